This is an optimization exercise on Yosys and OpenROAD, whose aim is small area, not a production implementation. The RTL was checked by simulation tests, not by an equivalence proof against the original design. Runs are listed by start time; runs that overlapped did not see each other's results, and the first one shown may already differ from the original design. The series may have gaps, and a smaller design here may also do less where the tests do not look. Power and IR drop assume default switching activity.

==> flow/design.v <==
package mips_pkg;
    typedef logic [4:0]  reg_addr_t;
    typedef logic [31:0] instr_t;
    typedef logic [5:0]  funct_t;
    typedef logic [5:0]  opcode_t;
    typedef enum logic [1:0] {
        sel_funct,
        sel_add,
        sel_slt,
        sel_sltu
    } alu_sel_t;
    localparam reg_addr_t reg_zero = 5'd0;
    localparam opcode_t op_rtype = 6'h00;
    localparam opcode_t op_addi  = 6'h08;
    localparam opcode_t op_addiu = 6'h09;
    localparam opcode_t op_slti  = 6'h0a;
    localparam opcode_t op_sltiu = 6'h0b;
    localparam funct_t fn_sll  = 6'h00;
    localparam funct_t fn_srl  = 6'h02;
    localparam funct_t fn_sra  = 6'h03;
    localparam funct_t fn_add  = 6'h20;
    localparam funct_t fn_addu = 6'h21;
    localparam funct_t fn_sub  = 6'h22;
    localparam funct_t fn_subu = 6'h23;
    localparam funct_t fn_and  = 6'h24;
    localparam funct_t fn_or   = 6'h25;
    localparam funct_t fn_xor  = 6'h26;
    localparam funct_t fn_nor  = 6'h27;
    localparam funct_t fn_slt  = 6'h2a;
    localparam funct_t fn_sltu = 6'h2b;
endpackage
`timescale 1ns/10ps
module reg_file #(
    parameter int data_width = 32
) (
    input  logic                  clk_i,
    input  logic                  reset_i,
    input  mips_pkg::reg_addr_t   ra1,
    input  mips_pkg::reg_addr_t   ra2,
    output logic [data_width-1:0] rd1,
    output logic [data_width-1:0] rd2,
    input  logic                  wb_valid,
    input  mips_pkg::reg_addr_t   wb_dest,
    input  logic [data_width-1:0] wb_data,
    input  logic                  wb_enable_wreg
);
    typedef logic [data_width-1:0] data_t;
    data_t               regs [1:31];  
    logic                wr_en;
    mips_pkg::reg_addr_t wr_dest;
    data_t               wr_data;
    assign wr_en   = wb_valid && wb_enable_wreg && (wb_dest != mips_pkg::reg_zero);
    assign wr_dest = wb_dest;
    assign wr_data = wb_data;
    always_ff @(posedge clk_i, posedge reset_i)
    begin
        if (reset_i)
        begin
            for (int i = 1; i < 32; i++)
                regs[i] <= '0;
        end
        else if (wr_en)
            regs[wr_dest] <= wr_data;
    end
    assign rd1 = (ra1 == mips_pkg::reg_zero)    ? '0      :
                 (wr_en && (wr_dest == ra1))    ? wr_data : regs[ra1];
    assign rd2 = (ra2 == mips_pkg::reg_zero)    ? '0      :
                 (wr_en && (wr_dest == ra2))    ? wr_data : regs[ra2];
endmodule
`timescale 1ns/10ps
module decode_stage #(
    parameter int data_width = 32
) (
    input  logic                  instr_valid,
    input  mips_pkg::instr_t      instr,
    output mips_pkg::reg_addr_t   rf_ra1,
    output mips_pkg::reg_addr_t   rf_ra2,
    input  logic [data_width-1:0] rf_rd1,
    input  logic [data_width-1:0] rf_rd2,
    output logic                  dec_valid,
    output mips_pkg::funct_t      dec_funct,
    output logic [data_width-1:0] dec_rd1,
    output logic [data_width-1:0] dec_rd2,
    output mips_pkg::reg_addr_t   dec_rs,
    output mips_pkg::reg_addr_t   dec_rt,
    output mips_pkg::reg_addr_t   dec_rd,
    output logic [data_width-1:0] dec_sign_imm,
    output logic [data_width-1:0] dec_se_shamt,
    output logic                  dec_enable_wreg,
    output mips_pkg::alu_sel_t    dec_alu_alt_ctrl,
    output logic                  dec_b_alu_input,
    output logic                  dec_apply_shift,
    output logic                  dec_reg_dst_rtrd
);
    typedef logic [data_width-1:0] data_t;
    mips_pkg::opcode_t   opcode;
    mips_pkg::funct_t    funct;
    mips_pkg::reg_addr_t rs;
    mips_pkg::reg_addr_t rt;
    mips_pkg::reg_addr_t rd;
    logic [4:0]          shamt;
    logic                supported;
    logic                use_rd;
    assign opcode = instr[31:26];
    assign rs     = instr[25:21];
    assign rt     = instr[20:16];
    assign rd     = instr[15:11];
    assign shamt  = instr[10:6];
    assign funct  = instr[5:0];
    assign rf_ra1 = rs;
    assign rf_ra2 = rt;
    assign dec_valid    = instr_valid;
    assign dec_funct    = funct;
    assign dec_rd1      = rf_rd1;
    assign dec_rd2      = rf_rd2;
    assign dec_rs       = rs;
    assign dec_rt       = rt;
    assign dec_rd       = rd;
    assign dec_sign_imm = data_t'($signed(instr[15:0]));
    assign dec_se_shamt = data_t'($signed(shamt));
    always_comb
    begin
        supported        = 1'b0;
        use_rd           = 1'b0;
        dec_alu_alt_ctrl = mips_pkg::sel_funct;
        dec_b_alu_input  = 1'b0;
        dec_apply_shift  = 1'b0;
        case (opcode)
            mips_pkg::op_rtype:
            begin
                use_rd = 1'b1;
                case (funct)
                    mips_pkg::fn_sll, mips_pkg::fn_srl, mips_pkg::fn_sra:
                    begin
                        supported       = 1'b1;
                        dec_apply_shift = 1'b1;
                    end
                    mips_pkg::fn_add, mips_pkg::fn_addu, mips_pkg::fn_sub,
                    mips_pkg::fn_subu, mips_pkg::fn_and, mips_pkg::fn_or,
                    mips_pkg::fn_xor, mips_pkg::fn_nor, mips_pkg::fn_slt,
                    mips_pkg::fn_sltu:
                        supported = 1'b1;
                    default:
                        supported = 1'b0;  
                endcase
            end
            mips_pkg::op_addi, mips_pkg::op_addiu:
            begin
                supported        = 1'b1;
                dec_alu_alt_ctrl = mips_pkg::sel_add;
                dec_b_alu_input  = 1'b1;
            end
            mips_pkg::op_slti:
            begin
                supported        = 1'b1;
                dec_alu_alt_ctrl = mips_pkg::sel_slt;
                dec_b_alu_input  = 1'b1;
            end
            mips_pkg::op_sltiu:
            begin
                supported        = 1'b1;
                dec_alu_alt_ctrl = mips_pkg::sel_sltu;
                dec_b_alu_input  = 1'b1;
            end
            default:
                supported = 1'b0;
        endcase
    end
    assign dec_reg_dst_rtrd = use_rd;
    assign dec_enable_wreg  = supported && ((use_rd ? rd : rt) != mips_pkg::reg_zero);
endmodule
`timescale 1ns/10ps
module id_ex_flopr #(
    parameter int data_width = 32
) (
    input  logic                  clk_i,
    input  logic                  reset_i,
    input  logic                  flush,
    input  logic                  id_valid,
    input  mips_pkg::funct_t      id_funct,
    input  logic [data_width-1:0] id_rd1,
    input  logic [data_width-1:0] id_rd2,
    input  mips_pkg::reg_addr_t   id_rs,
    input  mips_pkg::reg_addr_t   id_rt,
    input  mips_pkg::reg_addr_t   id_rd,
    input  logic [data_width-1:0] id_sign_imm,
    input  logic [data_width-1:0] id_se_shamt,
    input  logic                  id_enable_wreg,
    input  mips_pkg::alu_sel_t    id_alu_alt_ctrl,
    input  logic                  id_b_alu_input,
    input  logic                  id_apply_shift,
    input  logic                  id_reg_dst_rtrd,
    output logic                  ex_valid,
    output mips_pkg::funct_t      ex_funct,
    output logic [data_width-1:0] ex_rd1,
    output logic [data_width-1:0] ex_rd2,
    output mips_pkg::reg_addr_t   ex_rs,
    output mips_pkg::reg_addr_t   ex_rt,
    output mips_pkg::reg_addr_t   ex_rd,
    output logic [data_width-1:0] ex_sign_imm,
    output logic [data_width-1:0] ex_se_shamt,
    output logic                  ex_enable_wreg,
    output mips_pkg::alu_sel_t    ex_alu_alt_ctrl,
    output logic                  ex_b_alu_input,
    output logic                  ex_apply_shift,
    output logic                  ex_reg_dst_rtrd
);
    localparam logic [data_width-1:0] zero_word = '0;
    always_ff @(posedge clk_i, posedge reset_i)
    begin
        if (reset_i)
        begin
            ex_valid        <= 1'b0;
            ex_funct        <= '0;
            ex_rd1          <= zero_word;
            ex_rd2          <= zero_word;
            ex_rs           <= '0;
            ex_rt           <= '0;
            ex_rd           <= '0;
            ex_sign_imm     <= zero_word;
            ex_se_shamt     <= zero_word;
            ex_enable_wreg  <= 1'b0;
            ex_alu_alt_ctrl <= mips_pkg::sel_funct;
            ex_b_alu_input  <= 1'b0;
            ex_apply_shift  <= 1'b0;
            ex_reg_dst_rtrd <= 1'b0;
        end
        else if (flush)              
        begin
            ex_valid        <= 1'b0;
            ex_funct        <= '0;
            ex_rd1          <= zero_word;
            ex_rd2          <= zero_word;
            ex_rs           <= '0;
            ex_rt           <= '0;
            ex_rd           <= '0;
            ex_sign_imm     <= zero_word;
            ex_se_shamt     <= zero_word;
            ex_enable_wreg  <= 1'b0;
            ex_alu_alt_ctrl <= mips_pkg::sel_funct;
            ex_b_alu_input  <= 1'b0;
            ex_apply_shift  <= 1'b0;
            ex_reg_dst_rtrd <= 1'b0;
        end
        else
        begin
            ex_valid        <= id_valid;
            ex_funct        <= id_funct;
            ex_rd1          <= id_rd1;
            ex_rd2          <= id_rd2;
            ex_rs           <= id_rs;
            ex_rt           <= id_rt;
            ex_rd           <= id_rd;
            ex_sign_imm     <= id_sign_imm;
            ex_se_shamt     <= id_se_shamt;
            ex_enable_wreg  <= id_enable_wreg;
            ex_alu_alt_ctrl <= id_alu_alt_ctrl;
            ex_b_alu_input  <= id_b_alu_input;
            ex_apply_shift  <= id_apply_shift;
            ex_reg_dst_rtrd <= id_reg_dst_rtrd;
        end
    end
endmodule
`timescale 1ns/10ps
module execute_stage #(
    parameter int data_width = 32
) (
    input  logic                  clk_i,
    input  logic                  reset_i,
    input  logic                  ex_valid,
    input  mips_pkg::funct_t      ex_funct,
    input  logic [data_width-1:0] ex_rd1,
    input  logic [data_width-1:0] ex_rd2,
    input  mips_pkg::reg_addr_t   ex_rs,
    input  mips_pkg::reg_addr_t   ex_rt,
    input  mips_pkg::reg_addr_t   ex_rd,
    input  logic [data_width-1:0] ex_sign_imm,
    input  logic [data_width-1:0] ex_se_shamt,
    input  logic                  ex_enable_wreg,
    input  mips_pkg::alu_sel_t    ex_alu_alt_ctrl,
    input  logic                  ex_b_alu_input,
    input  logic                  ex_apply_shift,
    input  logic                  ex_reg_dst_rtrd,
    output logic                  wb_valid,
    output mips_pkg::reg_addr_t   wb_dest,
    output logic [data_width-1:0] wb_data,
    output logic                  wb_enable_wreg
);
    typedef logic [data_width-1:0] data_t;
    logic                fwd_ok;
    data_t               rs_val;
    data_t               rt_val;
    data_t               alu_b;
    data_t               alu_res;
    data_t               shift_res;
    data_t               result;
    logic [4:0]          shamt;
    mips_pkg::reg_addr_t dest;
    assign fwd_ok = wb_valid && wb_enable_wreg;
    assign rs_val = (fwd_ok && (wb_dest == ex_rs)) ? wb_data : ex_rd1;
    assign rt_val = (fwd_ok && (wb_dest == ex_rt)) ? wb_data : ex_rd2;
    assign alu_b = ex_b_alu_input ? ex_sign_imm : rt_val;
    assign shamt = ex_se_shamt[4:0];
    always_comb
    begin
        case (ex_alu_alt_ctrl)
            mips_pkg::sel_add:  alu_res = rs_val + alu_b;
            mips_pkg::sel_slt:  alu_res = data_t'($signed(rs_val) < $signed(alu_b));
            mips_pkg::sel_sltu: alu_res = data_t'(rs_val < alu_b);
            default:
            begin
                case (ex_funct)
                    mips_pkg::fn_add, mips_pkg::fn_addu:
                        alu_res = rs_val + alu_b;       
                    mips_pkg::fn_sub, mips_pkg::fn_subu:
                        alu_res = rs_val - alu_b;
                    mips_pkg::fn_and:  alu_res = rs_val & alu_b;
                    mips_pkg::fn_or:   alu_res = rs_val | alu_b;
                    mips_pkg::fn_xor:  alu_res = rs_val ^ alu_b;
                    mips_pkg::fn_nor:  alu_res = ~(rs_val | alu_b);
                    mips_pkg::fn_slt:
                        alu_res = data_t'($signed(rs_val) < $signed(alu_b));
                    mips_pkg::fn_sltu:
                        alu_res = data_t'(rs_val < alu_b);
                    default: alu_res = '0;
                endcase
            end
        endcase
    end
    always_comb
    begin
        case (ex_funct)
            mips_pkg::fn_srl: shift_res = rt_val >> shamt;
            mips_pkg::fn_sra: shift_res = $signed(rt_val) >>> shamt;
            default:          shift_res = rt_val << shamt;
        endcase
    end
    assign result = ex_apply_shift ? shift_res : alu_res;
    assign dest   = ex_reg_dst_rtrd ? ex_rd : ex_rt;
    always_ff @(posedge clk_i, posedge reset_i)
    begin
        if (reset_i)
        begin
            wb_valid       <= 1'b0;
            wb_enable_wreg <= 1'b0;
        end
        else
        begin
            wb_valid       <= ex_valid;
            wb_enable_wreg <= ex_enable_wreg;
        end
    end
    always_ff @(posedge clk_i)
    begin
        wb_dest <= dest;
        wb_data <= result;
    end
endmodule
`timescale 1ns/10ps
module mips_core_top #(
    parameter int data_width = 32
) (
    input  logic                  clk_i,
    input  logic                  reset_i,
    input  logic                  instr_valid,
    input  mips_pkg::instr_t      instr,
    input  logic                  flush,
    output logic                  wb_valid,
    output mips_pkg::reg_addr_t   wb_reg,
    output logic [data_width-1:0] wb_data
);
    mips_pkg::reg_addr_t   rf_ra1;
    mips_pkg::reg_addr_t   rf_ra2;
    logic [data_width-1:0] rf_rd1;
    logic [data_width-1:0] rf_rd2;
    logic                  dec_valid;
    mips_pkg::funct_t      dec_funct;
    logic [data_width-1:0] dec_rd1;
    logic [data_width-1:0] dec_rd2;
    mips_pkg::reg_addr_t   dec_rs;
    mips_pkg::reg_addr_t   dec_rt;
    mips_pkg::reg_addr_t   dec_rd;
    logic [data_width-1:0] dec_sign_imm;
    logic [data_width-1:0] dec_se_shamt;
    logic                  dec_enable_wreg;
    mips_pkg::alu_sel_t    dec_alu_alt_ctrl;
    logic                  dec_b_alu_input;
    logic                  dec_apply_shift;
    logic                  dec_reg_dst_rtrd;
    logic                  ex_valid;
    mips_pkg::funct_t      ex_funct;
    logic [data_width-1:0] ex_rd1;
    logic [data_width-1:0] ex_rd2;
    mips_pkg::reg_addr_t   ex_rs;
    mips_pkg::reg_addr_t   ex_rt;
    mips_pkg::reg_addr_t   ex_rd;
    logic [data_width-1:0] ex_sign_imm;
    logic [data_width-1:0] ex_se_shamt;
    logic                  ex_enable_wreg;
    mips_pkg::alu_sel_t    ex_alu_alt_ctrl;
    logic                  ex_b_alu_input;
    logic                  ex_apply_shift;
    logic                  ex_reg_dst_rtrd;
    logic                  wbb_valid;
    mips_pkg::reg_addr_t   wbb_dest;
    logic [data_width-1:0] wbb_data;
    logic                  wbb_enable_wreg;
    decode_stage #(.data_width(data_width)) decode_i (
        .instr_valid      (instr_valid),
        .instr            (instr),
        .rf_ra1           (rf_ra1),
        .rf_ra2           (rf_ra2),
        .rf_rd1           (rf_rd1),
        .rf_rd2           (rf_rd2),
        .dec_valid        (dec_valid),
        .dec_funct        (dec_funct),
        .dec_rd1          (dec_rd1),
        .dec_rd2          (dec_rd2),
        .dec_rs           (dec_rs),
        .dec_rt           (dec_rt),
        .dec_rd           (dec_rd),
        .dec_sign_imm     (dec_sign_imm),
        .dec_se_shamt     (dec_se_shamt),
        .dec_enable_wreg  (dec_enable_wreg),
        .dec_alu_alt_ctrl (dec_alu_alt_ctrl),
        .dec_b_alu_input  (dec_b_alu_input),
        .dec_apply_shift  (dec_apply_shift),
        .dec_reg_dst_rtrd (dec_reg_dst_rtrd)
    );
    reg_file #(.data_width(data_width)) reg_file_i (
        .clk_i          (clk_i),
        .reset_i        (reset_i),
        .ra1            (rf_ra1),
        .ra2            (rf_ra2),
        .rd1            (rf_rd1),
        .rd2            (rf_rd2),
        .wb_valid       (wbb_valid),
        .wb_dest        (wbb_dest),
        .wb_data        (wbb_data),
        .wb_enable_wreg (wbb_enable_wreg)
    );
    id_ex_flopr #(.data_width(data_width)) id_ex_i (
        .clk_i           (clk_i),
        .reset_i         (reset_i),
        .flush           (flush),
        .id_valid        (dec_valid),
        .id_funct        (dec_funct),
        .id_rd1          (dec_rd1),
        .id_rd2          (dec_rd2),
        .id_rs           (dec_rs),
        .id_rt           (dec_rt),
        .id_rd           (dec_rd),
        .id_sign_imm     (dec_sign_imm),
        .id_se_shamt     (dec_se_shamt),
        .id_enable_wreg  (dec_enable_wreg),
        .id_alu_alt_ctrl (dec_alu_alt_ctrl),
        .id_b_alu_input  (dec_b_alu_input),
        .id_apply_shift  (dec_apply_shift),
        .id_reg_dst_rtrd (dec_reg_dst_rtrd),
        .ex_valid        (ex_valid),
        .ex_funct        (ex_funct),
        .ex_rd1          (ex_rd1),
        .ex_rd2          (ex_rd2),
        .ex_rs           (ex_rs),
        .ex_rt           (ex_rt),
        .ex_rd           (ex_rd),
        .ex_sign_imm     (ex_sign_imm),
        .ex_se_shamt     (ex_se_shamt),
        .ex_enable_wreg  (ex_enable_wreg),
        .ex_alu_alt_ctrl (ex_alu_alt_ctrl),
        .ex_b_alu_input  (ex_b_alu_input),
        .ex_apply_shift  (ex_apply_shift),
        .ex_reg_dst_rtrd (ex_reg_dst_rtrd)
    );
    execute_stage #(.data_width(data_width)) execute_i (
        .clk_i           (clk_i),
        .reset_i         (reset_i),
        .ex_valid        (ex_valid),
        .ex_funct        (ex_funct),
        .ex_rd1          (ex_rd1),
        .ex_rd2          (ex_rd2),
        .ex_rs           (ex_rs),
        .ex_rt           (ex_rt),
        .ex_rd           (ex_rd),
        .ex_sign_imm     (ex_sign_imm),
        .ex_se_shamt     (ex_se_shamt),
        .ex_enable_wreg  (ex_enable_wreg),
        .ex_alu_alt_ctrl (ex_alu_alt_ctrl),
        .ex_b_alu_input  (ex_b_alu_input),
        .ex_apply_shift  (ex_apply_shift),
        .ex_reg_dst_rtrd (ex_reg_dst_rtrd),
        .wb_valid        (wbb_valid),
        .wb_dest         (wbb_dest),
        .wb_data         (wbb_data),
        .wb_enable_wreg  (wbb_enable_wreg)
    );
    assign wb_valid = wbb_valid & wbb_enable_wreg;  
    assign wb_reg   = wbb_dest;
    assign wb_data  = wbb_data;
endmodule
==> flow/run.sh <==
#!/bin/bash
# synth_recipe.tcl (not shown) runs the flow's synth.tcl, then flattens the netlist and writes it again
# the make line also repeats each setting of config.mk as NAME=value (left out here)
make -C /OpenROAD-flow-scripts/flow DESIGN_CONFIG=/design/flow/config.mk WORK_HOME=/design/flow/orfs CLKGATE_MAP_FILE= SYNTH_SCRIPT=/design/flow/synth_recipe.tcl finish
==> flow/config.mk <==
export PLATFORM = sky130hd
export DESIGN_NAME = mips_core_top
export DESIGN_NICKNAME = mips_core_top
export VERILOG_FILES = /design/flow/design.v
export SDC_FILE = /design/flow/constraint.sdc
export NUM_CORES = 4
export LEC_CHECK = 0
export CAP_MARGIN = 20
export CORE_MARGIN = 2
export CORE_UTILIZATION = 30
export PLACE_DENSITY = 0.45
export SLEW_MARGIN = 20
==> flow/constraint.sdc <==
create_clock -name core_clock -period 8.0 [get_ports {clk_i}]
set_input_delay 1.6000 -clock core_clock [delete_from_list [all_inputs] [get_ports {clk_i}]]
set_output_delay 1.6000 -clock core_clock [all_outputs]
set_load 0.01 [all_outputs]
==> run_results.csv, run 1 <==
group,metric,value,unit
sta,totalNegativeSetupSlack,0,ps
yosys,synth_most_common_cell,"dfrtp_1",
global_routing,grt_max_degree,124,
global_routing,grt_usage,31.7,%
route,route.detailed.drc,0,
floorplan,die-area,215000,um2
floorplan,initial_core_util,30.3,%
cts,cts.path.max_buffers,3,
critical_path,startpoint,"execute_i.wb_dest[3]",
sta,fmax,163,MHz
min_path,min_from,"id_ex_i.ex_valid",
sta,hold_slack,349,ps
yosys,netlist_area,63500,um2
critical_path,critPathCaptureType,"flip-flop",
cts,cts.sinks,1128,
floorplan,coreArea,210000,um2
job,maxCapViolCount,0,
placed_design,portBuffers,73,
finish,syn2layout_area_growth,15.0,%
yosys,synth_top_area_cell,"dfrtp_1",
route,avgRoutedWirePerCell,41.3,um
yosys,ys.flop_type,"dfrtp_1",
power_and_ir_drop,powerDensity,182,nW/um2
critical_path,crit_family,"compound AO/OA/AOI/OAI gates",
floorplan,die_w,464,um
critical_path,start_kind,"flip-flop",
critical_path,slowest_stage,"dfxtp_1",
critical_path,worst_ep_arrival_time,6810,ps
route,drt_iter0_markers,9634,
critical_path,r2r_end,"execute_i.wb_data[30]",
finish,drive_above_1_share,28.8,%
critical_path,crit_path_max_fanout,35,
sta,hold_viol_final,0,
floorplan,num_rows,168,
sta,slew_headroom,14.8,%
route,dr.pass1.iters,10,
critical_path,reg2reg_depth,17,
yosys,synth_nets,5890,
yosys,synth_common_cells,"1091 x dfrtp_1, 1038 x mux2_2, 498 x clkbuf_1",
global_routing,antenna_found_initial,19,
sta,fin_crit,6130,ps
yosys,synth_warnings,5,
cts,cts_buffers,134,
sta,finClkSkew,40.6,ps
global_routing,overflow,0,
yosys,synthTopCellsByArea,"dfrtp_1 43%, mux2_2 18%, a221oi_1 6.5%, a22o_1 5.3%, clkbuf_1 2.9%",
yosys,ys_seq_area_share,44.1,%
floorplan,dieHeight,464,um
power_and_ir_drop,peakVddDrop,0.168,mV
sta,period_share,76.6,%
power_and_ir_drop,p_leak,32.9,nW
cts,clkLatencyLatePin,820,ps
critical_path,reg2reg_slack,1870,ps
sta,setup_viol,0,
critical_path,r2r-start,"execute_i.wb_dest[3]",
yosys,synth_cell_type_count,83,
global_routing,grt_pass1_vias,55100,
critical_path,max_stage_delay,710,ps
placed_design,gp_congestion,0.923,
critical_path,cp.required,8680,ps
sta,rsz0062_at_grt,"false",
route,ant_nets,0,
route,routed_wirelength,352000,um
finish,largest_reg_flops,992,
cts,path_clk_slew,60,ps
cts,tritoncts,"built",
yosys,synth.avg_cell_area,11.1,um2
cts,cts_root_buf,"clkbuf_16",
placed_design,dp_hpwl,210000,um
run_status,status,"no timing/DRC/antenna violations",
finish,final_cell_area,73100,um2
sta,worst_slew_pin_slew,1280,ps
cts,ctsHoldBuffers,0,
global_routing,grt_pass1_wl,479000,um
yosys,ys_ff_latch,1128,
critical_path,worstPathCellList,"xor2_1 > nor4_2 > nand3_4 > mux2i_1 > and2_1 > a21oi_1 > ha_1 > nand2b_1 > a21oi_1 > a211oi_1 > o21ai_0 > nand4_1 > a31oi_1 > nor2_1 > o21ai_0 > mux2i_1 > o32a_1",
yosys,synthCells,5739,
yosys,synth.top_cell.area_share,43.0,%
yosys,synth-async-reset-ratio,96.7,%
min_path,hold_class,"flip-flop to flip-flop",
finish,layout.nets,5749,
cts,cts_resized,0,
yosys,synth_edf_count,0,
min_path,hold_depth,0,
cts,cts_htree_levels,4,
route,vias_per_cell,6.68,
sta,maxSlewViolCount,0,
floorplan,ios,74,
critical_path,crit_cells,17,
route,vias,56900,
critical_path,crit_type,"flip-flop to flip-flop",
finish,fin_cells,8510,
min_path,min_to,"execute_i.wb_valid",
placed_design,dp_cells,8265,
finish,largest-register,"reg_file_i.regs",
placed_design,placed_area,68400,um2
critical_path,critPathBufInv,0,
power_and_ir_drop,finalPower,0.0133,W
cts,post-cts-setup-buffers,0,
report_power, final:
| group | internal, W | switching [W] | total (W) |
|---|---|---|---|
| Sequential | 0.00572 | 0.0000296 | 0.00575 |
| Clock | 0.00389 | 0.00272 | 0.00662 |
| Combinational | 0.000235 | 0.000723 | 0.000958 |
| Total | 0.00985 | 0.00348 | 0.0133 |
how the worst max path moves through the flow:
stage | to | slack, ps
2_1_floorplan | execute_i.wb_enable_wreg | -8650
4_1_cts | execute_i.wb_data[30] | 1890
5_1_grt | execute_i.wb_data[31] | 1490
3_3_place_gp | execute_i.wb_data[30] | 1960
3_5_place_dp | execute_i.wb_data[30] | 1910
6_report | execute_i.wb_data[30] | 1870
kinds of logic after synthesis:
kind of cell / after synthesis / synth area share (%)
AO/OA/AOI/OAI: 1529 / 18.9
multiplexers: 1244 / 22.4
flip-flops: 1128 / 44.1
AND/OR/NAND/NOR: 956 / 6.96
buffers and inverters: 674 / 4.05
adder cells (fa/ha/maj): 115 / 2.29
XOR/XNOR: 93 / 1.28
cell type report:
class | count | area (um2)
fill | 20900 | 137000
multi-input combinational | 3937 | 33700
sequential | 1128 | 28000
clock buffer | 194 | 3980
tap | 2805 | 3510
timing repair buffer | 293 | 2730
clock inverter | 40 | 689
inverter | 104 | 394
antenna | 9 | 22.5
layout by cell type, fill, tap and decap left out, drive strengths merged, types with 83 or more instances in the layout:
cell / instances
a21oi: 211
a221oi: 473
a22o: 388
buf: 221
clkbuf: 194
dfrtp: 1091
ha: 113
inv: 106
mux2: 1042
mux2i: 168
nand2: 262
nand4: 139
nor2: 352
o21ai: 83
o22ai: 89
per-layer routing:
layer,track usage [%],up-vias,wire length (um)
met3,9.70,1278,38500
li1,-,21800,-
met2,46.8,4260,150000
met1,40.7,29500,139000
met5,0.512,-,231
met4,18.3,16,23900
stage by stage:
step | setup slack, ps | utilization (%)
2_1_floorplan | -8650 | -
4_1_cts | 1890 | 34.8
3_3_place_gp | 1960 | 32.5
6_report | 1870 | 34.8
3_5_place_dp | 1910 | 32.6
5_1_grt | 1490 | 34.8
==> inputs of run 2 (changes only) <==
==> flow/design.v (replaced) <==
package mips_pkg;
    typedef logic [4:0]  reg_addr_t;
    typedef logic [31:0] instr_t;
    typedef logic [5:0]  funct_t;
    typedef logic [5:0]  opcode_t;
    typedef enum logic [1:0] {
        sel_funct,
        sel_add,
        sel_slt,
        sel_sltu
    } alu_sel_t;
    localparam reg_addr_t reg_zero = 5'd0;
    localparam opcode_t op_rtype = 6'h00;
    localparam opcode_t op_addi  = 6'h08;
    localparam opcode_t op_addiu = 6'h09;
    localparam opcode_t op_slti  = 6'h0a;
    localparam opcode_t op_sltiu = 6'h0b;
    localparam funct_t fn_sll  = 6'h00;
    localparam funct_t fn_srl  = 6'h02;
    localparam funct_t fn_sra  = 6'h03;
    localparam funct_t fn_add  = 6'h20;
    localparam funct_t fn_addu = 6'h21;
    localparam funct_t fn_sub  = 6'h22;
    localparam funct_t fn_subu = 6'h23;
    localparam funct_t fn_and  = 6'h24;
    localparam funct_t fn_or   = 6'h25;
    localparam funct_t fn_xor  = 6'h26;
    localparam funct_t fn_nor  = 6'h27;
    localparam funct_t fn_slt  = 6'h2a;
    localparam funct_t fn_sltu = 6'h2b;
endpackage
`timescale 1ns/10ps
module c_a222oi (input logic a1, a2, b1, b2, c1, c2, output logic y);
    assign y = ~((a1 & a2) | (b1 & b2) | (c1 & c2));
endmodule
module c_a221oi (input logic a1, a2, b1, b2, c1, output logic y);
    assign y = ~((a1 & a2) | (b1 & b2) | c1);
endmodule
module c_a22oi (input logic a1, a2, b1, b2, output logic y);
    assign y = ~((a1 & a2) | (b1 & b2));
endmodule
module c_a21oi (input logic a1, a2, b1, output logic y);
    assign y = ~((a1 & a2) | b1);
endmodule
module c_o211ai (input logic a1, a2, b1, c1, output logic y);
    assign y = ~((a1 | a2) & b1 & c1);
endmodule
module c_nand2 (input logic a, b, output logic y);
    assign y = ~(a & b);
endmodule
module c_nand3 (input logic a, b, c, output logic y);
    assign y = ~(a & b & c);
endmodule
module c_nand4 (input logic a, b, c, d, output logic y);
    assign y = ~(a & b & c & d);
endmodule
module c_mux2i (input logic a0, a1, s, output logic y);
    assign y = ~(s ? a1 : a0);
endmodule
module c_inv (input logic a, output logic y);
    assign y = ~a;
endmodule
module c_nor2 (input logic a, b, output logic y);
    assign y = ~(a | b);
endmodule
module c_or3 (input logic a, b, c, output logic y);
    assign y = a | b | c;
endmodule
module c_xor2 (input logic a, b, output logic y);
    assign y = a ^ b;
endmodule
module c_xnor2 (input logic a, b, output logic y);
    assign y = ~(a ^ b);
endmodule
module c_ha (input logic a, b, output logic s, co);
    assign {co, s} = {1'b0, a} + {1'b0, b};
endmodule
module rf_tail (input logic t8, t9, a1, a2, b1, b2, output logic y);
    assign y = ~(t8 & t9 & ~((a1 & a2) | (b1 & b2)));
endmodule
module rf_rdbit (
    input  logic [31:0] sel,
    input  logic [31:0] d,
    output logic        y
);
    logic [9:0]  t;
    logic [2:0]  u;
    for (genvar g = 0; g < 10; g++) begin : g_aoi
        c_a222oi a (.a1(sel[3*g+1]), .a2(d[3*g+1]), .b1(sel[3*g+2]), .b2(d[3*g+2]),
                    .c1(sel[3*g+3]), .c2(d[3*g+3]), .y(t[g]));
    end
    rf_tail tl (.t8(t[8]), .t9(t[9]), .a1(sel[31]), .a2(d[31]), .b1(sel[0]), .b2(d[0]), .y(u[2]));
    c_nand4 n0 (.a(t[0]), .b(t[1]), .c(t[2]), .d(t[3]), .y(u[0]));
    c_nand4 n1 (.a(t[4]), .b(t[5]), .c(t[6]), .d(t[7]), .y(u[1]));
    c_or3   o  (.a(u[0]), .b(u[1]), .c(u[2]), .y(y));
endmodule
module rf_rdbit31 (
    input  logic [31:1] sel,
    input  logic [31:1] d,
    output logic        y
);
    logic [10:0] t;
    logic [2:0]  u;
    for (genvar g = 0; g < 10; g++) begin : g_aoi
        c_a222oi a (.a1(sel[3*g+1]), .a2(d[3*g+1]), .b1(sel[3*g+2]), .b2(d[3*g+2]),
                    .c1(sel[3*g+3]), .c2(d[3*g+3]), .y(t[g]));
    end
    c_nand2 n31 (.a(sel[31]), .b(d[31]), .y(t[10]));
    c_nand4 n0 (.a(t[0]), .b(t[1]), .c(t[2]), .d(t[3]), .y(u[0]));
    c_nand4 n1 (.a(t[4]), .b(t[5]), .c(t[6]), .d(t[7]), .y(u[1]));
    c_nand3 n2 (.a(t[8]), .b(t[9]), .c(t[10]), .y(u[2]));
    c_or3   o  (.a(u[0]), .b(u[1]), .c(u[2]), .y(y));
endmodule
`timescale 1ns/10ps
module sh_stage #(
    parameter int S   = 1,
    parameter bit INV = 0     
) (
    input  logic [31:0] x,
    input  logic        n,
    input  logic        r,
    input  logic        l,
    input  logic        fr,
    output logic [31:0] y
);
    always_comb
    begin
        for (int i = 0; i < 32; i++)
            y[i] = ~((n & x[i]) |
                     ((i + S > 31) ? fr : (r & x[(i + S) % 32])) |
                     ((i < S) ? (INV ? l : 1'b0) : (l & x[(i + 32 - S) % 32])));
    end
endmodule
module res_bit (
    input  logic e_sum, sum,
    input  logic k11, g,
    input  logic kx, p,
    input  logic k00, nq,
    input  logic e_sh_n, shn,
    output logic y
);
    assign y = ~((e_sh_n | shn) &
                 ~((e_sum & sum) | (k11 & g) | (kx & p)) &
                 ~(k00 & nq));
endmodule
module res_bit0 (
    input  logic e_sum, sum,
    input  logic k11, g,
    input  logic kx, p,
    input  logic k00, nq,
    input  logic e_lt, lt,
    input  logic e_sh_n, shn,
    output logic y
);
    assign y = ~((e_sh_n | shn) &
                 ~((e_sum & sum) | (k11 & g) | (kx & p)) &
                 ~((k00 & nq) | (e_lt & lt)));
endmodule
`timescale 1ns/10ps
module mips_core_top #(
    parameter int data_width = 32
) (
    input  logic                  clk_i,
    input  logic                  reset_i,
    input  logic                  instr_valid,
    input  mips_pkg::instr_t      instr,
    input  logic                  flush,
    output logic                  wb_valid,
    output mips_pkg::reg_addr_t   wb_reg,
    output logic [data_width-1:0] wb_data
);
    logic [5:0] opcode;
    logic [5:0] funct;
    logic       is_rtype;
    logic       is_itype;
    logic       fn_ok;
    logic [4:0] id_dest;
    logic       id_we;
    assign opcode   = instr[31:26];
    assign funct    = instr[5:0];
    assign is_rtype = (opcode == 6'h00);
    assign is_itype = (opcode[5:2] == 4'b0010);    
    always_comb
    begin
        case (funct)
            6'h00, 6'h02, 6'h03,
            6'h20, 6'h21, 6'h22, 6'h23, 6'h24, 6'h25, 6'h26, 6'h27,
            6'h2a, 6'h2b: fn_ok = 1'b1;
            default:      fn_ok = 1'b0;
        endcase
    end
    assign id_dest = is_rtype ? instr[15:11] : instr[20:16];
    assign id_we   = instr_valid && !flush && (id_dest != 5'd0) &&
                     ((is_rtype && fn_ok) || is_itype);
    logic        ex_we;
    logic [4:0]  ex_rs;
    logic [4:0]  ex_rt;
    logic [15:0] ex_imm;      
    logic        ex_rtype;
    logic [1:0]  ex_op;       
    always_ff @(posedge clk_i, posedge reset_i)
    begin
        if (reset_i)
            ex_we <= 1'b0;
        else
            ex_we <= id_we;
    end
    always_ff @(posedge clk_i)
    begin
        ex_rs    <= instr[25:21];
        ex_rt    <= instr[20:16];
        ex_imm   <= instr[15:0];
        ex_rtype <= is_rtype;
        ex_op    <= opcode[1:0];
    end
    logic [5:0]  fn;
    logic [4:0]  shamt;
    logic [4:0]  ex_dest;
    logic        sub;         
    logic        uns;
    logic        e_sum;       
    logic        e_lt;        
    logic        e_sh;        
    logic        e_log;       
    logic        k11;         
    logic        kx;          
    logic        k00;         
    logic        left;
    assign fn      = ex_imm[5:0];
    assign shamt   = ex_imm[10:6];
    assign ex_dest = ex_rtype ? ex_imm[15:11] : ex_rt;
    assign sub   = ex_rtype ? (fn[1] && !fn[2]) : ex_op[1];
    assign uns   = ex_rtype ? fn[0] : ex_op[0];
    assign e_sh  = ex_rtype && !fn[5];
    assign e_log = ex_rtype && fn[5] && fn[2];
    assign e_lt  = ex_rtype ? (fn[5] && fn[3]) : ex_op[1];
    assign e_sum = ex_rtype ? (fn[5] && !fn[3] && !fn[2]) : !ex_op[1];
    assign k11   = e_log && !fn[1];
    assign kx    = e_log && (fn[1] ^ fn[0]);
    assign k00   = e_log && fn[1] && fn[0];
    assign left  = !fn[1];
    logic [31:0] regs [1:31];
    logic [31:1] rvalid;
    logic [31:1] sel1;
    logic [31:0] sel2;
    logic [31:0] imm_ext;
    logic [31:0] a;
    logic [31:0] b;
    always_comb
    begin
        for (int i = 1; i < 32; i++)
        begin
            sel1[i] = rvalid[i] && (ex_rs == 5'(i));
            sel2[i] = rvalid[i] && ex_rtype && (ex_rt == 5'(i));
        end
        sel2[0] = !ex_rtype;
    end
    assign imm_ext = {{16{ex_imm[15]}}, ex_imm};
    for (genvar j = 0; j < 32; j++) begin : g_rd
        logic [31:1] d1;
        logic [31:0] d2;
        always_comb
        begin
            for (int i = 1; i < 32; i++)
            begin
                d1[i] = regs[i][j];
                d2[i] = regs[i][j];
            end
            d2[0] = imm_ext[j];
        end
        rf_rdbit31 rd1 (.sel(sel1), .d(d1), .y(a[j]));
        rf_rdbit   rd2 (.sel(sel2), .d(d2), .y(b[j]));
    end
    logic [31:0] be;          
    logic [31:0] p;           
    logic [31:0] g;           
    logic [31:0] nq;          
    logic [16:0] c;
    logic [32:17] c0;
    logic [32:17] c1;
    logic [32:17] cs;
    logic [31:0] sum;
    logic        lt;
    assign c[0] = sub;
    for (genvar i = 0; i < 32; i++) begin : g_pg
        c_xor2 bx (.a(b[i]), .b(sub), .y(be[i]));
        c_ha   h  (.a(a[i]), .b(be[i]), .s(p[i]), .co(g[i]));
        c_nor2 nr (.a(a[i]), .b(be[i]), .y(nq[i]));
    end
    for (genvar i = 0; i < 16; i++) begin : g_lo
        if (i % 2 == 0) begin : g_even
            c_a21oi cy (.a1(p[i]), .a2(c[i]), .b1(g[i]), .y(c[i+1]));
            c_xor2  s  (.a(p[i]), .b(c[i]), .y(sum[i]));
        end else begin : g_odd
            c_a21oi cy (.a1(p[i]), .a2(c[i]), .b1(nq[i]), .y(c[i+1]));
            c_xnor2 s  (.a(p[i]), .b(c[i]), .y(sum[i]));
        end
    end
    c_inv   c0_17 (.a(g[16]), .y(c0[17]));
    assign c1[17] = nq[16];
    c_xor2  s16 (.a(p[16]), .b(c[16]), .y(sum[16]));
    for (genvar i = 17; i < 32; i++) begin : g_hi
        c_mux2i cm (.a0(c0[i]), .a1(c1[i]), .s(c[16]), .y(cs[i]));
        if (i % 2 == 0) begin : g_even
            c_a21oi cy0 (.a1(p[i]), .a2(c0[i]), .b1(g[i]), .y(c0[i+1]));
            c_a21oi cy1 (.a1(p[i]), .a2(c1[i]), .b1(g[i]), .y(c1[i+1]));
            c_xnor2 s   (.a(p[i]), .b(cs[i]), .y(sum[i]));
        end else begin : g_odd
            c_a21oi cy0 (.a1(p[i]), .a2(c0[i]), .b1(nq[i]), .y(c0[i+1]));
            c_a21oi cy1 (.a1(p[i]), .a2(c1[i]), .b1(nq[i]), .y(c1[i+1]));
            c_xor2  s   (.a(p[i]), .b(cs[i]), .y(sum[i]));
        end
    end
    c_mux2i cm32 (.a0(c0[32]), .a1(c1[32]), .s(c[16]), .y(cs[32]));
    assign lt = !cs[32] ^ (uns | p[31]);
    logic [31:0] sx [0:5];
    logic        fill;
    logic [4:0]  fr;
    assign sx[0] = b;
    assign fill  = fn[0] && b[31];            
    for (genvar k = 0; k < 5; k++) begin : g_sh
        assign fr[k] = shamt[k] && !left && ((k % 2 == 0) ? fill : !fill);
        sh_stage #(.S(1 << k), .INV(k % 2)) st (
            .x(sx[k]), .n(!shamt[k]), .r(shamt[k] && !left), .l(shamt[k] && left),
            .fr(fr[k]), .y(sx[k+1]));
    end
    logic [31:0] result;
    res_bit0 m0 (.e_sum(e_sum), .sum(sum[0]), .k11(k11), .g(g[0]), .kx(kx), .p(p[0]),
                 .k00(k00), .nq(nq[0]), .e_lt(e_lt), .lt(lt),
                 .e_sh_n(!e_sh), .shn(sx[5][0]), .y(result[0]));
    for (genvar i = 1; i < 32; i++) begin : g_res
        res_bit m (.e_sum(e_sum), .sum(sum[i]), .k11(k11), .g(g[i]), .kx(kx), .p(p[i]),
                   .k00(k00), .nq(nq[i]), .e_sh_n(!e_sh), .shn(sx[5][i]), .y(result[i]));
    end
    logic [31:1] we;
    always_comb
        for (int i = 1; i < 32; i++)
            we[i] = ex_we && (ex_dest == 5'(i));
    always_ff @(posedge clk_i, posedge reset_i)
    begin
        if (reset_i)
        begin
            rvalid   <= '0;
            wb_valid <= 1'b0;
        end
        else
        begin
            wb_valid <= ex_we;
            rvalid   <= rvalid | we;
        end
    end
    always_ff @(posedge clk_i)
    begin
        wb_reg  <= ex_dest;
        wb_data <= result;
        for (int i = 1; i < 32; i++)
            if (we[i])
                regs[i] <= result;
    end
endmodule
==> flow/flow/run.sh (new file) <==
#!/bin/bash
# The standard ORFS layout (standard.sh, unchanged synthesis), with:
#  - clock tree synthesis without dummy loads, with clkbuf_4 clock buffers
#    and sink clusters of up to 10 flip-flops within 40 um;
#  - port buffers of buf_1 cells.
# make's full output goes to flow_make.log in this folder; ORFS's per-step
# logs stay under orfs/logs/.
set -euo pipefail
bash standard.sh \
    'CTS_ARGS=-sink_clustering_enable -repair_clock_nets -dont_use_dummy_load -buf_list {sky130_fd_sc_hd__clkbuf_4} -sink_clustering_size 10 -sink_clustering_max_diameter 40' \
    'BUFFER_PORTS_ARGS=-buffer_cell sky130_fd_sc_hd__buf_1' \
    finish > flow_make.log 2>&1
==> flow/standard.sh (new file) <==
#!/bin/bash
# synth_recipe.tcl (not shown) runs the flow's synth.tcl, then flattens the netlist and writes it again
# the make line also repeats each setting of config.mk as NAME=value (left out here)
make -C /OpenROAD-flow-scripts/flow DESIGN_CONFIG=/design/flow/config.mk WORK_HOME=/design/flow/orfs CLKGATE_MAP_FILE= SYNTH_SCRIPT=/design/flow/synth_recipe.tcl "${@:-finish}"
--- a/flow/config.mk
+++ b/flow/config.mk
@@ -8,5 +8,7 @@
 export CAP_MARGIN = 20
 export CORE_MARGIN = 2
-export CORE_UTILIZATION = 30
-export PLACE_DENSITY = 0.45
+export CORE_UTILIZATION = 40
+export PLACE_DENSITY = 0.5
 export SLEW_MARGIN = 20
+export SYNTH_HIERARCHICAL = 1
+export SYNTH_MINIMUM_KEEP_SIZE = 0
removed: flow/run.sh
==> run_results.csv, run 2 <==
group,metric,value,unit
yosys,synth_comb_area_leader,"compound AO/OA/AOI/OAI gates",
critical_path,critPathCaptureType,"flip-flop",
yosys,synth.avg_cell_area,16.5,um2
finish,drive_above_1_share,14.9,%
placed_design,gp_congestion,1.02,
global_routing,grt_pass1_vias,34100,
critical_path,max_stage_delay,520,ps
finish,multi_input_area,13800,um2
yosys,muxShareOfSynthArea,0.512,%
cts,clkLatencyLatePin,1160,ps
sta,rsz0062_at_grt,"false",
cts,cts_buffers,162,
finish,layout.nets,3213,
finish,largest-register,"regs",
floorplan,dieHeight,343,um
sta,setup_viol,0,
sta,hold_viol_final,0,
min_path,min_from,"rvalid[27]",
route,drt_iter0_markers,8939,
finish,fin_util,44.2,%
global_routing,antenna_found_initial,11,
power_and_ir_drop,powerDensity,202,nW/um2
global_routing,grt_pass1_wl,260000,um
cts,post-cts-setup-buffers,0,
yosys,synthCells,2784,
sta,fin_crit,7540,ps
yosys,synth_most_common_cell,"edfxtp_1",
min_path,hold_class,"flip-flop to flip-flop",
finish,final_common_cell,"edfxtp_1",
floorplan,num_rows,124,
yosys,synth.top_cell.area_share,64.8,%
critical_path,slowest_stage,"or3_1",
yosys,synth_warnings,16,
yosys,synthTopCellsByArea,"edfxtp_1 65%, a222oi_1 17%, dfxtp_1 2.9%, nand4_1 1.9%, dfrtp_1 1.8%",
yosys,synth_cell_type_count,52,
yosys,synth-async-reset-ratio,3.02,%
power_and_ir_drop,p_int,0.00761,W
critical_path,crit_path_max_fanout,32,
power_and_ir_drop,peakVddDrop,0.145,mV
route,route.detailed.drc,0,
global_routing,grt_usage,31.6,%
placed_design,dp_hpwl,118000,um
cts,cts_root_buf,"clkbuf_4",
critical_path,cp.required,8730,ps
cts,tritoncts,"built",
cts,cts.sinks,1091,
finish,final_cell_area,50500,um2
sta,maxSlewViolCount,0,
floorplan,coreArea,114000,um2
critical_path,reg2reg_slack,460,ps
yosys,ys_seq_area_share,69.5,%
critical_path,r2r_end,"regs[1][29]",
sta,fmax,133,MHz
critical_path,worst_ep_arrival_time,8280,ps
cts,path_clk_slew,110,ps
power_and_ir_drop,p_comb_share,9.5,%
global_routing,overflow,0,
yosys,ys.flop_type,"edfxtp_1",
min_path,hold_depth,1,
yosys,synthAdderAreaFrac,0.872,%
route,vias,35600,
sta,slew_headroom,23.9,%
critical_path,start_kind,"flip-flop",
cts,ctsHoldBuffers,0,
run_status,status,"no timing/DRC/antenna violations",
floorplan,die_w,343,um
route,vias_per_cell,7.64,
yosys,ys_ff_latch,1091,
route,ant_nets,0,
floorplan,die-area,118000,um2
critical_path,r2r-start,"ex_rt[0]",
placed_design,placed_area,49300,um2
yosys,netlist_area,45900,um2
global_routing,grt_max_degree,34,
finish,top_regs,"regs: 992 flops, wb_data: 32 flops, rvalid: 31 flops",
cts,cts_htree_levels,4,
sta,totalNegativeSetupSlack,0,ps
critical_path,crit_top_cell,"a21oi_2",
yosys,synth-compound-area-share,20.2,%
sta,finClkSkew,179,ps
power_and_ir_drop,p_clk_share,27.0,%
power_and_ir_drop,switching_share,25.3,%
job,maxCapViolCount,0,
placed_design,portBuffers,73,
critical_path,crit_type,"flip-flop to flip-flop",
route,dr.pass1.iters,15,
power_and_ir_drop,pwr-share-seq,63.5,%
yosys,synth_xor_area_share,1.26,%
power_and_ir_drop,p_leak,15.2,nW
yosys,synth_top_area_cell,"edfxtp_1",
finish,register_area,31900,um2
min_path,min_to,"rvalid[27]",
floorplan,ios,74,
yosys,synth-simple-area-share,6.67,%
yosys,synth_edf_count,992,
cts,cts.path.max_buffers,3,
yosys,synth_nets,2852,
critical_path,reg2reg_depth,30,
floorplan,initial_core_util,40.2,%
route,avgRoutedWirePerCell,41.0,um
sta,period_share,94.3,%
sta,worst_slew_pin_slew,1140,ps
route,routed_wirelength,191000,um
yosys,synth_common_cells,"992 x edfxtp_1, 769 x a222oi_1, 136 x nand4_1",
power_and_ir_drop,p_switching,0.00257,W
finish,largest_reg_flops,992,
finish,num-fill-cells,10200,
finish,final_cell_mix,"992 x edfxtp_1, 769 x a222oi_1, 172 x buf_4, 162 x clkbuf_4, 136 x nand4_1",
finish,syn2layout_area_growth,9.97,%
run 2: changes by cell type in the layout (fill, tap and decap cells not counted), sizes merged, moves of 187 or more:
cell	delta
mux2	-1042
a22o	-388
a221oi	-432
a222oi	+705
dfrtp	-1058
nand2	-187
nor2	-271
edfxtp	+992
run 2: power groups by stage:
| stage | clock, W | sequential, W | combinational (W) |
|---|---|---|---|
| after floorplan | 0 | 0.00660 | 0.000516 |
| after global placement | 0 | 0.00659 | 0.000922 |
| after detailed placement | 0 | 0.00659 | 0.000943 |
| after CTS | 0.00283 | 0.00647 | 0.000945 |
| after global routing | 0.00303 | 0.00647 | 0.00102 |
| final | 0.00275 | 0.00647 | 0.000967 |
run 2: per-stage QoR:
step | power (W) | hold slack (ps) | instances | worst slack [ps]
finish | 0.0102 | 488 | 4658 | 457
detailed placement | 0.00754 | 466 | 4493 | 468
CTS | 0.0102 | 425 | 4655 | 380
floorplan | 0.00712 | 352 | 2784 | 322
global route | 0.0105 | 509 | 4656 | 102
global placement | 0.00752 | 466 | 4493 | 566
run 2: per-module statistics from Yosys (local to each module, per instance), excerpt:
module | cells | flops+latches
c_nor2 | 1 | 0
mips_core_top | 1332 | 1091
res_bit0 | 4 | 0
c_ha | 1 | 0
c_nand2 | 1 | 0
c_a21oi | 1 | 0
c_a222oi | 1 | 0
c_nand4 | 1 | 0
run 2: how the worst max path moves through the flow:
stage / cells after the start / end / from / slack, ps
after detailed placement: 30 / regs[16][29] / ex_rt[0] / 470
after global placement: 30 / regs[23][31] / ex_rt[4] / 570
after CTS: 30 / regs[29][29] / ex_rt[0] / 380
after floorplan: 25 / regs[10][31] / ex_rtype / 320
final: 30 / regs[1][29] / ex_rt[0] / 460
after global routing: 30 / regs[29][29] / ex_rt[0] / 100
run 2: critical path: cells and delay by family, from the launching register on:
family	cells	cell delay, ps
fa+ha+maj	1	350
mux	1	260
xor+xnor	2	290
buf+inv	3	830
flops	1	380
compound gates	18	3440
simple gates	5	1640
run 2: logic make-up after synthesis:
logic type	after synthesis
flops	1091
compound gates	950
simple gates	562
xor+xnor	66
buf+inv	62
fa+ha+maj	32
mux	21
run 2: area by class of cell:
type                            count  share of cell area [%]
Clock buffer                      162                    2.41
Antenna cell                        3                  0.0149
Timing Repair Buffer              245                    3.10
Tap cell                         1512                    3.74
Inverter                           14                   0.114
Multi-Input combinational cell   1631                    27.4
Sequential cell                  1091                    63.2
run 2: per-layer routing:
layer	vias to the layer above	track usage [%]	wire length, um
li1	14100	-	-
met1	17900	41.8	69900
met2	3094	46.0	81500
met3	564	9.33	26700
met4	6	18.8	12700
met5	-	0.721	150
run 2: timing repair:
item,4_1_cts,5_1_grt
hold endpoints to repair,0,0
gates resized for setup,0,1
endpoints found under the setup margin,0,193
==> inputs of run 3 (changes only) <==
==> flow/run.sh (new file) <==
#!/bin/bash
# synth_recipe.tcl (not shown) runs the flow's synth.tcl, then flattens the netlist and writes it again
# the make line also repeats each setting of config.mk as NAME=value (left out here)
make -C /OpenROAD-flow-scripts/flow DESIGN_CONFIG=/design/flow/config.mk WORK_HOME=/design/flow/orfs CLKGATE_MAP_FILE= SYNTH_SCRIPT=/design/flow/synth_recipe.tcl finish
--- a/flow/config.mk
+++ b/flow/config.mk
@@ -9,4 +9,7 @@
 export CORE_MARGIN = 2
 export CORE_UTILIZATION = 40
+export CTS_BUF_LIST = sky130_fd_sc_hd__clkbuf_4
+export CTS_CLUSTER_DIAMETER = 40
+export CTS_CLUSTER_SIZE = 10
 export PLACE_DENSITY = 0.5
 export SLEW_MARGIN = 20
removed: flow/flow/run.sh
removed: flow/standard.sh
==> run_results.csv, run 3 <==
group,metric,value,unit
floorplan,die-area,118000,um2
floorplan,initial_core_util,40.2,%
critical_path,reg2reg_depth,29,
yosys,ys_ff_latch,1091,
placed_design,portBuffers,73,
cts,cts.path.max_buffers,3,
global_routing,grt_max_degree,34,
sta,maxSlewViolCount,0,
finish,final_cell_area,52300,um2
critical_path,cp.required,8830,ps
global_routing,grt_pass1_vias,34400,
cts,cts.sinks,1091,
yosys,synthTopCellsByArea,"edfxtp_1 65%, a222oi_1 17%, dfxtp_1 2.9%, nand4_1 1.9%, dfrtp_1 1.8%",
route,routed_wirelength,191000,um
critical_path,max_stage_delay,510,ps
sta,finClkSkew,89.0,ps
placed_design,placed_area,49600,um2
placed_design,gp_congestion,0.985,
cts,cts_buffers,163,
finish,fin_util,45.8,%
critical_path,reg2reg_slack,630,ps
yosys,synth_warnings,16,
cts,ctsHoldBuffers,0,
route,ant_nets,0,
yosys,synth_cell_type_count,52,
cts,cts_htree_levels,4,
route,wl_met3,26500,um
yosys,ys.flop_type,"edfxtp_1",
yosys,synth_edf_count,992,
finish,final_cell_mix,"992 x edfxtp_1, 769 x a222oi_1, 206 x clkbuf_4, 157 x buf_4, 136 x nand4_1",
finish,layout.nets,3199,
yosys,synth_most_common_cell,"edfxtp_1",
cts,path_clk_slew,100,ps
yosys,synth.avg_cell_area,16.5,um2
critical_path,worst_ep_arrival_time,8200,ps
sta,setup_viol,0,
finish,largest-register,"regs",
sta,period_share,92.1,%
cts,cts_resized,0,
yosys,netlist_area,45900,um2
cts,clkLatencyLatePin,1170,ps
sta,rsz0062_at_grt,"false",
yosys,synth.top_cell.area_share,64.8,%
route,dr.max_layer_used,"met5",
yosys,synthCells,2784,
yosys,synth_common_cells,"992 x edfxtp_1, 769 x a222oi_1, 136 x nand4_1",
global_routing,overflow,0,
global_routing,antenna_found_initial,11,
cts,post-cts-setup-buffers,0,
sta,worst_slew_pin_slew,1160,ps
power_and_ir_drop,p_leak,16.0,nW
cts,tritoncts,"built",
floorplan,die_w,343,um
min_path,hold_class,"flip-flop to flip-flop",
sta,slew_headroom,22.6,%
critical_path,critPathCaptureType,"flip-flop",
finish,final_common_cell,"edfxtp_1",
sta,hold_viol_final,0,
yosys,synth-async-reset-ratio,3.02,%
finish,syn2layout_area_growth,13.9,%
critical_path,crit_path_max_fanout,32,
yosys,synth_top_area_cell,"edfxtp_1",
floorplan,dieHeight,343,um
critical_path,start_kind,"flip-flop",
finish,largest_reg_flops,992,
route,drt_iter0_markers,9187,
route,dr.pass1.iters,15,
min_path,min_from,"rvalid[25]",
finish,top_regs,"regs: 992 flops, wb_data: 32 flops, rvalid: 31 flops",
power_and_ir_drop,powerDensity,222,nW/um2
critical_path,slowest_stage,"or3_1",
route,vias_per_cell,7.51,
cts,cts_root_buf,"clkbuf_4",
route,route.detailed.drc,0,
critical_path,crit_type,"flip-flop to flip-flop",
job,maxCapViolCount,0,
route,vias,36000,
sta,totalNegativeSetupSlack,0,ps
route,avgRoutedWirePerCell,40.0,um
critical_path,r2r_end,"regs[29][29]",
critical_path,r2r-start,"ex_rt[0]",
floorplan,ios,74,
route,m1WireLength,70200,um
global_routing,grt_pass1_wl,262000,um
sta,fin_crit,7370,ps
sta,fmax,136,MHz
critical_path,crit_top_cell,"a21oi_2",
route,wl_met2,83000,um
min_path,min_to,"rvalid[25]",
floorplan,coreArea,114000,um2
min_path,hold_depth,1,
power_and_ir_drop,peakVddDrop,0.135,mV
critical_path,startpoint,"ex_rt[0]",
placed_design,pre_cts_ws,722,ps
finish,num-fill-cells,10100,
placed_design,dp_hpwl,115000,um
yosys,synth_nets,2852,
yosys,ys_seq_area_share,69.5,%
sta,timing.final.ws_setup,634,ps
floorplan,num_rows,124,
run_status,status,"no timing/DRC/antenna violations",
finish,drive_above_1_share,17.8,%
global_routing,grt_usage,31.7,%
run 3: metal layers:
layer  GRT usage, %  up-vias
met5              0        -
met4           17.5        4
met3           9.10      505
met2           46.7     3141
met1           42.2    18100
li1               -    14200
run 3: modules after synthesis, one instance, submodules excluded, excerpt:
module | cells | flops+latches
c_ha | 1 | 0
c_inv | 1 | 0
c_mux2i | 1 | 0
c_nand2 | 1 | 0
c_nand3 | 1 | 0
c_nand4 | 1 | 0
c_or3 | 1 | 0
c_xor2 | 1 | 0
mips_core_top | 1332 | 1091
res_bit | 3 | 0
res_bit0 | 4 | 0
rf_tail | 2 | 0
run 3: cell type report:
cell class	count	area [um2]	area share, %
inverter	14	57.6	0.110
tap	1512	1890	3.61
timing repair buffer	230	1910	3.65
clock inverter	99	1130	2.16
sequential	1091	31900	61.0
clock buffer	206	1550	2.95
multi-input combinational	1631	13900	26.5
antenna	7	17.5	0.0335
run 3: cells by family (layout without fill, tap and decap cells):
family / count (synthesis) / count (layout) / share of synthesized area [%]
flops: 1091 / 1091 / 69.5
fa+ha+maj: 32 / 32 / 0.872
xor+xnor: 66 / 66 / 1.26
compound gates: 950 / 950 / 20.2
simple gates: 562 / 562 / 6.67
mux: 21 / 21 / 0.512
buf+inv: 62 / 549 / 1.00
other cells: 0 / 7 / 0
run 3: how the worst max path moves through the flow:
stage | endpoint | slack (ps)
2_1_floorplan | regs[10][31] | 320
3_5_place_dp | regs[21][29] | 720
4_1_cts | regs[29][29] | 670
6_report | regs[29][29] | 630
3_3_place_gp | regs[19][20] | 580
5_1_grt | regs[6][23] | 180
run 3: metrics by stage:
| stage | power (W) | hold slack [ps] | cells |
|---|---|---|---|
| global route | 0.0120 | 520 | 4788 |
| CTS | 0.0117 | 492 | 4782 |
| finish | 0.0116 | 497 | 4790 |
| floorplan | 0.00712 | 352 | 2784 |
| detailed placement | 0.00756 | 461 | 4477 |
| global placement | 0.00753 | 461 | 4476 |
run 3: critical path, delay by kind of cell, from the launching register on:
kind	cells	cell delay, ps
adders and majority gates	1	350
AOI/OAI and AO/OA	18	3750
DFF	1	410
and+or+nand+nor	5	1480
xor gates and xnor gates	2	280
muxes	1	230
buffers and inverters	2	570
run 3: power by group:
| group | leakage, nW | internal, W | switching, W |
|---|---|---|---|
| sequential | 8.84 | 0.00643 | 0.0000408 |
| clock | 1.44 | 0.00199 | 0.00221 |
| combinational | 5.71 | 0.000295 | 0.000679 |
| total | 16.0 | 0.00872 | 0.00293 |
==> inputs of run 4 (changes only) <==
==> flow/flow/run.sh (new file) <==
#!/bin/bash
# The standard ORFS layout (standard.sh, unchanged synthesis), with:
#  - clock tree synthesis without dummy loads, with clkbuf_4 clock buffers
#    and sink clusters of up to 10 flip-flops within 40 um;
#  - port buffers of buf_1 cells.
# make's full output goes to flow_make.log in this folder; ORFS's per-step
# logs stay under orfs/logs/.
set -euo pipefail
bash standard.sh \
    'CTS_ARGS=-sink_clustering_enable -repair_clock_nets -dont_use_dummy_load -buf_list {sky130_fd_sc_hd__clkbuf_4} -sink_clustering_size 10 -sink_clustering_max_diameter 40' \
    'BUFFER_PORTS_ARGS=-buffer_cell sky130_fd_sc_hd__buf_1' \
    finish > flow_make.log 2>&1
==> flow/standard.sh (new file) <==
#!/bin/bash
# synth_recipe.tcl (not shown) runs the flow's synth.tcl, then flattens the netlist and writes it again
# the make line also repeats each setting of config.mk as NAME=value (left out here)
make -C /OpenROAD-flow-scripts/flow DESIGN_CONFIG=/design/flow/config.mk WORK_HOME=/design/flow/orfs CLKGATE_MAP_FILE= SYNTH_SCRIPT=/design/flow/synth_recipe.tcl "${@:-finish}"
--- a/flow/config.mk
+++ b/flow/config.mk
@@ -8,9 +8,6 @@
 export CAP_MARGIN = 20
 export CORE_MARGIN = 2
-export CORE_UTILIZATION = 40
-export CTS_BUF_LIST = sky130_fd_sc_hd__clkbuf_4
-export CTS_CLUSTER_DIAMETER = 40
-export CTS_CLUSTER_SIZE = 10
-export PLACE_DENSITY = 0.5
+export CORE_UTILIZATION = 50
+export PLACE_DENSITY = 0.6
 export SLEW_MARGIN = 20
 export SYNTH_HIERARCHICAL = 1
removed: flow/run.sh
==> run_results.csv, run 4 <==
group,metric,value,unit
power_and_ir_drop,p_switching,0.00253,W
floorplan,dieHeight,307,um
sta,period_share,94.4,%
global_routing,antenna_found_initial,15,
critical_path,slowest_stage,"mux2i_1",
finish,layout.nets,3210,
yosys,synth_common_cells,"992 x edfxtp_1, 769 x a222oi_1, 136 x nand4_1",
critical_path,start_kind,"flip-flop",
global_routing,grt_pass1_vias,33900,
yosys,synth_top_area_cell,"edfxtp_1",
sta,timing.final.ws_setup,448,ps
cts,path_clk_slew,110,ps
floorplan,die-area,94300,um2
route,ant_nets,0,
global_routing,grt_usage,38.0,%
route,vias,36100,
floorplan,num_rows,111,
cts,cts_root_buf,"clkbuf_4",
floorplan,die_w,307,um
power_and_ir_drop,p_int,0.00754,W
yosys,synth-async-reset-ratio,3.02,%
critical_path,crit_path_max_fanout,13,
yosys,synth.top_cell.area_share,64.8,%
finish,largest_reg_flops,992,
critical_path,critPathCaptureType,"flip-flop",
power_and_ir_drop,switching_share,25.1,%
sta,rsz0062_at_grt,"false",
sta,hold_viol_final,0,
critical_path,cp.required,8780,ps
yosys,synth.avg_cell_area,16.5,um2
finish,largest-register,"regs",
cts,cts.sinks,1091,
power_and_ir_drop,peakVddDrop,0.154,mV
cts,ctsHoldBuffers,0,
critical_path,max_stage_delay,540,ps
power_and_ir_drop,powerDensity,201,nW/um2
route,dr.pass1.iters,19,
power_and_ir_drop,p_leak,15.2,nW
cts,tritoncts,"built",
yosys,synth_most_common_cell,"edfxtp_1",
route,avgRoutedWirePerCell,42.1,um
yosys,ys.flop_type,"edfxtp_1",
cts,clkLatencyLatePin,1130,ps
yosys,ys_seq_area_share,69.5,%
power_and_ir_drop,p_clk_share,26.2,%
yosys,synthTopCellsByArea,"edfxtp_1 65%, a222oi_1 17%, dfxtp_1 2.9%, nand4_1 1.9%, dfrtp_1 1.8%",
placed_design,dp_hpwl,115000,um
critical_path,crit_top_cell,"a21oi_2",
yosys,netlist_area,45900,um2
floorplan,ios,74,
power_and_ir_drop,p_comb_share,9.6,%
floorplan,coreArea,91400,um2
sta,totalNegativeSetupSlack,0,ps
power_and_ir_drop,pwr-share-seq,64.2,%
yosys,synth_cell_type_count,52,
sta,setup_viol,0,
route,drt_iter0_markers,10900,
yosys,synth_edf_count,992,
cts,cts_htree_levels,4,
yosys,ys_ff_latch,1091,
placed_design,gp_congestion,1.00,
finish,syn2layout_area_growth,8.99,%
critical_path,worst_ep_arrival_time,8330,ps
job,maxCapViolCount,0,
yosys,synth_warnings,16,
run_status,status,"no timing/DRC/antenna violations",
placed_design,pre_cts_ws,189,ps
yosys,synth_nets,2852,
sta,fmax,132,MHz
critical_path,crit_type,"flip-flop to flip-flop",
sta,maxSlewViolCount,0,
sta,worst_slew_pin_slew,1090,ps
cts,cts_buffers,150,
sta,fin_crit,7550,ps
route,vias_per_cell,8.34,
finish,final_cell_mix,"992 x edfxtp_1, 769 x a222oi_1, 180 x buf_4, 150 x clkbuf_4, 136 x nand4_1",
finish,drive_above_1_share,14.2,%
finish,final_common_cell,"edfxtp_1",
global_routing,overflow,0,
placed_design,portBuffers,73,
yosys,synthCells,2784,
sta,finClkSkew,118,ps
finish,top_regs,"regs: 992 flops, wb_data: 32 flops, rvalid: 31 flops",
cts,cts.path.max_buffers,3,
global_routing,grt_pass1_wl,252000,um
min_path,hold_class,"flip-flop to flip-flop",
floorplan,initial_core_util,50.3,%
sta,slew_headroom,25.4,%
global_routing,grt_max_degree,34,
route,routed_wirelength,182000,um
route,route.detailed.drc,0,
-- run 4: cell counts after synthesis --
Identical to the previous run, type by type.
-- run 4: cells by family (layout without fill, tap and decap cells) --
logic type	Yosys count	count (layout)	share of synthesized area, %
compound gates	950	950	20.2
other cells	0	5	0
xor+xnor	66	66	1.26
mux	21	21	0.512
flops	1091	1091	69.5
buf+inv	62	418	1.00
simple gates	562	562	6.67
fa+ha+maj	32	32	0.872
-- run 4: layer usage --
| layer | global-route usage [%] | up-vias | part of all wire, % |
|---|---|---|---|
| met3 | 12.3 | 624 | 16 |
| met5 | 0 | - | 0.054 |
| met2 | 54.7 | 3536 | 42 |
| met1 | 50.5 | 17800 | 35 |
| li1 | - | 14100 | - |
| met4 | 22.3 | 16 | 6.8 |
-- run 4: layout make-up --
| class | count | area (um2) |
|---|---|---|
| repair buffers | 254 | 1630 |
| fillers | 7362 | 41300 |
| multi-input cells | 1631 | 13800 |
| well taps | 1186 | 1480 |
| inverters | 14 | 57.6 |
| clock buffers | 150 | 1130 |
| diodes | 5 | 12.5 |
| flip-flops and latches | 1091 | 31900 |
-- run 4: power groups by stage --
stage / combinational (W) / clock, W / sequential, W
after floorplan: 0.000516 / 0 / 0.00660
after global placement: 0.000906 / 0 / 0.00659
after detailed placement: 0.000927 / 0 / 0.00659
after CTS: 0.000929 / 0.00269 / 0.00646
after global routing: 0.00101 / 0.00289 / 0.00647
final: 0.000964 / 0.00264 / 0.00647
-- run 4: worst paths after layout --
path / startpoint / endpoint / slack (ps) / cells after the start
max: ex_rt[0] / regs[5][0] / 450 / 30
max in group asynchronous: reset_i / rvalid[14] / 6740 / 2
max reg2reg: ex_rt[0] / regs[5][0] / 450 / 30
min in group asynchronous: reset_i / ex_we / 630 / 2
min reg2reg: rvalid[3] / rvalid[3] / 510 / 1
min: rvalid[3] / rvalid[3] / 510 / 1
-- run 4: per-stage QoR --
step | hold WS [ps] | instance area [um2] | cells | power (W) | util (%)
2_1_floorplan | 352 | 45900 | 2784 | 0.00712 | -
3_3_place_gp | 480 | 48900 | 4170 | 0.00750 | 53.5
3_5_place_dp | 473 | 48900 | 4171 | 0.00752 | 53.5
4_1_cts | 486 | 50000 | 4321 | 0.0101 | 54.7
5_1_grt | 517 | 50100 | 4327 | 0.0104 | 54.8
6_report | 506 | 50100 | 4331 | 0.0101 | 54.8
-- run 4: worst max-delay path: cells and delay by family, from the launching register on --
family          cells  cell delay (ps)
fa+ha+maj           1              380
buf+inv             2              500
compound gates     18             3440
flops               1              380
mux                 1              540
simple gates        6             1600
xor+xnor            2              320
-- run 4: per-module statistics from Yosys (local to each module, per instance), a selection --
module / cells / cell area [um2] / flip-flops and latches
c_xnor2: 1 / 8.76 / 0
c_mux2i: 1 / 10.0 / 0
c_a21oi: 1 / 8.76 / 0
c_nand4: 1 / 6.26 / 0
c_nor2: 1 / 3.75 / 0
c_nand2: 1 / 3.75 / 0
c_inv: 1 / 3.75 / 0
c_nand3: 1 / 5.00 / 0
c_ha: 1 / 12.5 / 0
c_or3: 1 / 6.26 / 0
c_a222oi: 1 / 10.0 / 0
res_bit0: 4 / 38.8 / 0
mips_core_top: 1332 / 33300 / 1091
c_xor2: 1 / 8.76 / 0
res_bit: 3 / 21.3 / 0
rf_tail: 2 / 12.5 / 0
-- run 4: what timing repair did --
action	CTS	global route
endpoints found under the setup margin	0	76
setup buffers	0	1
gates resized for setup	0	1
==> inputs of run 5 (changes only) <==
==> flow/flow/run.sh (replaced) <==
#!/bin/bash
# The standard ORFS layout (standard.sh, unchanged synthesis), with:
#  - clock tree synthesis without dummy loads, with clkbuf_4 clock buffers
#    and sink clusters of up to 9 flip-flops within 60 um;
#  - port buffers of buf_1 cells.
# make's full output goes to flow_make.log in this folder; ORFS's per-step
# logs stay under orfs/logs/.
set -euo pipefail
bash standard.sh \
    'CTS_ARGS=-sink_clustering_enable -repair_clock_nets -dont_use_dummy_load -buf_list {sky130_fd_sc_hd__clkbuf_4} -sink_clustering_size 9 -sink_clustering_max_diameter 60' \
    'BUFFER_PORTS_ARGS=-buffer_cell sky130_fd_sc_hd__buf_1' \
    finish > flow_make.log 2>&1
--- a/flow/config.mk
+++ b/flow/config.mk
@@ -8,6 +8,6 @@
 export CAP_MARGIN = 20
 export CORE_MARGIN = 2
-export CORE_UTILIZATION = 50
-export PLACE_DENSITY = 0.6
+export CORE_UTILIZATION = 40
+export PLACE_DENSITY = 0.5
 export SLEW_MARGIN = 20
 export SYNTH_HIERARCHICAL = 1
==> run_results.csv, run 5 <==
group,metric,value,unit
finish,layout.nets,3195,
route,avgRoutedWirePerCell,41.1,um
global_routing,grt_max_degree,34,
yosys,synth_cell_type_count,52,
route,drt_iter0_markers,8839,
sta,finClkSkew,111,ps
floorplan,ios,74,
critical_path,reg2reg_depth,30,
finish,register_area,31900,um2
sta,period_share,94.8,%
finish,final_common_cell,"edfxtp_1",
yosys,synth.top_cell.area_share,64.8,%
power_and_ir_drop,p_clk_share,26.3,%
run_status,status,"no timing/DRC/antenna violations",
cts,tritoncts,"built",
finish,fin_cells,4645,
critical_path,crit_cells,30,
yosys,ys_seq_area_share,69.5,%
yosys,synth_common_cells,"992 x edfxtp_1, 769 x a222oi_1, 136 x nand4_1",
min_path,hold_class,"flip-flop to flip-flop",
yosys,synthCells,2784,
sta,setup_viol,0,
critical_path,worst_ep_arrival_time,8340,ps
floorplan,initial_core_util,40.2,%
critical_path,crit_end,"regs[27][29]",
floorplan,num_rows,124,
critical_path,crit_type,"flip-flop to flip-flop",
critical_path,crit_family,"compound AO/OA/AOI/OAI gates",
yosys,ys.flop_type,"edfxtp_1",
sta,totalNegativeSetupSlack,0,ps
sta,fin_crit,7580,ps
route,ant_nets,0,
critical_path,crit_path_max_fanout,32,
power_and_ir_drop,p_switching,0.00258,W
sta,timing.final.ws_setup,417,ps
yosys,synth_most_common_cell,"edfxtp_1",
finish,num-fill-cells,10200,
critical_path,start_kind,"flip-flop",
yosys,synth.avg_cell_area,16.5,um2
power_and_ir_drop,powerDensity,200,nW/um2
placed_design,pre_cts_ws,468,ps
finish,top_regs,"regs: 992 flops, wb_data: 32 flops, rvalid: 31 flops",
global_routing,grt_pass1_vias,34100,
critical_path,max_stage_delay,520,ps
cts,post-cts-setup-buffers,0,
yosys,synth_nets,2852,
placed_design,portBuffers,73,
floorplan,dieHeight,343,um
yosys,synth_warnings,16,
cts,cts_htree_levels,4,
route,vias,35500,
global_routing,antenna_found_initial,9,
yosys,ys_ff_latch,1091,
sta,rsz0062_at_grt,"false",
cts,clkLatencyLatePin,1140,ps
critical_path,reg2reg_slack,420,ps
route,routed_wirelength,191000,um
cts,ctsHoldBuffers,0,
floorplan,die-area,118000,um2
global_routing,overflow,0,
job,maxCapViolCount,0,
power_and_ir_drop,p_int,0.00751,W
power_and_ir_drop,switching_share,25.6,%
placed_design,gp_congestion,1.02,
finish,syn2layout_area_growth,9.70,%
sta,worst_slew_pin_slew,1190,ps
finish,final_cell_mix,"992 x edfxtp_1, 769 x a222oi_1, 172 x buf_4, 144 x clkbuf_4, 136 x nand4_1",
sta,slew_headroom,18.1,%
critical_path,startpoint,"ex_rt[4]",
finish,drive_above_1_share,14.4,%
placed_design,dp_hpwl,118000,um
floorplan,coreArea,114000,um2
route,vias_per_cell,7.65,
yosys,synth_top_area_cell,"edfxtp_1",
route,route.detailed.drc,0,
power_and_ir_drop,p_leak,15.1,nW
critical_path,critPathCaptureType,"flip-flop",
cts,path_clk_slew,100,ps
critical_path,crit_top_cell,"a21oi_2",
floorplan,die_w,343,um
sta,maxSlewViolCount,0,
critical_path,cp.required,8760,ps
yosys,synthTopCellsByArea,"edfxtp_1 65%, a222oi_1 17%, dfxtp_1 2.9%, nand4_1 1.9%, dfrtp_1 1.8%",
finish,largest_reg_flops,992,
critical_path,r2r-start,"ex_rt[4]",
global_routing,grt_pass1_wl,261000,um
critical_path,critPathBufInv,3,
sta,hold_viol_final,0,
cts,cts_root_buf,"clkbuf_4",
cts,cts.path.max_buffers,3,
route,dr.pass1.iters,14,
power_and_ir_drop,pwr-share-seq,64.1,%
critical_path,slowest_stage,"or3_1",
global_routing,grt_usage,31.6,%
power_and_ir_drop,peakVddDrop,0.135,mV
yosys,synth-async-reset-ratio,3.02,%
critical_path,r2r_end,"regs[27][29]",
finish,largest-register,"regs",
sta,fmax,132,MHz
cts,cts_buffers,144,
yosys,synth_edf_count,992,
yosys,netlist_area,45900,um2
cts,cts.sinks,1091,
placed_design,dp_cells,4493,
power_and_ir_drop,p_comb_share,9.6,%
finish,multi_input_area,13800,um2
## run 5: cell type report
cell class / count / share of cell area [%]
flip-flops and latches: 1091 / 63.4
well taps: 1512 / 3.75
repair buffers: 245 / 3.11
clock buffers: 144 / 2.15
diodes: 8 / 0.0397
inverters: 14 / 0.114
multi-input cells: 1631 / 27.5
## run 5: worst min path at each step
stage,cells past startpoint,startpoint,end
after floorplan,0,ex_we,wb_valid
after global placement,1,rvalid[27],rvalid[27]
after detailed placement,1,rvalid[27],rvalid[27]
after CTS,3,reset_i,ex_we
after global routing,1,instr[14],ex_imm[14]
final,1,rvalid[27],rvalid[27]
## run 5: timing repair
item,4_1_cts,5_1_grt
endpoints found under the hold margin,0,0
gates resized for setup,0,1
setup endpoints to repair,0,260
## run 5: routing by layer
| metal | global-route usage, % | wire [um] | vias to the layer above |
|---|---|---|---|
| li1 | - | - | 14000 |
| met2 | 46.4 | 82000 | 3144 |
| met5 | 1.00 | 169 | - |
| met4 | 17.9 | 12400 | 2 |
| met3 | 9.63 | 27700 | 546 |
| met1 | 41.7 | 68900 | 17800 |
## run 5: kinds of logic after synthesis
| family | count (synthesis) | share of synthesized area (%) |
|---|---|---|
| buffers and inverters | 62 | 1.00 |
| AND/OR/NAND/NOR | 562 | 6.67 |
| adder cells (fa/ha/maj) | 32 | 0.872 |
| flip-flops | 1091 | 69.5 |
| multiplexers | 21 | 0.512 |
| XOR/XNOR | 66 | 1.26 |
| AO/OA/AOI/OAI | 950 | 20.2 |
## run 5: power groups by stage
stage                     Sequential [W]  Clock, W  Combinational [W]
after global placement           0.00659         0           0.000922
after global routing             0.00647   0.00292            0.00102
after CTS                        0.00646   0.00273           0.000945
final                            0.00647   0.00266           0.000968
after floorplan                  0.00660         0           0.000516
after detailed placement         0.00659         0           0.000943
## run 5: worst register-to-register path: cells and delay by family, from the launching register on
kind,cells,cell delay [ps]
simple gates,5,1620
xor+xnor,2,290
fa+ha+maj,1,360
flops,1,440
compound gates,18,3430
mux,1,270
buf+inv,3,860
## run 5: modules after synthesis, one instance, submodules excluded, excerpt
| module | area (um2) | flops+latches | times used |
|---|---|---|---|
| res_bit0 | 38.8 | 0 | 1 |
| c_a21oi | 8.76 | 0 | 46 |
| c_inv | 3.75 | 0 | 1 |
| res_bit | 21.3 | 0 | 31 |
| mips_core_top | 33300 | 1091 | 1 |
| rf_tail | 12.5 | 0 | 32 |
| c_nand2 | 3.75 | 0 | 32 |
## run 5: per-stage QoR
stage	util [%]	hold slack (ps)	power, W	instance area (um2)
2_1_floorplan	-	352	0.00712	45900
3_3_place_gp	43.1	466	0.00752	49300
3_5_place_dp	43.1	466	0.00754	49300
4_1_cts	44.1	469	0.0101	50400
5_1_grt	44.1	524	0.0104	50400
6_report	44.1	493	0.0101	50400
==> inputs of run 6 (changes only) <==
--- a/flow/design.v
+++ b/flow/design.v
@@ -132,4 +132,15 @@
     end
 endmodule
+module csel_bit (
+    input  logic p, k,
+    input  logic c0i, c1i,
+    input  logic s,
+    output logic c0o, c1o,
+    output logic cs
+);
+    assign c0o = ~((p & c0i) | k);
+    assign c1o = ~((p & c1i) | k);
+    assign cs  = ~(s ? c1i : c0i);
+endmodule
 module res_bit (
     input  logic e_sum, sum,
@@ -301,13 +312,10 @@
     c_xor2  s16 (.a(p[16]), .b(c[16]), .y(sum[16]));
     for (genvar i = 17; i < 32; i++) begin : g_hi
-        c_mux2i cm (.a0(c0[i]), .a1(c1[i]), .s(c[16]), .y(cs[i]));
+        csel_bit cb (.p(p[i]), .k((i % 2 == 0) ? g[i] : nq[i]), .c0i(c0[i]), .c1i(c1[i]),
+                     .s(c[16]), .c0o(c0[i+1]), .c1o(c1[i+1]), .cs(cs[i]));
         if (i % 2 == 0) begin : g_even
-            c_a21oi cy0 (.a1(p[i]), .a2(c0[i]), .b1(g[i]), .y(c0[i+1]));
-            c_a21oi cy1 (.a1(p[i]), .a2(c1[i]), .b1(g[i]), .y(c1[i+1]));
-            c_xnor2 s   (.a(p[i]), .b(cs[i]), .y(sum[i]));
+            c_xnor2 s (.a(p[i]), .b(cs[i]), .y(sum[i]));
         end else begin : g_odd
-            c_a21oi cy0 (.a1(p[i]), .a2(c0[i]), .b1(nq[i]), .y(c0[i+1]));
-            c_a21oi cy1 (.a1(p[i]), .a2(c1[i]), .b1(nq[i]), .y(c1[i+1]));
-            c_xor2  s   (.a(p[i]), .b(cs[i]), .y(sum[i]));
+            c_xor2  s (.a(p[i]), .b(cs[i]), .y(sum[i]));
         end
     end
==> run_results.csv, run 6 <==
group,metric,value,unit
finish,multi_input_area,13700,um2
yosys,ys_ff_latch,1091,
yosys,ys.flop_type,"edfxtp_1",
critical_path,startpoint,"ex_rt[0]",
critical_path,max_stage_delay,580,ps
yosys,synthTopCellsByArea,"edfxtp_1 65%, a222oi_1 17%, dfxtp_1 2.9%, nand4_1 1.9%, dfrtp_1 1.8%",
yosys,synth_warnings,16,
finish,syn2layout_area_growth,9.70,%
yosys,synth_top_area_cell,"edfxtp_1",
global_routing,grt_pass1_vias,33700,
critical_path,slowest_stage,"nor3_1",
placed_design,placed_area,49100,um2
cts,cts_resized,0,
placed_design,gp_congestion,1.01,
power_and_ir_drop,p_leak,15.1,nW
floorplan,coreArea,114000,um2
sta,finClkSkew,119,ps
critical_path,start_kind,"flip-flop",
route,dr.pass1.iters,14,
floorplan,die_w,342,um
finish,largest_reg_flops,992,
cts,path_clk_slew,90,ps
power_and_ir_drop,peakVddDrop,0.123,mV
critical_path,r2r-start,"ex_rt[0]",
yosys,synthCells,2784,
cts,cts_htree_levels,4,
min_path,min_from,"rvalid[13]",
cts,cts.sinks,1091,
cts,cts.path.max_buffers,3,
route,ant_nets,0,
yosys,ys_seq_area_share,69.7,%
global_routing,grt_max_degree,34,
power_and_ir_drop,powerDensity,200,nW/um2
cts,ctsHoldBuffers,0,
critical_path,crit_top_cell,"a21oi_1",
yosys,synth.top_cell.area_share,65.0,%
finish,layout.nets,3194,
route,vias_per_cell,7.66,
yosys,synth_edf_count,992,
critical_path,critPathBufInv,3,
floorplan,num_rows,124,
critical_path,worst_ep_arrival_time,8340,ps
yosys,muxShareOfSynthArea,0.513,%
global_routing,antenna_found_initial,10,
floorplan,die-area,117000,um2
yosys,synth-compound-area-share,20.0,%
cts,cts_buffers,144,
route,avgRoutedWirePerCell,41.2,um
yosys,synth-simple-area-share,6.69,%
critical_path,reg2reg_depth,30,
sta,setup_viol,0,
critical_path,crit_path_max_fanout,24,
critical_path,crit_type,"flip-flop to flip-flop",
cts,cts_root_buf,"clkbuf_4",
finish,final_common_cell,"edfxtp_1",
min_path,hold_class,"flip-flop to flip-flop",
job,maxCapViolCount,0,
yosys,synth-async-reset-ratio,3.02,%
sta,rsz0062_at_grt,"false",
critical_path,crit_cells,30,
placed_design,dp_hpwl,118000,um
finish,register_area,31900,um2
sta,fin_crit,7570,ps
power_and_ir_drop,finalPower,0.0101,W
finish,largest-register,"regs",
yosys,netlist_area,45800,um2
finish,top_regs,"regs: 992 flops, wb_data: 32 flops, rvalid: 31 flops",
yosys,synth_most_common_cell,"edfxtp_1",
sta,worst_slew_pin_slew,1300,ps
sta,maxSlewViolCount,0,
sta,period_share,94.6,%
critical_path,cp.required,8770,ps
route,route.detailed.drc,0,
yosys,synth_nets,2852,
floorplan,ios,74,
sta,slew_headroom,13.5,%
sta,totalNegativeSetupSlack,0,ps
finish,final_cell_area,50300,um2
placed_design,portBuffers,73,
yosys,synth_xor_area_share,1.26,%
floorplan,dieHeight,342,um
route,drt_iter0_markers,9265,
global_routing,grt_pass1_wl,261000,um
sta,fmax,132,MHz
critical_path,reg2reg_slack,430,ps
critical_path,r2r_end,"regs[19][0]",
global_routing,grt_usage,31.8,%
run_status,status,"no timing/DRC/antenna violations",
sta,hold_viol_final,0,
critical_path,crit_family,"compound AO/OA/AOI/OAI gates",
cts,post-cts-setup-buffers,0,
finish,drive_above_1_share,13.3,%
yosys,synth_cell_type_count,52,
floorplan,initial_core_util,40.2,%
cts,clkLatencyLatePin,1120,ps
yosys,synth_comb_area_leader,"compound AO/OA/AOI/OAI gates",
cts,tritoncts,"built",
yosys,synth_common_cells,"992 x edfxtp_1, 769 x a222oi_1, 136 x nand4_1",
route,routed_wirelength,191000,um
critical_path,critPathCaptureType,"flip-flop",
global_routing,overflow,0,
yosys,synthAdderAreaFrac,0.874,%
finish,final_cell_mix,"992 x edfxtp_1, 769 x a222oi_1, 168 x buf_4, 146 x clkbuf_4, 136 x nand4_1",
critical_path,crit_end,"regs[19][0]",
route,vias,35600,
yosys,synth.avg_cell_area,16.5,um2
finish,num-fill-cells,10100,
==> run 6: changes by cell type in the layout (fill, tap and decap cells not counted), sizes merged <==
| cell | before | now |
|---|---|---|
| buf | 245 | 242 |
| clkbuf | 144 | 146 |
| diode | 8 | 10 |
==> run 6: logic make-up after synthesis <==
| group | after synthesis |
|---|---|
| compound gates | 950 |
| xor+xnor | 66 |
| fa+ha+maj | 32 |
| buf+inv | 62 |
| flops | 1091 |
| mux | 21 |
| simple gates | 562 |
==> run 6: how the worst min path moves through the flow <==
stage,depth (start not counted),end
final,1,rvalid[13]
after CTS,3,wb_valid
after global placement,1,rvalid[31]
after global routing,1,rvalid[13]
after detailed placement,1,rvalid[13]
after floorplan,0,wb_valid
==> run 6: area by class of cell <==
class	count	share of cell area, %
well taps	1512	3.76
repair buffers	244	3.11
diodes	10	0.0498
inverters	14	0.114
flip-flops and latches	1091	63.5
clock buffers	144	2.15
multi-input cells	1631	27.3
==> run 6: per-layer routing <==
metal  wire length, um  vias to the layer above  global-route usage [%]
met5                74                        -                       0
met4             10700                       10                    16.1
met3             26900                      511                    9.93
met2             81700                     3146                    46.3
met1             71900                    17900                    42.7
li1                  -                    14100                       -
==> run 6: per-stage QoR <==
stage               cells  setup slack, ps  hold WS (ps)  utilization [%]
finish               4646              428           507             44.1
floorplan            2784              324           352                -
detailed placement   4489              718           485             43.1
global route         4638             83.0           517             44.1
CTS                  4633              644           479             44.0
global placement     4488              900           490             43.1
==> run 6: where the power goes <==
part	switching (W)	leakage [nW]	internal, W
registers	0.0000392	8.84	0.00643
logic	0.000702	5.58	0.000254
clock network	0.00182	0.663	0.000827
total	0.00256	15.1	0.00751
==> run 6: Yosys stat by module, one instance, submodules excluded, a selection <==
module	flip-flops and latches	area, um2	copies in the design
c_a21oi	0	8.76	16
c_ha	0	12.5	32
c_nand3	0	5.00	32
c_nand4	0	6.26	128
c_nor2	0	3.75	32
c_or3	0	6.26	64
==> inputs of run 7 (changes only) <==
--- a/flow/design.v
+++ b/flow/design.v
@@ -121,5 +121,5 @@
     input  logic        r,
     input  logic        l,
-    input  logic        fr,
+    input  logic        fill,    
     output logic [31:0] y
 );
@@ -128,5 +128,5 @@
         for (int i = 0; i < 32; i++)
             y[i] = ~((n & x[i]) |
-                     ((i + S > 31) ? fr : (r & x[(i + S) % 32])) |
+                     (r & ((i + S > 31) ? fill : x[(i + S) % 32])) |
                      ((i < S) ? (INV ? l : 1'b0) : (l & x[(i + 32 - S) % 32])));
     end
@@ -324,12 +324,10 @@
     logic [31:0] sx [0:5];
     logic        fill;
-    logic [4:0]  fr;
     assign sx[0] = b;
     assign fill  = fn[0] && b[31];            
     for (genvar k = 0; k < 5; k++) begin : g_sh
-        assign fr[k] = shamt[k] && !left && ((k % 2 == 0) ? fill : !fill);
         sh_stage #(.S(1 << k), .INV(k % 2)) st (
             .x(sx[k]), .n(!shamt[k]), .r(shamt[k] && !left), .l(shamt[k] && left),
-            .fr(fr[k]), .y(sx[k+1]));
+            .fill((k % 2 == 0) ? fill : !fill), .y(sx[k+1]));
     end
     logic [31:0] result;
==> run_results.csv, run 7 <==
group,metric,value,unit
critical_path,slowest_stage,"and3_1",
yosys,ys.flop_type,"edfxtp_1",
yosys,synth_common_cells,"992 x edfxtp_1, 800 x a222oi_1, 136 x nand4_1",
cts,post-cts-setup-buffers,0,
power_and_ir_drop,powerDensity,199,nW/um2
route,vias_per_cell,7.68,
critical_path,worst_ep_arrival_time,8510,ps
global_routing,grt_usage,31.5,%
power_and_ir_drop,finalPower,0.0101,W
floorplan,coreArea,114000,um2
finish,drive_above_1_share,14.7,%
sta,setup_viol,0,
global_routing,grt_max_degree,34,
sta,worst_slew_pin_slew,1330,ps
power_and_ir_drop,p_switching,0.00255,W
yosys,synthTopCellsByArea,"edfxtp_1 65%, a222oi_1 18%, dfxtp_1 2.9%, nand4_1 1.9%, dfrtp_1 1.8%",
finish,final_common_cell,"edfxtp_1",
finish,fin_cells,4699,
cts,cts_root_buf,"clkbuf_4",
power_and_ir_drop,p_comb_share,9.5,%
yosys,synth_most_common_cell,"edfxtp_1",
cts,cts.path.max_buffers,3,
critical_path,max_stage_delay,1010,ps
critical_path,cp.required,8780,ps
power_and_ir_drop,p_clk_share,26.3,%
yosys,synth-async-reset-ratio,3.02,%
job,maxCapViolCount,0,
power_and_ir_drop,pwr-share-seq,64.3,%
yosys,ys_seq_area_share,69.8,%
placed_design,dp_hpwl,122000,um
cts,clkLatencyLatePin,1100,ps
floorplan,die_w,342,um
placed_design,portBuffers,73,
sta,period_share,96.6,%
global_routing,grt_pass1_vias,33700,
critical_path,crit_path_max_fanout,20,
cts,ctsHoldBuffers,0,
yosys,synth_edf_count,992,
yosys,synth_nets,2849,
floorplan,ios,74,
route,ant_nets,0,
cts,cts_resized,0,
global_routing,antenna_found_initial,13,
critical_path,critPathBufInv,1,
cts,tritoncts,"built",
critical_path,crit_type,"flip-flop to flip-flop",
sta,maxSlewViolCount,0,
route,vias,36100,
critical_path,crit_top_cell,"a21oi_2",
finish,largest-register,"regs",
floorplan,initial_core_util,40.2,%
route,avgRoutedWirePerCell,40.5,um
yosys,synth.top_cell.area_share,65.1,%
yosys,synth_cell_type_count,46,
yosys,ys_ff_latch,1091,
global_routing,grt_pass1_wl,260000,um
placed_design,gp_congestion,0.952,
power_and_ir_drop,p_leak,15.4,nW
cts,cts_buffers,144,
floorplan,dieHeight,342,um
power_and_ir_drop,peakVddDrop,0.113,mV
cts,path_clk_slew,110,ps
route,drt_iter0_markers,9629,
critical_path,crit_family,"compound AO/OA/AOI/OAI gates",
sta,fin_crit,7730,ps
min_path,hold_class,"flip-flop to flip-flop",
sta,totalNegativeSetupSlack,0,ps
yosys,netlist_area,45700,um2
sta,rsz0062_at_grt,"false",
floorplan,die-area,117000,um2
yosys,synthCells,2781,
sta,fmax,129,MHz
critical_path,reg2reg_slack,270,ps
yosys,synth_warnings,16,
finish,top_regs,"regs: 992 flops, wb_data: 32 flops, rvalid: 31 flops",
finish,layout.nets,3249,
placed_design,dp_cells,4545,
critical_path,critPathCaptureType,"flip-flop",
run_status,status,"no timing/DRC/antenna violations",
sta,hold_viol_final,0,
route,route.detailed.drc,0,
yosys,synth_top_area_cell,"edfxtp_1",
sta,finClkSkew,128,ps
yosys,synth.avg_cell_area,16.4,um2
power_and_ir_drop,p_int,0.00751,W
cts,cts.sinks,1091,
critical_path,start_kind,"flip-flop",
finish,syn2layout_area_growth,10.8,%
global_routing,overflow,0,
power_and_ir_drop,switching_share,25.4,%
sta,slew_headroom,11.1,%
route,routed_wirelength,190000,um
finish,largest_reg_flops,992,
finish,final_cell_mix,"992 x edfxtp_1, 800 x a222oi_1, 225 x buf_4, 145 x clkbuf_4, 136 x nand4_1",
route,dr.pass1.iters,22,
cts,cts_htree_levels,4,
floorplan,num_rows,124,
[run 7: cell count changes after synthesis, moves of 3 or more]
cell      previous run  this run
buf_2               13        16
a222oi_1           769       800
and2_1              11         8
a221oi_1            27        10
a221oi_2            14         0
buf_6               21        27
[run 7: worst reg2reg max path, delay by kind of cell, from the launching register on]
family | cells | cell delay, ps
flops | 1 | 370
compound gates | 19 | 3780
fa+ha+maj | 1 | 380
simple gates | 4 | 1990
mux | 1 | 320
buf+inv | 1 | 390
xor+xnor | 2 | 220
[run 7: area by class of cell]
| class | instances | area [um2] |
|---|---|---|
| clock buffers | 144 | 1080 |
| fillers | 10100 | 63200 |
| repair buffers | 303 | 2050 |
| inverters | 15 | 61.3 |
| flip-flops and latches | 1091 | 31900 |
| multi-input cells | 1626 | 13600 |
| diodes | 8 | 20.0 |
| well taps | 1512 | 1890 |
[run 7: power groups by stage]
stage | registers, W | clock network [W] | logic, W
global route | 0.00647 | 0.00290 | 0.00101
global placement | 0.00659 | 0 | 0.000912
floorplan | 0.00660 | 0 | 0.000494
finish | 0.00647 | 0.00264 | 0.000955
detailed placement | 0.00659 | 0 | 0.000929
CTS | 0.00646 | 0.00271 | 0.000931
[run 7: logic make-up after synthesis]
group / Yosys count / share of synthesized area (%)
xor gates and xnor gates: 66 / 1.26
AOI/OAI and AO/OA: 948 / 19.9
muxes: 21 / 0.514
and+or+nand+nor: 559 / 6.65
adders and majority gates: 32 / 0.875
buffers and inverters: 64 / 1.02
DFF: 1091 / 69.8
[run 7: stage by stage]
stage	utilization [%]	hold WS [ps]	instance area [um2]	setup WS [ps]
after floorplan	-	352	45700	325
after global placement	43.5	459	49500	563
after detailed placement	43.5	459	49600	460
after CTS	44.5	484	50600	447
after global routing	44.5	503	50700	25.2
final	44.5	489	50700	274
[run 7: layer usage]
layer	share of wire, %	GRT usage [%]
met1	37	44.2
met2	43	46.2
met3	14	7.00
met4	5.6	16.0
met5	0.0084	0
[run 7: final timing paths]
kind	from	cells after the start	endpoint
hold reg to reg	rvalid[17]	1	rvalid[17]
setup / recovery	ex_rt[2]	28	regs[20][31]
hold / removal	rvalid[17]	1	rvalid[17]
min in group asynchronous	reset_i	3	rvalid[5]
setup reg to reg	ex_rt[2]	28	regs[20][31]
max in group asynchronous	reset_i	3	rvalid[20]
[run 7: Yosys stat by module, one instance, submodules excluded, a selection]
module | times used | cells
res_bit0 | 1 | 4
c_ha | 32 | 1
c_nand4 | 128 | 1
mips_core_top | 1 | 1328
c_or3 | 64 | 1
c_inv | 1 | 1
c_nor2 | 32 | 1
csel_bit | 15 | 3
c_a21oi | 16 | 1
res_bit | 31 | 3
c_nand3 | 32 | 1
rf_tail | 32 | 2
c_mux2i | 1 | 1
==> inputs of run 8 (changes only) <==
--- a/flow/design.v
+++ b/flow/design.v
@@ -79,4 +79,13 @@
     assign y = ~(t8 & t9 & ~((a1 & a2) | (b1 & b2)));
 endmodule
+module rf_wdec (
+    input  logic        en,
+    input  logic [4:0]  dest,
+    output logic [31:1] we
+);
+    always_comb
+        for (int i = 1; i < 32; i++)
+            we[i] = en && (dest == 5'(i));
+endmodule
 module rf_rdbit (
     input  logic [31:0] sel,
@@ -339,8 +348,8 @@
                    .k00(k00), .nq(nq[i]), .e_sh_n(!e_sh), .shn(sx[5][i]), .y(result[i]));
     end
-    logic [31:1] we;
-    always_comb
-        for (int i = 1; i < 32; i++)
-            we[i] = ex_we && (ex_dest == 5'(i));
+    logic [31:1] we_lo;
+    logic [31:1] we_hi;
+    rf_wdec wdec_lo (.en(ex_we), .dest(ex_dest), .we(we_lo));
+    rf_wdec wdec_hi (.en(ex_we), .dest(ex_dest), .we(we_hi));
     always_ff @(posedge clk_i, posedge reset_i)
     begin
@@ -353,5 +362,5 @@
         begin
             wb_valid <= ex_we;
-            rvalid   <= rvalid | we;
+            rvalid   <= rvalid | we_lo;
         end
     end
@@ -361,6 +370,10 @@
         wb_data <= result;
         for (int i = 1; i < 32; i++)
-            if (we[i])
-                regs[i] <= result;
+        begin
+            if (we_lo[i])
+                regs[i][15:0] <= result[15:0];
+            if (we_hi[i])
+                regs[i][31:16] <= result[31:16];
+        end
     end
 endmodule
==> run_results.csv, run 8 <==
group,metric,value,unit
run_status,status,"no timing/DRC/antenna violations",
critical_path,reg2reg_slack,730,ps
finish,final_cell_mix,"992 x edfxtp_1, 800 x a222oi_1, 221 x buf_4, 143 x clkbuf_4, 130 x nand4_1",
floorplan,coreArea,114000,um2
route,vias_per_cell,7.74,
floorplan,ios,74,
sta,finClkSkew,143,ps
cts,clkLatencyLatePin,1150,ps
critical_path,start_kind,"flip-flop",
floorplan,num_rows,124,
placed_design,pre_cts_ws,958,ps
critical_path,r2r_end,"regs[20][0]",
route,route.detailed.drc,0,
sta,totalNegativeSetupSlack,0,ps
global_routing,antenna_found_initial,16,
cts,cts_buffers,143,
min_path,hold_class,"flip-flop to flip-flop",
critical_path,crit_top_cell,"a21oi_1",
cts,path_clk_slew,90,ps
sta,rsz0062_at_grt,"false",
sta,timing.final.ws_setup,733,ps
critical_path,worst_ep_arrival_time,8070,ps
global_routing,grt_max_degree,34,
critical_path,slowest_stage,"or3_1",
min_path,hold_depth,1,
floorplan,die-area,118000,um2
critical_path,r2r-start,"ex_rt[2]",
placed_design,gp_congestion,0.973,
yosys,synth_most_common_cell,"edfxtp_1",
yosys,synthTopCellsByArea,"edfxtp_1 65%, a222oi_1 17%, dfxtp_1 2.9%, dfrtp_1 1.8%, nand4_1 1.8%",
finish,top_regs,"regs: 992 flops, wb_data: 32 flops, rvalid: 31 flops",
yosys,synth-async-reset-ratio,3.02,%
yosys,synth_cell_type_count,51,
power_and_ir_drop,powerDensity,197,nW/um2
floorplan,initial_core_util,40.3,%
floorplan,dieHeight,343,um
yosys,synth_top_area_cell,"edfxtp_1",
min_path,min_from,"rvalid[19]",
placed_design,portBuffers,73,
job,maxCapViolCount,0,
yosys,ys.flop_type,"edfxtp_1",
yosys,synthCells,2822,
finish,drive_above_1_share,15.4,%
cts,cts.path.max_buffers,3,
route,dr.pass1.iters,17,
cts,cts_root_buf,"clkbuf_4",
cts,cts_resized,0,
finish,largest_reg_flops,992,
cts,cts.sinks,1091,
yosys,synth_common_cells,"992 x edfxtp_1, 800 x a222oi_1, 130 x nand4_1",
critical_path,max_stage_delay,600,ps
sta,setup_viol,0,
finish,layout.nets,3282,
yosys,synth_nets,2890,
global_routing,overflow,0,
global_routing,grt_pass1_wl,271000,um
cts,ctsHoldBuffers,0,
route,routed_wirelength,196000,um
sta,slew_headroom,27.0,%
yosys,ys_ff_latch,1091,
yosys,netlist_area,46000,um2
yosys,synth.avg_cell_area,16.3,um2
yosys,synth_edf_count,992,
cts,post-cts-setup-buffers,0,
power_and_ir_drop,p_leak,15.5,nW
sta,fin_crit,7270,ps
critical_path,crit_path_max_fanout,32,
placed_design,dp_hpwl,128000,um
finish,final_common_cell,"edfxtp_1",
global_routing,grt_usage,32.7,%
route,drt_iter0_markers,9767,
floorplan,die_w,343,um
route,vias,36700,
route,avgRoutedWirePerCell,41.4,um
critical_path,critPathCaptureType,"flip-flop",
sta,hold_viol_final,0,
yosys,synth_warnings,17,
cts,cts_htree_levels,4,
finish,largest-register,"regs",
yosys,synth.top_cell.area_share,64.8,%
power_and_ir_drop,peakVddDrop,0.116,mV
finish,syn2layout_area_growth,10.5,%
sta,period_share,90.8,%
sta,maxSlewViolCount,0,
critical_path,cp.required,8800,ps
route,ant_nets,0,
critical_path,crit_type,"flip-flop to flip-flop",
sta,worst_slew_pin_slew,1090,ps
global_routing,grt_pass1_vias,35100,
sta,fmax,138,MHz
cts,tritoncts,"built",
min_path,min_to,"rvalid[19]",
critical_path,reg2reg_depth,29,
yosys,ys_seq_area_share,69.4,%
==> run 8: cell count changes after synthesis, sizes merged, moves of 6 or more <==
| cell | previous run | this run |
|---|---|---|
| nand4 | 136 | 130 |
| nand4b | 0 | 6 |
| nand4bb | 0 | 6 |
| nor2 | 81 | 111 |
==> run 8: cells by family after synthesis <==
| logic type | after synthesis | synth area share, % |
|---|---|---|
| DFF | 1091 | 69.4 |
| and+or+nand+nor | 596 | 7.11 |
| buffers and inverters | 65 | 1.00 |
| xor gates and xnor gates | 66 | 1.26 |
| AOI/OAI and AO/OA | 951 | 19.9 |
| adders and majority gates | 32 | 0.871 |
| muxes | 21 | 0.471 |
==> run 8: how the worst max path moves through the flow <==
| stage | from | endpoint | slack (ps) | cells after the start |
|---|---|---|---|---|
| 5_1_grt | ex_rt[2] | regs[20][0] | 380 | 29 |
| 3_5_place_dp | ex_rt[2] | regs[17][0] | 960 | 29 |
| 4_1_cts | ex_rt[2] | regs[20][0] | 930 | 29 |
| 6_report | ex_rt[2] | regs[20][0] | 730 | 29 |
| 3_3_place_gp | ex_rt[4] | regs[23][0] | 910 | 30 |
| 2_1_floorplan | ex_rtype | regs[10][31] | 360 | 26 |
==> run 8: cell type report <==
| cell class | count | area [um2] |
|---|---|---|
| diodes | 12 | 30.0 |
| clock buffers | 143 | 1070 |
| fillers | 10200 | 63400 |
| inverters | 11 | 41.3 |
| multi-input cells | 1666 | 13800 |
| flip-flops and latches | 1091 | 31900 |
| well taps | 1512 | 1890 |
| repair buffers | 301 | 2070 |
==> run 8: routing by layer <==
layer	global-route usage, %	share of wire, %	up-vias
met4	23.0	8.1	14
met2	48.6	43	3188
met1	42.5	36	18500
met3	7.28	13	638
li1	-	-	14300
met5	0	0.053	-
==> run 8: power breakdown <==
group	leakage [nW]	switching, W	internal [W]
combinational	5.98	0.000652	0.000241
clock	0.658	0.00183	0.000822
sequential	8.84	0.0000393	0.00643
total	15.5	0.00252	0.00749
==> run 8: critical path, delay by kind of cell (launching register included) <==
family	cells	cell delay [ps]
XOR/XNOR	2	330
multiplexers	1	390
buffers and inverters	3	630
flip-flops	1	350
adder cells (fa/ha/maj)	1	230
AND/OR/NAND/NOR	5	1990
AO/OA/AOI/OAI	17	2980
==> run 8: modules after synthesis (local to each module, per instance), excerpt <==
module         cells inside  flip-flops and latches  area (um2)
c_a21oi                   1                       0        8.76
csel_bit                  3                       0        20.0
c_xnor2                   1                       0        8.76
c_ha                      1                       0        12.5
c_or3                     1                       0        6.26
mips_core_top          1277                    1091       33100
res_bit                   3                       0        21.3
rf_wdec                  46                       0         230
==> run 8: through the flow <==
stage | hold slack (ps) | cells | utilization, % | area, um2 | total power [W]
finish | 477 | 4736 | 44.5 | 50800 | 0.0100
global route | 499 | 4732 | 44.5 | 50800 | 0.0103
CTS | 475 | 4724 | 44.5 | 50800 | 0.0101
detailed placement | 464 | 4581 | 43.5 | 49700 | 0.00748
global placement | 461 | 4581 | 43.5 | 49700 | 0.00746
floorplan | 443 | 2822 | - | 46000 | 0.00710

## what the ideal ports hide
The flow's constraints put no driver on any port. The routed layouts listed below were extracted and timed again, unchanged, in two steps.
Step 1, drivers: a clkbuf_16 drives clk_i and a buf_2 each remaining input, both assumed.
Step 2 times the ports against the registers' clock, not the clock port: input delays grow and output delays shrink by t, the midpoint of the rising clock arrivals with the driver on.
Slacks: no drivers / after step 1 / after step 2; pairs: no drivers / after step 1.
| run | shift t [ns] | setup slack, ns | slew at the worst register clock pin (ns) |
|---|---|---|---|
| run 1 | 0.899 | 1.869 / 1.869 / 1.869 | 0.07 / 0.07 |
| run 2 | 1.135 | 0.457 / 0.457 / 0.457 | 0.12 / 0.12 |
| run 3 | 1.198 | 0.634 / 0.634 / 0.634 | 0.12 / 0.12 |
| run 4 | 1.137 | 0.448 / 0.448 / 0.448 | 0.12 / 0.12 |
| run 5 | 1.151 | 0.417 / 0.417 / 0.417 | 0.11 / 0.11 |
| run 6 | 1.127 | 0.428 / 0.428 / 0.428 | 0.12 / 0.12 |
| run 7 | 1.109 | 0.274 / 0.274 / 0.274 | 0.12 / 0.12 |
| run 8 | 1.142 | 0.733 / 0.733 / 0.733 | 0.11 / 0.11 |
After both steps every run listed still meets setup and hold.
